Background: an optimization exercise with open tools, aiming at a short achievable clock period and few clock cycles. Do not read the settings as production practice.
The RTL was checked by simulation tests, not by an equivalence proof against the original design.
Order is by start time. A run may have started before the one above it ended, and the first run may already hold edits.
The series may have gaps, and a smaller design here may also do less where the tests do not look.
No driver is modelled on the clock port, so clocking that relies on it looks cheaper here than on a real chip.

==> flow/design.v <==
`timescale 1ns/100ps
package rv32i_pkg;
    localparam int REG_COUNT  = 32;
    localparam int DMEM_WORDS = 64;
    localparam int DMEM_AW    = $clog2(64);
    typedef logic [32-1:0] word_t;
    typedef logic [4:0]          reg_addr_t;
    typedef struct packed {
        logic reg_write;    
        logic load;         
        logic store;        
        logic branch;       
        logic branch_ne;    
        logic a_pc;         
        logic a_zero;       
        logic b_imm;        
        logic use_rs1;      
        logic use_rs2;      
        logic sub;          
        logic sra;          
        logic r_add;
        logic r_slt;
        logic r_sltu;
        logic r_xor;
        logic r_or;
        logic r_and;
        logic r_sll;
        logic r_sr;
    } ctrl_t;
endpackage
`timescale 1ns/100ps
module rv32i_decoder (
    input  rv32i_pkg::word_t     i_instr,
    output rv32i_pkg::ctrl_t     o_ctrl,
    output rv32i_pkg::word_t     o_imm,
    output rv32i_pkg::reg_addr_t o_rs1,
    output rv32i_pkg::reg_addr_t o_rs2,
    output rv32i_pkg::reg_addr_t o_rd
);
    localparam logic [6:0] OPC_OP     = 7'b0110011;
    localparam logic [6:0] OPC_OP_IMM = 7'b0010011;
    localparam logic [6:0] OPC_LUI    = 7'b0110111;
    localparam logic [6:0] OPC_LOAD   = 7'b0000011;
    localparam logic [6:0] OPC_STORE  = 7'b0100011;
    localparam logic [6:0] OPC_BRANCH = 7'b1100011;
    localparam logic [6:0] OPC_JAL    = 7'b1101111;
    logic [6:0] opcode;
    logic [2:0] funct3;
    logic       is_op, is_opi, is_alu;
    assign opcode = i_instr[6:0];
    assign funct3 = i_instr[14:12];
    assign o_rd   = i_instr[11:7];
    assign o_rs1  = i_instr[19:15];
    assign o_rs2  = i_instr[24:20];
    assign is_op  = opcode == OPC_OP;
    assign is_opi = opcode == OPC_OP_IMM;
    assign is_alu = is_op || is_opi;
    always_comb begin
        o_ctrl = '0;
        o_imm  = '0;
        case (opcode)
            OPC_OP: begin
                o_ctrl.reg_write = 1'b1;
                o_ctrl.use_rs1   = 1'b1;
                o_ctrl.use_rs2   = 1'b1;
            end
            OPC_OP_IMM: begin
                o_ctrl.reg_write = 1'b1;
                o_ctrl.use_rs1   = 1'b1;
                o_ctrl.b_imm     = 1'b1;
                o_imm            = {{20{i_instr[31]}}, i_instr[31:20]};
            end
            OPC_LUI: begin
                o_ctrl.reg_write = 1'b1;
                o_ctrl.a_zero    = 1'b1;
                o_ctrl.b_imm     = 1'b1;
                o_ctrl.r_add     = 1'b1;
                o_imm            = {i_instr[31:12], 12'b0};
            end
            OPC_LOAD: if (funct3 == 3'b010) begin
                o_ctrl.reg_write = 1'b1;
                o_ctrl.load      = 1'b1;
                o_ctrl.use_rs1   = 1'b1;
                o_ctrl.b_imm     = 1'b1;
                o_ctrl.r_add     = 1'b1;
                o_imm            = {{20{i_instr[31]}}, i_instr[31:20]};
            end
            OPC_STORE: if (funct3 == 3'b010) begin
                o_ctrl.store     = 1'b1;
                o_ctrl.use_rs1   = 1'b1;
                o_ctrl.use_rs2   = 1'b1;
                o_ctrl.b_imm     = 1'b1;
                o_ctrl.r_add     = 1'b1;
                o_imm            = {{20{i_instr[31]}}, i_instr[31:25], i_instr[11:7]};
            end
            OPC_BRANCH: if (funct3[2:1] == 2'b00) begin
                o_ctrl.branch    = 1'b1;
                o_ctrl.branch_ne = funct3[0];
                o_ctrl.use_rs1   = 1'b1;
                o_ctrl.use_rs2   = 1'b1;
            end
            OPC_JAL: begin
                o_ctrl.reg_write = 1'b1;
                o_ctrl.a_pc      = 1'b1;
                o_ctrl.b_imm     = 1'b1;
                o_ctrl.r_add     = 1'b1;
                o_imm            = 32'd4;
            end
            default: ;
        endcase
        if (is_alu) begin
            o_ctrl.sub    = (is_op && funct3 == 3'b000 && i_instr[30]) ||
                            funct3 == 3'b010 || funct3 == 3'b011;
            o_ctrl.sra    = i_instr[30];
            o_ctrl.r_add  = funct3 == 3'b000;
            o_ctrl.r_sll  = funct3 == 3'b001;
            o_ctrl.r_slt  = funct3 == 3'b010;
            o_ctrl.r_sltu = funct3 == 3'b011;
            o_ctrl.r_xor  = funct3 == 3'b100;
            o_ctrl.r_sr   = funct3 == 3'b101;
            o_ctrl.r_or   = funct3 == 3'b110;
            o_ctrl.r_and  = funct3 == 3'b111;
        end
        if (o_rd == '0) begin
            o_ctrl.reg_write = 1'b0;
        end
    end
endmodule
`timescale 1ns/100ps
module rv32i_regfile (
    input  logic                 i_clk,
    input  logic                 i_reset,
    input  logic                 i_we,
    input  rv32i_pkg::reg_addr_t i_waddr,
    input  rv32i_pkg::word_t     i_wdata,
    input  rv32i_pkg::reg_addr_t i_raddr1,
    input  rv32i_pkg::reg_addr_t i_raddr2,
    output rv32i_pkg::word_t     o_rdata1,
    output rv32i_pkg::word_t     o_rdata2
);
    rv32i_pkg::word_t regs [rv32i_pkg::REG_COUNT];
    always_ff @(posedge i_clk) begin
        if (i_reset) begin
            for (int i = 0; i < rv32i_pkg::REG_COUNT; i++) begin
                regs[i] <= '0;
            end
        end else if (i_we && i_waddr != '0) begin
            regs[i_waddr] <= i_wdata;
        end
    end
    assign o_rdata1 = (i_raddr1 == '0) ? '0 : regs[i_raddr1];
    assign o_rdata2 = (i_raddr2 == '0) ? '0 : regs[i_raddr2];
endmodule
`timescale 1ns/100ps
module rv32i_hazard_unit (
    input  logic                 i_id_valid,
    input  rv32i_pkg::ctrl_t     i_id_ctrl,
    input  rv32i_pkg::reg_addr_t i_id_rs1,
    input  rv32i_pkg::reg_addr_t i_id_rs2,
    input  rv32i_pkg::ctrl_t     i_ex_ctrl,    
    input  rv32i_pkg::reg_addr_t i_ex_rd,
    output logic                 o_stall,
    output logic                 o_fwd_a,
    output logic                 o_fwd_b,
    output logic                 o_fwd_s
);
    logic hit1, hit2;
    assign hit1 = i_ex_ctrl.reg_write && i_ex_rd == i_id_rs1 && i_id_ctrl.use_rs1;
    assign hit2 = i_ex_ctrl.reg_write && i_ex_rd == i_id_rs2 && i_id_ctrl.use_rs2;
    assign o_stall = i_id_valid && i_ex_ctrl.load && (hit1 || hit2);
    assign o_fwd_a = hit1;
    assign o_fwd_b = hit2 && !i_id_ctrl.b_imm;
    assign o_fwd_s = hit2;
endmodule
`timescale 1ns/100ps
module rv32i_execute (
    input  rv32i_pkg::ctrl_t  i_ctrl,
    input  rv32i_pkg::word_t  i_a,         
    input  rv32i_pkg::word_t  i_b,         
    input  rv32i_pkg::word_t  i_s,         
    input  logic              i_fwd_a,
    input  logic              i_fwd_b,
    input  logic              i_fwd_s,
    input  rv32i_pkg::word_t  i_mem_fwd,   
    output rv32i_pkg::word_t  o_result,
    output rv32i_pkg::word_t  o_store_data,
    output logic              o_equal
);
    rv32i_pkg::word_t a, b, s, b_add, sum;
    logic             carry;
    logic             lt, ltu;
    rv32i_pkg::word_t sll, sr;
    assign a = i_fwd_a ? i_mem_fwd : i_a;
    assign b = i_fwd_b ? i_mem_fwd : i_b;
    assign s = i_fwd_s ? i_mem_fwd : i_s;
    assign b_add        = i_ctrl.sub ? ~b : b;
    assign {carry, sum} = {1'b0, a} + {1'b0, b_add} + {32'd0, i_ctrl.sub};
    assign ltu = ~carry;
    assign lt  = (a[31] ^ b[31]) ? a[31] : sum[31];
    assign sll = a << b[4:0];
    assign sr  = rv32i_pkg::word_t'($signed({i_ctrl.sra & a[31], a}) >>> b[4:0]);
    assign o_result = ({32{i_ctrl.r_add}}  & sum)
                    | ({32{i_ctrl.r_slt}}  & {31'd0, lt})
                    | ({32{i_ctrl.r_sltu}} & {31'd0, ltu})
                    | ({32{i_ctrl.r_xor}}  & (a ^ b))
                    | ({32{i_ctrl.r_or}}   & (a | b))
                    | ({32{i_ctrl.r_and}}  & (a & b))
                    | ({32{i_ctrl.r_sll}}  & sll)
                    | ({32{i_ctrl.r_sr}}   & sr);
    assign o_store_data = s;
    assign o_equal      = a == s;
endmodule
`timescale 1ns/100ps
module rv32i_data_mem (
    input  logic  i_clk,
    input  logic  i_we,
    input  rv32i_pkg::word_t i_addr,
    input  rv32i_pkg::word_t i_wdata,
    output rv32i_pkg::word_t o_rdata
);
    rv32i_pkg::word_t                  mem [rv32i_pkg::DMEM_WORDS];
    logic [rv32i_pkg::DMEM_AW-1:0]     word_idx;
    assign word_idx = i_addr[rv32i_pkg::DMEM_AW+1:2];
    always_ff @(posedge i_clk) begin
        if (i_we) begin
            mem[word_idx] <= i_wdata;
        end
    end
    assign o_rdata = mem[word_idx];
endmodule
`timescale 1ns/100ps
module rv32i_core (
    input  logic                 i_clk,
    input  logic                 i_reset,
    output rv32i_pkg::word_t     o_imem_addr,
    input  rv32i_pkg::word_t     i_imem_data,
    output logic                 o_wb_valid,
    output rv32i_pkg::reg_addr_t o_wb_rd,
    output rv32i_pkg::word_t     o_wb_data
);
    logic [11:1]          f_lo_q;
    rv32i_pkg::word_t     f_base_q;
    rv32i_pkg::word_t     f_step_q;
    logic                 d_valid_q;
    rv32i_pkg::word_t     d_instr_q;
    rv32i_pkg::word_t     d_pc_q;
    rv32i_pkg::ctrl_t     x_ctrl_q;
    rv32i_pkg::word_t     x_a_q;
    rv32i_pkg::word_t     x_b_q;
    rv32i_pkg::word_t     x_s_q;
    logic                 x_fwd_a_q;
    logic                 x_fwd_b_q;
    logic                 x_fwd_s_q;
    rv32i_pkg::reg_addr_t x_rd_q;
    rv32i_pkg::word_t     x_alt_q;
    rv32i_pkg::word_t     m_result_q;
    rv32i_pkg::word_t     m_sdata_q;
    rv32i_pkg::reg_addr_t m_rd_q;
    logic                 m_we_q;
    logic                 m_load_q;
    logic                 m_store_q;
    logic                 w_valid_q;
    rv32i_pkg::reg_addr_t w_rd_q;
    rv32i_pkg::word_t     w_data_q;
    logic             f_jal, f_bne;
    rv32i_pkg::word_t f_jimm, f_bimm, f_step;
    rv32i_pkg::word_t f_pc;
    logic             stall;
    logic             redirect;
    assign o_imem_addr = {f_base_q[31:12], f_lo_q, 1'b0};
    assign f_jal  = i_imem_data[6:0] == 7'b1101111;
    assign f_bne  = i_imem_data[6:0] == 7'b1100011 && i_imem_data[14:12] == 3'b001;
    assign f_jimm = {{12{i_imem_data[31]}}, i_imem_data[19:12], i_imem_data[20],
                     i_imem_data[30:21], 1'b0};
    assign f_bimm = {{20{i_imem_data[31]}}, i_imem_data[7], i_imem_data[30:25],
                     i_imem_data[11:8], 1'b0};
    assign f_step = f_jal ? f_jimm : f_bne ? f_bimm : 32'd4;
    assign f_pc = f_base_q + f_step_q;
    always_ff @(posedge i_clk) begin
        if (i_reset) begin
            f_lo_q   <= '0;
            f_base_q <= 32'h0000_0000;
            f_step_q <= '0;
        end else if (redirect) begin
            f_lo_q   <= x_alt_q[11:1];
            f_base_q <= x_alt_q;
            f_step_q <= '0;
        end else if (!stall) begin
            f_lo_q   <= f_lo_q + f_step[11:1];
            f_base_q <= f_pc;
            f_step_q <= f_step;
        end
    end
    always_ff @(posedge i_clk) begin
        if (i_reset || redirect) begin
            d_valid_q <= 1'b0;
        end else if (!stall) begin
            d_valid_q <= 1'b1;
        end
    end
    always_ff @(posedge i_clk) begin
        if (!stall) begin
            d_instr_q <= i_imem_data;
            d_pc_q    <= f_pc;
        end
    end
    rv32i_pkg::ctrl_t     d_ctrl;
    rv32i_pkg::word_t     d_imm;
    rv32i_pkg::reg_addr_t d_rs1, d_rs2, d_rd;
    rv32i_pkg::word_t     rf_rdata1, rf_rdata2;
    rv32i_pkg::word_t     d_rs1_val, d_rs2_val;
    rv32i_pkg::word_t     d_bimm;
    logic                 fwd_a, fwd_b, fwd_s;
    rv32i_pkg::word_t     m_value;
    rv32i_decoder u_decoder (
        .i_instr (d_instr_q),
        .o_ctrl  (d_ctrl),
        .o_imm   (d_imm),
        .o_rs1   (d_rs1),
        .o_rs2   (d_rs2),
        .o_rd    (d_rd)
    );
    rv32i_regfile u_regfile (
        .i_clk    (i_clk),
        .i_reset  (i_reset),
        .i_we     (w_valid_q),
        .i_waddr  (w_rd_q),
        .i_wdata  (w_data_q),
        .i_raddr1 (d_rs1),
        .i_raddr2 (d_rs2),
        .o_rdata1 (rf_rdata1),
        .o_rdata2 (rf_rdata2)
    );
    always_comb begin
        if (m_we_q && m_rd_q == d_rs1) begin
            d_rs1_val = m_value;
        end else if (w_valid_q && w_rd_q == d_rs1) begin
            d_rs1_val = w_data_q;
        end else begin
            d_rs1_val = rf_rdata1;
        end
        if (m_we_q && m_rd_q == d_rs2) begin
            d_rs2_val = m_value;
        end else if (w_valid_q && w_rd_q == d_rs2) begin
            d_rs2_val = w_data_q;
        end else begin
            d_rs2_val = rf_rdata2;
        end
    end
    rv32i_hazard_unit u_hazard (
        .i_id_valid (d_valid_q),
        .i_id_ctrl  (d_ctrl),
        .i_id_rs1   (d_rs1),
        .i_id_rs2   (d_rs2),
        .i_ex_ctrl  (x_ctrl_q),
        .i_ex_rd    (x_rd_q),
        .o_stall    (stall),
        .o_fwd_a    (fwd_a),
        .o_fwd_b    (fwd_b),
        .o_fwd_s    (fwd_s)
    );
    assign d_bimm = {{20{d_instr_q[31]}}, d_instr_q[7], d_instr_q[30:25], d_instr_q[11:8], 1'b0};
    always_ff @(posedge i_clk) begin
        if (i_reset || redirect || stall || !d_valid_q) begin
            x_ctrl_q <= '0;
        end else begin
            x_ctrl_q <= d_ctrl;
        end
    end
    always_ff @(posedge i_clk) begin
        x_a_q     <= d_ctrl.a_pc ? d_pc_q : d_ctrl.a_zero ? '0 : d_rs1_val;
        x_b_q     <= d_ctrl.b_imm ? d_imm : d_rs2_val;
        x_s_q     <= d_rs2_val;
        x_fwd_a_q <= fwd_a;
        x_fwd_b_q <= fwd_b;
        x_fwd_s_q <= fwd_s;
        x_rd_q    <= d_rd;
        x_alt_q   <= d_ctrl.branch_ne ? d_pc_q + 32'd4 : d_pc_q + d_bimm;
    end
    rv32i_pkg::word_t x_result, x_sdata;
    logic             x_equal;
    rv32i_execute u_execute (
        .i_ctrl       (x_ctrl_q),
        .i_a          (x_a_q),
        .i_b          (x_b_q),
        .i_s          (x_s_q),
        .i_fwd_a      (x_fwd_a_q),
        .i_fwd_b      (x_fwd_b_q),
        .i_fwd_s      (x_fwd_s_q),
        .i_mem_fwd    (m_result_q),
        .o_result     (x_result),
        .o_store_data (x_sdata),
        .o_equal      (x_equal)
    );
    assign redirect = x_ctrl_q.branch && x_equal;
    always_ff @(posedge i_clk) begin
        if (i_reset) begin
            m_we_q    <= 1'b0;
            m_load_q  <= 1'b0;
            m_store_q <= 1'b0;
        end else begin
            m_we_q    <= x_ctrl_q.reg_write;
            m_load_q  <= x_ctrl_q.load;
            m_store_q <= x_ctrl_q.store;
        end
    end
    always_ff @(posedge i_clk) begin
        m_result_q <= x_result;
        m_sdata_q  <= x_sdata;
        m_rd_q     <= x_rd_q;
    end
    rv32i_pkg::word_t dmem_rdata;
    rv32i_data_mem u_data_mem (
        .i_clk   (i_clk),
        .i_we    (m_store_q),
        .i_addr  (m_result_q),
        .i_wdata (m_sdata_q),
        .o_rdata (dmem_rdata)
    );
    assign m_value = m_load_q ? dmem_rdata : m_result_q;
    always_ff @(posedge i_clk) begin
        if (i_reset) begin
            w_valid_q <= 1'b0;
        end else begin
            w_valid_q <= m_we_q;
        end
    end
    always_ff @(posedge i_clk) begin
        w_rd_q   <= m_rd_q;
        w_data_q <= m_value;
    end
    assign o_wb_valid = w_valid_q;
    assign o_wb_rd    = w_rd_q;
    assign o_wb_data  = w_data_q;
endmodule
==> flow/run.sh <==
#!/bin/bash
# synth_recipe.tcl (not shown) runs the flow's synth.tcl, then flattens the netlist and writes it again
# the make line also repeats each setting of config.mk as NAME=value (left out here)
make -C /OpenROAD-flow-scripts/flow DESIGN_CONFIG=/design/flow/config.mk WORK_HOME=/design/flow/orfs CLKGATE_MAP_FILE= SYNTH_SCRIPT=/design/flow/synth_recipe.tcl finish
==> flow/config.mk <==
export PLATFORM = sky130hd
export DESIGN_NAME = rv32i_core
export DESIGN_NICKNAME = rv32i_core
export VERILOG_FILES = /design/flow/design.v
export SDC_FILE = /design/flow/constraint.sdc
export NUM_CORES = 4
export LEC_CHECK = 0
export ABC_CLOCK_PERIOD_IN_PS = 3000
export CAP_MARGIN = 20
export CORE_MARGIN = 2
export CORE_UTILIZATION = 40
export SETUP_SLACK_MARGIN = 5
export SLEW_MARGIN = 20
==> flow/constraint.sdc <==
create_clock -name core_clock -period 10.0 [get_ports {i_clk}]
set_input_delay 2.0000 -clock core_clock [delete_from_list [all_inputs] [get_ports {i_clk}]]
set_output_delay 2.0000 -clock core_clock [all_outputs]
set_load 0.01 [all_outputs]
==> flow_summary_export.csv, run 1 <==
group,metric,value,unit
timing,finClkSkew,0.122,ns
critical_path,critPathArrivalTime,5.93,ns
placed_design,io_buffer_count,102,
die,fp-row-count,228,
synthesis,yosys.area.top_type,"sky130_fd_sc_hd__edfxtp_1",
timing,fin_crit_sh,50.8,%
global_route,grt_pass1_vias,96500,
hold_path,instance_count_along_the_most_critical_hold_path,0,
global_route,track_usage,27.5,%
critical_path,worstSetupEndpointType,"register",
global_route,number_of_antenna_violations_at_the_first_check_in_global_routing,39,
placed_design,place.detailed.instances,15000,
timing,final.min_clock_period,5.08,ns
synthesis,synth_edf_count,3136,
die,die_w,625,um
route,drt_pass1_iterations,6,
critical_path,crit_type,"register to register",
placed_design,dp_hpwl,323000,um
synthesis,synth.top_cells.by_area,"sky130_fd_sc_hd__edfxtp_1, sky130_fd_sc_hd__mux4_2, sky130_fd_sc_hd__dfxtp_1",
layout,instances_no_fill,15600,
cts,cts_inserted_buffers,361,
die,initial_core_util,40.1,%
cts,clk_transition_reported_paths,0.08,ns
synthesis,synthDistinctLibCells,92,
cts,clock-sinks,3470,
timing,rsz_0062_raised_after_global_routing,"false",
die,die_area,0.391,mm2
synthesis,ys_flop_type,"sky130_fd_sc_hd__edfxtp_1",
layout,nFillCells,33300,
synthesis,ys_ff_latch,3470,
timing,timing_max_transition_violations_final,0,
synthesis,asyncSetResetFlopFracSynth,0,%
layout,seq_area,0.101,mm2
timing,maxSlewHeadroom,17.8,%
critical_path,timing.rr.start,"m_result_q[2]",
placed_design,gp_routability_congestion,0.943,
timing,max_clock_freq,0.197,GHz
cts,cts_htree_levels,5,
die,die_height,625,um
layout,share_of_cells_above_drive_strength_1,18.5,%
global_route,grt_start_max_net_pins,113,
critical_path,r2r.worst_path.cells,11,
synthesis,postSynthAreaPerCell,15.1,um2
route,drtAntennaViolNets,0,
die,core-area,0.385,mm2
synthesis,total_standard_cell_area_after_synthesis,0.154,mm2
critical_path,regToRegEndpoint,"x_b_q[17]",
cts,cts-root-to-sink-buffers,4,
timing,fin_tns_setup,0,ns
route,routed_wire_length_per_instance,35.3,um
global_route,grt_pass1_wl,763000,um
cts,clock_tree_from_tritoncts,"done",
hold_path,whs_endpoint,"x_alt_q[0]",
synthesis,yosys_top_cell_area_share,61.0,%
layout,utilization,45.3,%
cts,ctsHoldBuffers,0,
cts,clkLatencyLatePin,1.01,ns
synthesis,count_of_warnings_emitted_by_yosys,4,
synthesis,synth.yosys.seq_area_share,65.3,%
synthesis,postSynthCellCount,10300,
job,max-cap-violations,0,
global_route,grt_overflow,0,
critical_path,start_kind,"register",
route,drc,0,
critical_path,worstPathMaxFanout,37,
hold_path,worst_hold_path_type,"register to register",
run_status,outcome,"complete, no violations",
layout,areaGrowthSynthToFinish,13.0,%
route,drt-vias-per-instance,6.44,
cts,buffer_type_at_the_clock_tree_root,"sky130_fd_sc_hd__clkbuf_16",
critical_path,critical_path_required,10.84,ns
timing,hold_viol_final,0,
hold_path,hold_start,"d_pc_q[0]",
layout,final_net_count,10500,
timing,timing.final.setup_violations,0,
route,totalWireLength,553000,um
route,dr.first_iter.drc_count,16700,
route,routed_via_count,101000,
critical_path,regToRegSetupSlack,4.92,ns
timing,worst_pin_slew,1.22,ns
die,io_pins,104,
layout,multiInputGateArea,0.0510,mm2
[state kept, by name, indices dropped and copies added, names as in the netlist, 11 cells and up, named ones only]
| signal | count |
|---|---|
| d_pc_q | 32 |
| f_step_q | 20 |
| w_data_q | 32 |
| x_alt_q | 32 |
| u_regfile.regs | 1024 |
| x_b_q | 32 |
| m_sdata_q | 32 |
| m_result_q | 32 |
| x_a_q | 32 |
| f_base_q | 32 |
| d_instr_q | 32 |
| u_data_mem.mem | 2048 |
| f_lo_q | 11 |
| x_s_q | 32 |
| x_ctrl_q | 14 |
[cells in the final DEF, fill, tap and decap left out, types with 38 or more instances in the layout]
cell type,Yosys,layout
sky130_fd_sc_hd__xor2_1,82,82
sky130_fd_sc_hd__mux2i_1,154,146
sky130_fd_sc_hd__clkinv_2,0,58
sky130_fd_sc_hd__o21ai_0,279,249
sky130_fd_sc_hd__mux2_2,132,132
sky130_fd_sc_hd__buf_4,26,341
sky130_fd_sc_hd__clkinv_1,5,88
sky130_fd_sc_hd__xnor2_1,126,126
sky130_fd_sc_hd__a22oi_1,491,490
sky130_fd_sc_hd__dfxtp_1,334,279
sky130_fd_sc_hd__edfxtp_1,3136,3136
sky130_fd_sc_hd__clkbuf_1,535,76
sky130_fd_sc_hd__a31oi_1,211,201
sky130_fd_sc_hd__inv_1,126,124
sky130_fd_sc_hd__a221oi_1,255,255
sky130_fd_sc_hd__a21o_1,53,53
sky130_fd_sc_hd__nor2_1,446,347
sky130_fd_sc_hd__o211ai_1,52,52
sky130_fd_sc_hd__nand4_1,49,49
sky130_fd_sc_hd__a21oi_1,360,356
sky130_fd_sc_hd__nand2_1,441,439
sky130_fd_sc_hd__dfxtp_2,0,38
sky130_fd_sc_hd__ha_1,167,167
sky130_fd_sc_hd__clkdlybuf4s50_1,0,101
sky130_fd_sc_hd__clkbuf_16,0,367
sky130_fd_sc_hd__mux4_2,652,652
sky130_fd_sc_hd__nor2_4,0,77
sky130_fd_sc_hd__nand3_1,73,68
sky130_fd_sc_hd__and2_1,1010,1010
sky130_fd_sc_hd__a22o_1,204,204
[synth_stat cells (49+ instances only)]
master                        n
sky130_fd_sc_hd__a21o_1      53
sky130_fd_sc_hd__a21oi_1    360
sky130_fd_sc_hd__a221oi_1   255
sky130_fd_sc_hd__a22o_1     204
sky130_fd_sc_hd__a22oi_1    491
sky130_fd_sc_hd__a31oi_1    211
sky130_fd_sc_hd__and2_1    1010
sky130_fd_sc_hd__buf_1      107
sky130_fd_sc_hd__buf_2      159
sky130_fd_sc_hd__clkbuf_1   535
sky130_fd_sc_hd__dfxtp_1    334
sky130_fd_sc_hd__edfxtp_1  3136
sky130_fd_sc_hd__ha_1       167
sky130_fd_sc_hd__inv_1      126
sky130_fd_sc_hd__mux2_2     132
sky130_fd_sc_hd__mux2i_1    154
sky130_fd_sc_hd__mux4_2     652
sky130_fd_sc_hd__nand2_1    441
sky130_fd_sc_hd__nand3_1     73
sky130_fd_sc_hd__nand4_1     49
sky130_fd_sc_hd__nor2_1     446
sky130_fd_sc_hd__o211ai_1    52
sky130_fd_sc_hd__o21ai_0    279
sky130_fd_sc_hd__xnor2_1    126
sky130_fd_sc_hd__xor2_1      82
[area by class of cell]
cell class | instances | area share, %
Antenna cell | 6 | 0.00861
Clock buffer | 456 | 5.53
Clock inverter | 205 | 1.10
Inverter | 136 | 0.295
Multi-Input combinational cell | 5843 | 29.3
Sequential cell | 3470 | 57.9
Tap cell | 5060 | 3.63
Timing Repair Buffer | 469 | 2.32
[logic make-up after synthesis]
family                   Yosys count  share of synthesized area [%]
AND/OR/NAND/NOR                 2252                           7.68
buffers and inverters            970                           2.58
flip-flops                      3470                           65.3
multiplexers                     941                           11.5
other                              1                        0.00243
adder cells (fa/ha/maj)          171                           1.40
XOR/XNOR                         208                           1.18
AO/OA/AOI/OAI                   2237                           10.3
[through the flow]
| step | setup WS (ns) | cell area [um2] | hold slack [ns] |
|---|---|---|---|
| global placement | 3.64 | 163000 | 0.364 |
| global route | 4.98 | 174000 | 0.381 |
| detailed placement | 3.74 | 163000 | 0.362 |
| finish | 4.92 | 174000 | 0.377 |
| CTS | 4.93 | 174000 | 0.379 |
| floorplan | 4.42 | 155000 | 0.348 |
[worst max path at each step]
stage | end | startpoint | slack, ns
after floorplan | u_regfile.regs[15][0] | i_reset | 4.42
after global placement | f_lo_q[11] | i_imem_data[5] | 3.64
after detailed placement | f_lo_q[11] | i_imem_data[5] | 3.74
after CTS | x_b_q[17] | m_result_q[2] | 4.93
after global routing | f_lo_q[11] | i_imem_data[5] | 4.98
final | x_b_q[17] | m_result_q[2] | 4.92
[routing by layer]
metal  global-route usage (%)  up-vias  routed length (um)
met5                    0.420        -                 278
met4                     10.5       10               23100
met3                     6.07     1109               65500
met2                     41.5     6775              246000
met1                     38.7    52300              217000
li1                         -    40500                   -
[critical path, stage by stage (launching register included)]
cell and delay, ns:
sky130_fd_sc_hd__dfxtp_4 0.69, sky130_fd_sc_hd__buf_6 0.40, sky130_fd_sc_hd__and3b_4 0.47, sky130_fd_sc_hd__buf_4 0.42, sky130_fd_sc_hd__a22o_1 0.27, sky130_fd_sc_hd__a221oi_1 0.20, sky130_fd_sc_hd__a31oi_1 0.11, sky130_fd_sc_hd__a31oi_1 0.58
sky130_fd_sc_hd__a21oi_1 0.42, sky130_fd_sc_hd__o41ai_2 0.74, sky130_fd_sc_hd__a21oi_1 0.25, sky130_fd_sc_hd__o21ba_2 0.28
[timing repair]
item	in CTS	in global routing
setup buffers	2	5
gates cloned	0	1
pin swaps	1	3
resized for setup	15	24
endpoints found under the setup margin	64	42
hold endpoints to repair	0	0
Testbench counts, summed over its fixed seeds: cycles 55,856.
Power of run 1 is not shown: the default activity estimate is doubtful for this run.
==> inputs of run 2 (changes only) <==
==> flow/design.v (replaced) <==
`timescale 1ns/100ps
package rv32i_pkg;
    localparam int REG_COUNT  = 32;
    localparam int DMEM_WORDS = 64;
    localparam int DMEM_AW    = $clog2(64);
    typedef logic [32-1:0] word_t;
    typedef logic [4:0]          reg_addr_t;
    typedef struct packed {
        logic reg_write;    
        logic load;         
        logic store;        
        logic branch;       
        logic branch_ne;    
        logic b_imm;        
        logic use_rs1;      
        logic use_rs2;      
        logic sub;          
        logic sra;          
        logic r_add;
        logic r_slt;
        logic r_sltu;
        logic r_xor;
        logic r_or;
        logic r_and;
        logic r_sll;
        logic r_sr;
        logic r_lui;        
        logic r_jal;        
    } ctrl_t;
endpackage
`timescale 1ns/100ps
module rv32i_decoder (
    input  rv32i_pkg::word_t     i_instr,
    output rv32i_pkg::ctrl_t     o_ctrl,
    output rv32i_pkg::word_t     o_imm,
    output rv32i_pkg::reg_addr_t o_rs1,
    output rv32i_pkg::reg_addr_t o_rs2,
    output rv32i_pkg::reg_addr_t o_rd
);
    localparam logic [6:0] OPC_OP     = 7'b0110011;
    localparam logic [6:0] OPC_OP_IMM = 7'b0010011;
    localparam logic [6:0] OPC_LUI    = 7'b0110111;
    localparam logic [6:0] OPC_LOAD   = 7'b0000011;
    localparam logic [6:0] OPC_STORE  = 7'b0100011;
    localparam logic [6:0] OPC_BRANCH = 7'b1100011;
    localparam logic [6:0] OPC_JAL    = 7'b1101111;
    logic [6:0] opcode;
    logic [2:0] funct3;
    logic       is_op, is_opi, is_alu;
    assign opcode = i_instr[6:0];
    assign funct3 = i_instr[14:12];
    assign o_rd   = i_instr[11:7];
    assign o_rs1  = i_instr[19:15];
    assign o_rs2  = i_instr[24:20];
    assign is_op  = opcode == OPC_OP;
    assign is_opi = opcode == OPC_OP_IMM;
    assign is_alu = is_op || is_opi;
    always_comb begin
        o_ctrl = '0;
        o_imm  = '0;
        case (opcode)
            OPC_OP: begin
                o_ctrl.reg_write = 1'b1;
                o_ctrl.use_rs1   = 1'b1;
                o_ctrl.use_rs2   = 1'b1;
            end
            OPC_OP_IMM: begin
                o_ctrl.reg_write = 1'b1;
                o_ctrl.use_rs1   = 1'b1;
                o_ctrl.b_imm     = 1'b1;
                o_imm            = {{20{i_instr[31]}}, i_instr[31:20]};
            end
            OPC_LUI: begin
                o_ctrl.reg_write = 1'b1;
                o_ctrl.b_imm     = 1'b1;
                o_ctrl.r_lui     = 1'b1;
                o_imm            = {i_instr[31:12], 12'b0};
            end
            OPC_LOAD: if (funct3 == 3'b010) begin
                o_ctrl.reg_write = 1'b1;
                o_ctrl.load      = 1'b1;
                o_ctrl.use_rs1   = 1'b1;
                o_ctrl.b_imm     = 1'b1;
                o_imm            = {{20{i_instr[31]}}, i_instr[31:20]};
            end
            OPC_STORE: if (funct3 == 3'b010) begin
                o_ctrl.store     = 1'b1;
                o_ctrl.use_rs1   = 1'b1;
                o_ctrl.use_rs2   = 1'b1;
                o_ctrl.b_imm     = 1'b1;
                o_imm            = {{20{i_instr[31]}}, i_instr[31:25], i_instr[11:7]};
            end
            OPC_BRANCH: if (funct3[2:1] == 2'b00) begin
                o_ctrl.branch    = 1'b1;
                o_ctrl.branch_ne = funct3[0];
                o_ctrl.use_rs1   = 1'b1;
                o_ctrl.use_rs2   = 1'b1;
            end
            OPC_JAL: begin
                o_ctrl.reg_write = 1'b1;
                o_ctrl.r_jal     = 1'b1;
            end
            default: ;
        endcase
        if (is_alu) begin
            o_ctrl.sub    = (is_op && funct3 == 3'b000 && i_instr[30]) ||
                            funct3 == 3'b010 || funct3 == 3'b011;
            o_ctrl.sra    = i_instr[30];
            o_ctrl.r_add  = funct3 == 3'b000;
            o_ctrl.r_sll  = funct3 == 3'b001;
            o_ctrl.r_slt  = funct3 == 3'b010;
            o_ctrl.r_sltu = funct3 == 3'b011;
            o_ctrl.r_xor  = funct3 == 3'b100;
            o_ctrl.r_sr   = funct3 == 3'b101;
            o_ctrl.r_or   = funct3 == 3'b110;
            o_ctrl.r_and  = funct3 == 3'b111;
        end
        if (o_rd == '0) begin
            o_ctrl.reg_write = 1'b0;
        end
    end
endmodule
`timescale 1ns/100ps
module rv32i_regfile (
    input  logic                            i_clk,
    input  logic                            i_reset,
    input  logic                            i_we,
    input  rv32i_pkg::reg_addr_t            i_waddr,
    input  rv32i_pkg::word_t                i_wdata,
    input  logic [rv32i_pkg::REG_COUNT-1:0] i_rsel1,
    input  logic [rv32i_pkg::REG_COUNT-1:0] i_rsel2,
    output rv32i_pkg::word_t                o_rdata1,
    output rv32i_pkg::word_t                o_rdata2
);
    rv32i_pkg::word_t                regs [1:rv32i_pkg::REG_COUNT-1];
    logic [rv32i_pkg::REG_COUNT-1:1] valid;
    always_ff @(posedge i_clk) begin
        for (int i = 1; i < rv32i_pkg::REG_COUNT; i++) begin
            if (i_reset) begin
                valid[i] <= 1'b0;
            end else if (i_we && i_waddr == i) begin
                valid[i] <= 1'b1;
            end
        end
    end
    always_ff @(posedge i_clk) begin
        for (int i = 1; i < rv32i_pkg::REG_COUNT; i++) begin
            if (i_we && i_waddr == i) begin
                regs[i] <= i_wdata;
            end
        end
    end
    always_comb begin
        o_rdata1 = '0;
        o_rdata2 = '0;
        for (int i = 1; i < rv32i_pkg::REG_COUNT; i++) begin
            o_rdata1 = o_rdata1 | ({32{i_rsel1[i] & valid[i]}} & regs[i]);
            o_rdata2 = o_rdata2 | ({32{i_rsel2[i] & valid[i]}} & regs[i]);
        end
    end
endmodule
`timescale 1ns/100ps
module rv32i_hazard_unit (
    input  rv32i_pkg::ctrl_t     i_id_ctrl,
    input  rv32i_pkg::reg_addr_t i_id_rs1,
    input  rv32i_pkg::reg_addr_t i_id_rs2,
    input  rv32i_pkg::ctrl_t     i_ex_ctrl,    
    input  rv32i_pkg::reg_addr_t i_ex_rd,
    input  logic                 i_mem_we,     
    input  rv32i_pkg::reg_addr_t i_mem_rd,
    input  logic                 i_wb_we,      
    input  rv32i_pkg::reg_addr_t i_wb_rd,
    output logic                 o_stall,
    output logic [3:0]           o_sel_a,      
    output logic [3:0]           o_sel_b,
    output logic [3:0]           o_sel_s
);
    logic ex1, ex2, mem1, mem2, wb1, wb2;
    assign ex1  = i_ex_ctrl.reg_write && i_ex_rd == i_id_rs1 && i_id_ctrl.use_rs1;
    assign ex2  = i_ex_ctrl.reg_write && i_ex_rd == i_id_rs2 && i_id_ctrl.use_rs2;
    assign mem1 = i_mem_we && i_mem_rd == i_id_rs1 && i_id_ctrl.use_rs1;
    assign mem2 = i_mem_we && i_mem_rd == i_id_rs2 && i_id_ctrl.use_rs2;
    assign wb1  = i_wb_we && i_wb_rd == i_id_rs1 && i_id_ctrl.use_rs1;
    assign wb2  = i_wb_we && i_wb_rd == i_id_rs2 && i_id_ctrl.use_rs2;
    assign o_stall = i_ex_ctrl.load && (ex1 || ex2);
    function automatic logic [3:0] pick(logic ex, logic mem, logic wb);
        pick = {ex, !ex && mem, !ex && !mem && wb, !ex && !mem && !wb};
    endfunction
    assign o_sel_a = pick(ex1, mem1, wb1);
    assign o_sel_b = i_id_ctrl.b_imm ? 4'b0001 : pick(ex2, mem2, wb2);
    assign o_sel_s = pick(ex2, mem2, wb2);
endmodule
`timescale 1ns/100ps
module rv32i_execute (
    input  rv32i_pkg::ctrl_t  i_ctrl,
    input  rv32i_pkg::word_t  i_a,         
    input  rv32i_pkg::word_t  i_b,         
    input  rv32i_pkg::word_t  i_s,         
    input  logic [3:0]        i_sel_a,     
    input  logic [3:0]        i_sel_b,
    input  logic [3:0]        i_sel_s,
    input  rv32i_pkg::word_t  i_fwd1,      
    input  rv32i_pkg::word_t  i_fwd2,      
    input  rv32i_pkg::word_t  i_fwd3,      
    input  rv32i_pkg::word_t  i_link,      
    output logic [rv32i_pkg::DMEM_WORDS-1:0] o_dmem_sel,
    output rv32i_pkg::word_t  o_result,
    output rv32i_pkg::word_t  o_store_data,
    output logic              o_equal
);
    rv32i_pkg::word_t a, b, s, b_add, sum, alu;
    logic             carry;
    logic             lt, ltu;
    rv32i_pkg::word_t sll, sr;
    logic [7:0]       addr;
    function automatic rv32i_pkg::word_t fwd(logic [3:0] sel, rv32i_pkg::word_t own,
                                             rv32i_pkg::word_t f1, rv32i_pkg::word_t f2,
                                             rv32i_pkg::word_t f3);
        fwd = ({32{sel[3]}} & f1) | ({32{sel[2]}} & f2) |
              ({32{sel[1]}} & f3) | ({32{sel[0]}} & own);
    endfunction
    assign a = fwd(i_sel_a, i_a, i_fwd1, i_fwd2, i_fwd3);
    assign b = fwd(i_sel_b, i_b, i_fwd1, i_fwd2, i_fwd3);
    assign s = fwd(i_sel_s, i_s, i_fwd1, i_fwd2, i_fwd3);
    assign b_add        = i_ctrl.sub ? ~b : b;
    assign {carry, sum} = {1'b0, a} + {1'b0, b_add} + {32'd0, i_ctrl.sub};
    assign ltu = ~carry;
    assign lt  = (a[31] ^ b[31]) ? a[31] : sum[31];
    assign sll = a << b[4:0];
    assign sr  = rv32i_pkg::word_t'($signed({i_ctrl.sra & a[31], a}) >>> b[4:0]);
    assign alu = ({32{i_ctrl.r_add}}  & sum)
               | ({32{i_ctrl.r_slt}}  & {31'd0, lt})
               | ({32{i_ctrl.r_sltu}} & {31'd0, ltu})
               | ({32{i_ctrl.r_xor}}  & (a ^ b))
               | ({32{i_ctrl.r_or}}   & (a | b))
               | ({32{i_ctrl.r_and}}  & (a & b))
               | ({32{i_ctrl.r_sll}}  & sll)
               | ({32{i_ctrl.r_sr}}   & sr);
    assign addr = a[7:0] + b[7:0];
    always_comb begin
        o_dmem_sel = '0;
        o_dmem_sel[addr[7:2]] = 1'b1;
    end
    assign o_result     = alu
                        | ({32{i_ctrl.r_jal}} & i_link)
                        | ({32{i_ctrl.r_lui}} & i_b);
    assign o_store_data = s;
    assign o_equal      = a == s;
endmodule
`timescale 1ns/100ps
module rv32i_data_mem (
    input  logic                             i_clk,
    input  logic                             i_we,
    input  logic [rv32i_pkg::DMEM_WORDS-1:0] i_sel,
    input  rv32i_pkg::word_t                 i_wdata,
    output rv32i_pkg::word_t                 o_rdata
);
    rv32i_pkg::word_t mem [rv32i_pkg::DMEM_WORDS];
    always_ff @(posedge i_clk) begin
        for (int i = 0; i < rv32i_pkg::DMEM_WORDS; i++) begin
            if (i_we && i_sel[i]) begin
                mem[i] <= i_wdata;
            end
        end
    end
    always_comb begin
        o_rdata = '0;
        for (int i = 0; i < rv32i_pkg::DMEM_WORDS; i++) begin
            o_rdata = o_rdata | ({32{i_sel[i]}} & mem[i]);
        end
    end
endmodule
`timescale 1ns/100ps
module rv32i_core (
    input  logic                 i_clk,
    input  logic                 i_reset,
    output rv32i_pkg::word_t     o_imem_addr,
    input  rv32i_pkg::word_t     i_imem_data,
    output logic                 o_wb_valid,
    output rv32i_pkg::reg_addr_t o_wb_rd,
    output rv32i_pkg::word_t     o_wb_data
);
    logic [11:1]          f_lo_q;
    rv32i_pkg::word_t     f_base_q;
    rv32i_pkg::word_t     f_step_q;
    rv32i_pkg::ctrl_t     x_ctrl_q;
    rv32i_pkg::word_t     x_a_q;
    rv32i_pkg::word_t     x_b_q;
    rv32i_pkg::word_t     x_s_q;
    logic [3:0]           x_sel_a_q;
    logic [3:0]           x_sel_b_q;
    logic [3:0]           x_sel_s_q;
    rv32i_pkg::reg_addr_t x_rd_q;
    rv32i_pkg::word_t     x_pc_q;
    rv32i_pkg::word_t     x_boff_q;
    logic                 x_same_q;
    rv32i_pkg::word_t     m_result_q;
    rv32i_pkg::word_t     m_sdata_q;
    logic [rv32i_pkg::DMEM_WORDS-1:0] m_asel_q;
    rv32i_pkg::reg_addr_t m_rd_q;
    logic                 m_we_q;
    logic                 m_load_q;
    logic                 m_store_q;
    logic                 w_valid_q;
    rv32i_pkg::reg_addr_t w_rd_q;
    rv32i_pkg::word_t     w_data_q;
    rv32i_pkg::word_t     w2_data_q;    
    rv32i_pkg::word_t     w_rf_data_q;  
    rv32i_pkg::reg_addr_t o_rd_q;       
    rv32i_pkg::word_t     o_data_q;
    rv32i_pkg::word_t instr;
    logic             f_jal, f_br_taken;
    rv32i_pkg::word_t f_jimm, f_bimm, f_step;
    rv32i_pkg::word_t f_pc;
    logic             stall;
    logic             redirect;
    rv32i_pkg::word_t redirect_pc;
    assign o_imem_addr = {f_base_q[31:12], f_lo_q, 1'b0};
    assign instr       = i_imem_data;
    assign f_jal  = instr[6:0] == 7'b1101111;
    assign f_br_taken = instr[6:0] == 7'b1100011 &&
                        (instr[14:12] == 3'b001 && instr[19:15] != instr[24:20] ||
                         instr[14:12] == 3'b000 && instr[19:15] == instr[24:20]);
    assign f_jimm = {{12{instr[31]}}, instr[19:12], instr[20], instr[30:21], 1'b0};
    assign f_bimm = {{20{instr[31]}}, instr[7], instr[30:25], instr[11:8], 1'b0};
    assign f_step = f_jal ? f_jimm : f_br_taken ? f_bimm : 32'd4;
    logic [11:1] f_lo_seq, f_lo_jal, f_lo_br, f_lo_next;
    assign f_lo_seq  = f_lo_q + 11'd2;
    assign f_lo_jal  = f_lo_q + f_jimm[11:1];
    assign f_lo_br   = f_lo_q + f_bimm[11:1];
    assign f_lo_next = f_jal ? f_lo_jal : f_br_taken ? f_lo_br : f_lo_seq;
    assign f_pc = f_base_q + f_step_q;
    always_ff @(posedge i_clk) begin
        if (i_reset) begin
            f_lo_q   <= '0;
            f_base_q <= 32'h0000_0000;
            f_step_q <= '0;
        end else if (redirect) begin
            f_lo_q   <= redirect_pc[11:1];
            f_base_q <= redirect_pc;
            f_step_q <= '0;
        end else if (!stall) begin
            f_lo_q   <= f_lo_next;
            f_base_q <= f_pc;
            f_step_q <= f_step;
        end
    end
    rv32i_pkg::ctrl_t     d_ctrl;
    rv32i_pkg::word_t     d_imm;
    rv32i_pkg::reg_addr_t d_rs1, d_rs2, d_rd;
    rv32i_pkg::word_t     rf_rdata1, rf_rdata2;
    logic [3:0]           sel_a, sel_b, sel_s;
    rv32i_decoder u_decoder (
        .i_instr (instr),
        .o_ctrl  (d_ctrl),
        .o_imm   (d_imm),
        .o_rs1   (d_rs1),
        .o_rs2   (d_rs2),
        .o_rd    (d_rd)
    );
    rv32i_regfile u_regfile (
        .i_clk    (i_clk),
        .i_reset  (i_reset),
        .i_we     (w_valid_q),
        .i_waddr  (w_rd_q),
        .i_wdata  (w_rf_data_q),
        .i_rsel1  (rv32i_pkg::REG_COUNT'(1) << d_rs1),
        .i_rsel2  (rv32i_pkg::REG_COUNT'(1) << d_rs2),
        .o_rdata1 (rf_rdata1),
        .o_rdata2 (rf_rdata2)
    );
    rv32i_hazard_unit u_hazard (
        .i_id_ctrl  (d_ctrl),
        .i_id_rs1   (d_rs1),
        .i_id_rs2   (d_rs2),
        .i_ex_ctrl  (x_ctrl_q),
        .i_ex_rd    (x_rd_q),
        .i_mem_we   (m_we_q),
        .i_mem_rd   (m_rd_q),
        .i_wb_we    (w_valid_q),
        .i_wb_rd    (w_rd_q),
        .o_stall    (stall),
        .o_sel_a    (sel_a),
        .o_sel_b    (sel_b),
        .o_sel_s    (sel_s)
    );
    always_ff @(posedge i_clk) begin
        if (i_reset || redirect || stall) begin
            x_ctrl_q <= '0;
        end else begin
            x_ctrl_q <= d_ctrl;
        end
    end
    always_ff @(posedge i_clk) begin
        x_a_q     <= rf_rdata1;
        x_b_q     <= d_ctrl.b_imm ? d_imm : rf_rdata2;
        x_s_q     <= rf_rdata2;
        x_sel_a_q <= sel_a;
        x_sel_b_q <= sel_b;
        x_sel_s_q <= sel_s;
        x_rd_q    <= d_rd;
        x_pc_q    <= f_pc;
        x_same_q  <= d_rs1 == d_rs2;
        x_boff_q  <= (d_ctrl.branch_ne || d_ctrl.r_jal) ? 32'd4 : f_bimm;
    end
    rv32i_pkg::word_t x_result, x_sdata;
    logic             x_equal;
    logic [rv32i_pkg::DMEM_WORDS-1:0] x_dmem_sel;
    rv32i_execute u_execute (
        .i_ctrl       (x_ctrl_q),
        .i_a          (x_a_q),
        .i_b          (x_b_q),
        .i_s          (x_s_q),
        .i_sel_a      (x_sel_a_q),
        .i_sel_b      (x_sel_b_q),
        .i_sel_s      (x_sel_s_q),
        .i_fwd1       (m_result_q),
        .i_fwd2       (w_data_q),
        .i_fwd3       (w2_data_q),
        .i_link       (redirect_pc),
        .o_dmem_sel   (x_dmem_sel),
        .o_result     (x_result),
        .o_store_data (x_sdata),
        .o_equal      (x_equal)
    );
    assign redirect    = x_ctrl_q.branch && !x_same_q && x_equal;
    assign redirect_pc = x_pc_q + x_boff_q;
    always_ff @(posedge i_clk) begin
        if (i_reset) begin
            m_we_q    <= 1'b0;
            m_load_q  <= 1'b0;
            m_store_q <= 1'b0;
        end else begin
            m_we_q    <= x_ctrl_q.reg_write;
            m_load_q  <= x_ctrl_q.load;
            m_store_q <= x_ctrl_q.store;
        end
    end
    always_ff @(posedge i_clk) begin
        m_result_q <= x_result;
        m_sdata_q  <= x_sdata;
        m_asel_q   <= x_dmem_sel;
        m_rd_q     <= x_rd_q;
    end
    rv32i_pkg::word_t dmem_rdata;
    rv32i_pkg::word_t m_value;
    rv32i_data_mem u_data_mem (
        .i_clk   (i_clk),
        .i_we    (m_store_q),
        .i_sel   (m_asel_q),
        .i_wdata (m_sdata_q),
        .o_rdata (dmem_rdata)
    );
    assign m_value = m_load_q ? dmem_rdata : m_result_q;
    always_ff @(posedge i_clk) begin
        if (i_reset) begin
            w_valid_q <= 1'b0;
        end else begin
            w_valid_q <= m_we_q;
        end
    end
    always_ff @(posedge i_clk) begin
        w_rd_q    <= m_rd_q;
        w_data_q  <= m_value;
        w2_data_q <= w_data_q;
    end
    always_ff @(posedge i_clk) begin
        if (m_we_q) begin
            w_rf_data_q <= m_value;
        end
    end
    always_ff @(posedge i_clk) begin
        if (i_reset) begin
            o_rd_q   <= '0;
            o_data_q <= '0;
        end else if (m_we_q) begin
            o_rd_q   <= m_rd_q;
            o_data_q <= m_value;
        end
    end
    assign o_wb_valid = w_valid_q;
    assign o_wb_rd    = o_rd_q;
    assign o_wb_data  = o_data_q;
endmodule
--- a/flow/config.mk
+++ b/flow/config.mk
@@ -6,5 +6,5 @@
 export NUM_CORES = 4
 export LEC_CHECK = 0
-export ABC_CLOCK_PERIOD_IN_PS = 3000
+export ABC_CLOCK_PERIOD_IN_PS = 1500
 export CAP_MARGIN = 20
 export CORE_MARGIN = 2
==> run 2 against run 1 <==
Critical endpoint is now x_b_q[21]; still clean on timing, DRC and antenna; clock skew decreased by 0.016 ns; final cell count down 4.4%; via count rose by 8.4%; die area is 7.0% lower; count of clock-buffer cells in the layout grew 39; global-route usage up 9.3 points; register-to-register slack better by 0.09 ns; synthesized cell count fell by 5.3%.
==> flow_summary_export.csv, run 2 <==
group,metric,value,unit
route,routed_via_count,109000,
die,die_height,603,um
global_route,busiest_layer,"met2",
placed_design,io_buffer_count,102,
route,drt-vias-per-instance,7.30,
route,drt_pass1_iterations,17,
synthesis,yosys.area.top_type,"sky130_fd_sc_hd__edfxtp_1",
synthesis,postSynthCellCount,9708,
global_route,grt_overflow,0,
route,drc,0,
route,routed_wire_length_per_instance,46.3,um
cts,buffer_type_at_the_clock_tree_root,"sky130_fd_sc_hd__clkbuf_16",
cts,cts_htree_levels,5,
synthesis,asyncSetResetFlopFracSynth,0,%
synthesis,ys_flop_type,"sky130_fd_sc_hd__edfxtp_1",
hold_path,worst_hold_path_type,"register to register",
critical_path,critPathArrivalTime,5.93,ns
synthesis,count_of_warnings_emitted_by_yosys,8,
critical_path,start_kind,"input pin",
cts,clock_tree_from_tritoncts,"done",
cts,clkLatencyLatePin,1.01,ns
synthesis,synth_common_cells,"sky130_fd_sc_hd__edfxtp_1, sky130_fd_sc_hd__a22oi_1, sky130_fd_sc_hd__clkbuf_1, sky130_fd_sc_hd__dfxtp_1, sky130_fd_sc_hd__nand3_1",
die,die_w,603,um
critical_path,crit_type,"input pin to register",
die,core-area,0.356,mm2
synthesis,synthDistinctLibCells,94,
timing,timing.final.setup_violations,0,
die,die_area,0.364,mm2
global_route,number_of_antenna_violations_at_the_first_check_in_global_routing,51,
layout,nFillCells,30800,
global_route,track_usage,36.8,%
cts,clock-sinks,3583,
hold_path,instance_count_along_the_most_critical_hold_path,0,
timing,maxSlewHeadroom,13.2,%
synthesis,synth.most_common_cell,"sky130_fd_sc_hd__edfxtp_1",
timing,fin_tns_setup,0,ns
synthesis,synth_edf_count,3072,
placed_design,dp_hpwl,395000,um
global_route,grt_pass1_vias,99300,
timing,fin_crit_sh,50.7,%
route,drtAntennaViolNets,0,
synthesis,synth.yosys.seq_area_share,71.4,%
run_status,outcome,"complete, no violations",
critical_path,worstPathMaxFanout,21,
synthesis,synth.top_cells.by_area,"sky130_fd_sc_hd__edfxtp_1, sky130_fd_sc_hd__a22oi_1, sky130_fd_sc_hd__dfxtp_1",
cts,cts_inserted_buffers,367,
layout,most-common-layout-cells,"sky130_fd_sc_hd__edfxtp_1, sky130_fd_sc_hd__a22oi_1, sky130_fd_sc_hd__dfxtp_1",
global_route,global_route.usage.met1,47.8,%
cts,clk_transition_reported_paths,0.06,ns
layout,final_net_count,10100,
critical_path,worstSetupEndpointType,"register",
job,max-cap-violations,0,
timing,final.min_clock_period,5.07,ns
layout,share_of_cells_above_drive_strength_1,12.5,%
placed_design,pre_cts_ws,3.82,ns
timing,timing_max_transition_violations_final,0,
synthesis,postSynthAreaPerCell,14.8,um2
placed_design,gp_routability_congestion,0.996,
layout,largest_reg_flops,2048,
global_route,grt_start_max_net_pins,67,
layout,largest-register,"u_data_mem.mem",
route,totalWireLength,693000,um
route,dr.first_iter.drc_count,26000,
critical_path,critical_path_required,10.86,ns
synthesis,ys_ff_latch,3583,
die,initial_core_util,40.3,%
die,io_pins,104,
critical_path,r2r.worst_path.cells,11,
layout,multiInputGateArea,0.0385,mm2
global_route,global_route.usage.met3,13.1,%
layout,layout_commonest_cell,"sky130_fd_sc_hd__edfxtp_1",
timing,rsz_0062_raised_after_global_routing,"false",
layout,areaGrowthSynthToFinish,13.7,%
timing,layout_setup_ws,4.93,ns
layout,layout_top_registers,"u_data_mem.mem (2048), u_regfile.regs (992), m_asel_q (64)",
synthesis,yosys_top_cell_area_share,64.3,%
global_route,grt_pass1_wl,907000,um
global_route,grt.met2_usage,52.4,%
layout,seq_area,0.103,mm2
synthesis,total_standard_cell_area_after_synthesis,0.144,mm2
timing,worst_pin_slew,1.30,ns
timing,max_clock_freq,0.197,GHz
timing,hold_viol_final,0,
timing,finClkSkew,0.105,ns
cts,cts-root-to-sink-buffers,4,
die,fp-row-count,219,
==> run 2: cell families after synthesis <==
kind of cell	count (synthesis)	synth area share, %
AOI/OAI and AO/OA	2880	15.5
DFF	3583	71.4
and+or+nand+nor	1866	6.57
buffers and inverters	811	2.30
xor gates and xnor gates	180	1.11
muxes	210	1.52
adders and majority gates	177	1.57
other	1	0.00261
==> run 2: area by class of cell <==
type | count | area share (%)
diodes | 56 | 0.0859
clock buffers | 495 | 6.20
clock inverters | 183 | 0.987
inverters | 113 | 0.261
multi-input cells | 5314 | 23.6
flip-flops and latches | 3583 | 62.9
well taps | 4751 | 3.64
repair buffers | 460 | 2.36
==> run 2: final timing paths <==
| check | startpoint | end | slack, ns |
|---|---|---|---|
| max reg2reg | x_sel_b_q[3] | m_result_q[15] | 5.01 |
| min reg2reg | f_base_q[0] | x_pc_q[0] | 0.36 |
| min | f_base_q[0] | x_pc_q[0] | 0.36 |
| max | i_imem_data[24] | x_b_q[21] | 4.93 |
==> run 2: metal layers <==
| metal | wire (um) | part of all wire, % |
|---|---|---|
| met5 | 279 | 0.040 |
| met4 | 53600 | 7.7 |
| met3 | 113000 | 16 |
| met2 | 285000 | 41 |
| met1 | 240000 | 35 |
==> run 2: per-stage QoR <==
step | hold WS, ns | instance area (um2) | std cells | util, %
finish | 0.356 | 163000 | 15000 | 45.8
global route | 0.360 | 163000 | 14900 | 45.8
CTS | 0.355 | 163000 | 14900 | 45.7
detailed placement | 0.347 | 151000 | 14200 | 42.4
global placement | 0.338 | 151000 | 14200 | 42.4
floorplan | 0.330 | 144000 | 9708 | -
==> run 2: repair_timing <==
action / CTS / global route
setup endpoints to repair: 60 / 68
hold endpoints to repair: 0 / 0
hold buffers: 0 / 0
setup buffers: 2 / 0
pin swaps: 0 / 0
resized for setup: 7 / 19
==> run 2: worst max-delay path: stages <==
cell and delay (ns):
sky130_fd_sc_hd__clkdlybuf4s50_1 0.46, sky130_fd_sc_hd__buf_4 0.25, sky130_fd_sc_hd__nor2b_1 0.57, sky130_fd_sc_hd__and3_2 0.83, sky130_fd_sc_hd__buf_4 0.64, sky130_fd_sc_hd__a22o_1 0.22, sky130_fd_sc_hd__a221oi_1 0.05, sky130_fd_sc_hd__nand3_1 0.14
sky130_fd_sc_hd__or4_1 0.49, sky130_fd_sc_hd__a221o_1 0.22
Testbench counts for the RTL of run 2, summed over its fixed seeds: cycles 53,275.
Power of run 2 is not shown: the default activity estimate is doubtful for this run.
==> inputs of run 3 (changes only) <==
==> flow/flow/run.sh (new file) <==
#!/bin/bash
# The standard layout (standard.sh: standard synthesis, floorplan, power grid, placement,
# CTS, routing) with three changes to how the layout is made; constraints and clock are
# the standard flow's own:
#  - the port buffers are sky130_fd_sc_hd__buf_8 rather than the cell buffer_ports picks
#    by itself (a clock-delay buffer), so every input and output still gets its buffer;
#  - gate sizing may change a cell's footprint (MATCH_CELL_FOOTPRINT=0);
#  - the timing repair after CTS and after global routing aims for more setup slack than
#    the 10 ns clock needs (flow/repair.tcl redefines ORFS's repair_timing_helper there).
# Each make run logs to its own file here; ORFS keeps its per-step logs under orfs/logs.
set -euo pipefail
here=$(pwd)
common=(MATCH_CELL_FOOTPRINT=0 "BUFFER_PORTS_ARGS=-buffer_cell sky130_fd_sc_hd__buf_8")
bash standard.sh "${common[@]}" synth floorplan > standard_synth_floorplan.log 2>&1
bash standard.sh "${common[@]}" PRE_CTS_TCL="$here/flow/repair.tcl" \
    PRE_GLOBAL_ROUTE_TCL="$here/flow/repair.tcl" finish > standard_place_to_finish.log 2>&1
==> flow/flow/repair.tcl (new file) <==
# Sourced by ORFS (PRE_CTS_TCL, PRE_GLOBAL_ROUTE_TCL) before the CTS and global-route steps.
# Same as ORFS's repair_timing_helper, but with a setup margin of 6.5 ns (the repair aims
# for a 3.5 ns path at the 10 ns clock) and a bound on the number of repair iterations.
proc repair_timing_helper { args } {
  set additional_args [list -setup_margin 6.5 -max_iterations 3000]
  append_env_var additional_args HOLD_SLACK_MARGIN -hold_margin 1
  append_env_var additional_args SETUP_MOVE_SEQUENCE -sequence 1
  append_env_var additional_args TNS_END_PERCENT -repair_tns 1
  append_env_var additional_args SKIP_PIN_SWAP -skip_pin_swap 0
  append_env_var additional_args SKIP_GATE_CLONING -skip_gate_cloning 0
  append_env_var additional_args SKIP_BUFFER_REMOVAL -skip_buffer_removal 0
  append_env_var additional_args SKIP_LAST_GASP -skip_last_gasp 0
  append_env_var additional_args SKIP_VT_SWAP -skip_vt_swap 0
  append_env_var additional_args SKIP_CRIT_VT_SWAP -skip_crit_vt_swap 0
  append_env_var additional_args MATCH_CELL_FOOTPRINT -match_cell_footprint 0
  lappend additional_args {*}$args -verbose
  log_cmd repair_timing {*}$additional_args
}
==> flow/standard.sh (new file) <==
#!/bin/bash
# synth_recipe.tcl (not shown) runs the flow's synth.tcl, then flattens the netlist and writes it again
# the make line also repeats each setting of config.mk as NAME=value (left out here)
make -C /OpenROAD-flow-scripts/flow DESIGN_CONFIG=/design/flow/config.mk WORK_HOME=/design/flow/orfs CLKGATE_MAP_FILE= SYNTH_SCRIPT=/design/flow/synth_recipe.tcl "${@:-finish}"
--- a/flow/config.mk
+++ b/flow/config.mk
@@ -10,4 +10,4 @@
 export CORE_MARGIN = 2
 export CORE_UTILIZATION = 40
-export SETUP_SLACK_MARGIN = 5
 export SLEW_MARGIN = 20
+export TNS_END_PERCENT = 10
removed: flow/run.sh
==> run 3 against run 2 <==
Worst hold slack got worse by 0.0032 ns; maximum frequency up 25%; synthesized cell count unchanged.
==> flow_summary_export.csv, run 3 <==
group,metric,value,unit
run_status,outcome,"complete, no violations",
timing,hold_viol_final,0,
layout,layout_top_registers,"u_data_mem.mem (2048), u_regfile.regs (992), m_asel_q (64)",
placed_design,gp_routability_congestion,0.985,
synthesis,synthDistinctLibCells,94,
timing,finClkSkew,0.137,ns
global_route,grt_pass1_wl,903000,um
hold_path,worst_hold_path_type,"register to register",
global_route,number_of_antenna_violations_at_the_first_check_in_global_routing,81,
cts,clock-sinks,3583,
global_route,grt_pass1_vias,99900,
timing,fin_crit_sh,40.7,%
synthesis,yosys.area.top_type,"sky130_fd_sc_hd__edfxtp_1",
synthesis,ys_flop_type,"sky130_fd_sc_hd__edfxtp_1",
synthesis,synth.yosys.seq_area_share,71.4,%
route,routed_wire_length_per_instance,46.4,um
critical_path,start_kind,"input pin",
layout,areaGrowthSynthToFinish,17.6,%
synthesis,synth.most_common_cell,"sky130_fd_sc_hd__edfxtp_1",
cts,clock_tree_from_tritoncts,"done",
synthesis,asyncSetResetFlopFracSynth,0,%
synthesis,synth.top_cells.by_area,"sky130_fd_sc_hd__edfxtp_1, sky130_fd_sc_hd__a22oi_1, sky130_fd_sc_hd__dfxtp_1",
cts,clkLatencyLatePin,1.01,ns
global_route,grt_overflow,0,
die,die_w,603,um
hold_path,instance_count_along_the_most_critical_hold_path,0,
layout,largest-register,"u_data_mem.mem",
critical_path,worstSetupEndpointType,"register",
route,drtAntennaViolNets,0,
die,fp-row-count,219,
route,totalWireLength,706000,um
die,initial_core_util,40.3,%
placed_design,io_buffer_count,102,
timing,timing_max_transition_violations_final,0,
critical_path,critical_path_required,10.75,ns
die,core-area,0.356,mm2
layout,most-common-layout-cells,"sky130_fd_sc_hd__edfxtp_1, sky130_fd_sc_hd__a22oi_1, sky130_fd_sc_hd__buf_4",
synthesis,total_standard_cell_area_after_synthesis,0.144,mm2
synthesis,postSynthCellCount,9708,
die,die_area,0.364,mm2
layout,largest_reg_flops,2048,
global_route,track_usage,36.5,%
global_route,grt_start_max_net_pins,95,
timing,final.min_clock_period,4.07,ns
route,drc,0,
route,routed_via_count,112000,
job,max-cap-violations,0,
cts,cts_inserted_buffers,365,
route,dr.first_iter.drc_count,27100,
layout,layout_commonest_cell,"sky130_fd_sc_hd__edfxtp_1",
synthesis,count_of_warnings_emitted_by_yosys,8,
timing,worst_pin_slew,1.31,ns
layout,final_net_count,10300,
cts,ctsHoldBuffers,0,
critical_path,crit_type,"input pin to register",
cts,clk_transition_reported_paths,0.06,ns
synthesis,ys_ff_latch,3583,
synthesis,yosys_top_cell_area_share,64.3,%
die,die_height,603,um
route,drt-vias-per-instance,7.37,
die,io_pins,104,
placed_design,dp_hpwl,383000,um
synthesis,synth_common_cells,"sky130_fd_sc_hd__edfxtp_1, sky130_fd_sc_hd__a22oi_1, sky130_fd_sc_hd__clkbuf_1, sky130_fd_sc_hd__dfxtp_1, sky130_fd_sc_hd__nand3_1",
critical_path,critPathArrivalTime,4.82,ns
critical_path,r2r.worst_path.cells,8,
critical_path,worstPathMaxFanout,21,
synthesis,postSynthAreaPerCell,14.8,um2
timing,maxSlewHeadroom,12.9,%
layout,share_of_cells_above_drive_strength_1,17.7,%
synthesis,synth_edf_count,3072,
timing,rsz_0062_raised_after_global_routing,"true",
timing,fin_tns_setup,0,ns
route,drt_pass1_iterations,11,
timing,max_clock_freq,0.246,GHz
timing,timing.final.setup_violations,0,
## run 3: cell counts after synthesis
Identical to the previous run, type by type.
## run 3: layout make-up
cell class / count / area (um2)
antenna: 90 / 225
clock buffer: 501 / 10000
clock inverter: 160 / 1550
fill: 30200 / 188000
inverter: 113 / 438
multi-input combinational: 5320 / 40100
sequential: 3583 / 103000
tap: 4751 / 5940
timing repair buffer: 704 / 7850
## run 3: per-stage QoR
stage / setup WS [ns] / std cells / area (um2) / utilization (%) / hold WS (ns)
after floorplan: 5.77 / 9708 / 144000 / - / 0.330
after global placement: 4.64 / 14200 / 151000 / 42.5 / 0.338
after detailed placement: 4.71 / 14200 / 151000 / 42.5 / 0.350
after CTS: 6.25 / 15000 / 166000 / 46.5 / 0.348
after global routing: 6.16 / 15200 / 169000 / 47.3 / 0.357
final: 5.93 / 15200 / 169000 / 47.4 / 0.352
## run 3: path summary, 6_finish.rpt
path	startpoint	endpoint	slack [ns]
worst max-delay path	i_imem_data[19]	x_a_q[21]	5.93
worst min-delay path	w_data_q[11]	w2_data_q[11]	0.35
worst max register to register	m_load_q	o_data_q[23]	6.07
worst min register to register	w_data_q[11]	w2_data_q[11]	0.35
## run 3: what timing repair did
item                                    CTS  global route
resized for setup                       326           280
endpoints found under the setup margin  326           305
pin swaps                                86           100
setup buffers                            96           125
gates cloned                             17            26
## run 3: cells by family after synthesis
family / after synthesis / synth area share (%)
xor+xnor: 180 / 1.11
compound gates: 2880 / 15.5
flops: 3583 / 71.4
buf+inv: 811 / 2.30
fa+ha+maj: 177 / 1.57
simple gates: 1866 / 6.57
mux: 210 / 1.52
other cells: 1 / 0.00261
## run 3: critical path, stage by stage
cell,delay (ns)
sky130_fd_sc_hd__buf_8,0.19
sky130_fd_sc_hd__nor3b_4,0.67
sky130_fd_sc_hd__and3_4,0.56
sky130_fd_sc_hd__buf_4,0.58
sky130_fd_sc_hd__a22oi_1,0.16
sky130_fd_sc_hd__nand3_1,0.12
sky130_fd_sc_hd__or3_1,0.40
## run 3: metal layers
metal,track usage [%],vias to the layer above,share of wire [%]
met4,23.3,48,8.7
met2,51.2,12600,40
met5,0.344,-,0.097
li1,-,40600,-
met3,14.1,3293,17
met1,47.1,55500,34
Power of run 3 is not shown: the default activity estimate is doubtful for this run.
==> inputs of run 4 (changes only) <==
--- a/flow/design.v
+++ b/flow/design.v
@@ -213,5 +213,5 @@
     logic             lt, ltu;
     rv32i_pkg::word_t sll, sr;
-    logic [7:0]       addr;
+    logic [7:0]       addr_own, addr_f1, addr_f2, addr_f3;
     function automatic rv32i_pkg::word_t fwd(logic [3:0] sel, rv32i_pkg::word_t own,
                                              rv32i_pkg::word_t f1, rv32i_pkg::word_t f2,
@@ -237,9 +237,16 @@
                | ({32{i_ctrl.r_sll}}  & sll)
                | ({32{i_ctrl.r_sr}}   & sr);
-    assign addr = a[7:0] + b[7:0];
-    always_comb begin
-        o_dmem_sel = '0;
-        o_dmem_sel[addr[7:2]] = 1'b1;
-    end
+    function automatic logic [rv32i_pkg::DMEM_WORDS-1:0] word_dec(logic [7:0] addr);
+        word_dec = '0;
+        word_dec[addr[7:2]] = 1'b1;
+    endfunction
+    assign addr_own = i_a[7:0] + i_b[7:0];
+    assign addr_f1  = i_fwd1[7:0] + i_b[7:0];
+    assign addr_f2  = i_fwd2[7:0] + i_b[7:0];
+    assign addr_f3  = i_fwd3[7:0] + i_b[7:0];
+    assign o_dmem_sel = ({rv32i_pkg::DMEM_WORDS{i_sel_a[3]}} & word_dec(addr_f1))
+                      | ({rv32i_pkg::DMEM_WORDS{i_sel_a[2]}} & word_dec(addr_f2))
+                      | ({rv32i_pkg::DMEM_WORDS{i_sel_a[1]}} & word_dec(addr_f3))
+                      | ({rv32i_pkg::DMEM_WORDS{i_sel_a[0]}} & word_dec(addr_own));
     assign o_result     = alu
                         | ({32{i_ctrl.r_jal}} & i_link)
@@ -282,4 +289,5 @@
 );
     logic [11:1]          f_lo_q;
+    logic [11:1]          f_lo_n_q;     
     rv32i_pkg::word_t     f_base_q;
     rv32i_pkg::word_t     f_step_q;
@@ -303,4 +311,5 @@
     logic                 m_store_q;
     logic                 w_valid_q;
+    logic                 o_valid_n_q;  
     rv32i_pkg::reg_addr_t w_rd_q;
     rv32i_pkg::word_t     w_data_q;
@@ -316,5 +325,5 @@
     logic             redirect;
     rv32i_pkg::word_t redirect_pc;
-    assign o_imem_addr = {f_base_q[31:12], f_lo_q, 1'b0};
+    assign o_imem_addr = {f_base_q[31:12], ~f_lo_n_q, 1'b0};
     assign instr       = i_imem_data;
     assign f_jal  = instr[6:0] == 7'b1101111;
@@ -333,4 +342,13 @@
     always_ff @(posedge i_clk) begin
         if (i_reset) begin
+            f_lo_n_q <= '1;
+        end else if (redirect) begin
+            f_lo_n_q <= ~redirect_pc[11:1];
+        end else if (!stall) begin
+            f_lo_n_q <= ~f_lo_next;
+        end
+    end
+    always_ff @(posedge i_clk) begin
+        if (i_reset) begin
             f_lo_q   <= '0;
             f_base_q <= 32'h0000_0000;
@@ -455,7 +473,9 @@
     always_ff @(posedge i_clk) begin
         if (i_reset) begin
-            w_valid_q <= 1'b0;
+            w_valid_q   <= 1'b0;
+            o_valid_n_q <= 1'b1;
         end else begin
-            w_valid_q <= m_we_q;
+            w_valid_q   <= m_we_q;
+            o_valid_n_q <= !m_we_q;
         end
     end
@@ -479,5 +499,5 @@
         end
     end
-    assign o_wb_valid = w_valid_q;
+    assign o_wb_valid = !o_valid_n_q;
     assign o_wb_rd    = o_rd_q;
     assign o_wb_data  = o_data_q;
==> run 4 against run 3 <==
Still clean; maximum frequency increased by 2.1%; sequential share of layout area is 1.1 points lower; core utilization increased by 0.12 points; clock skew fell by 0.052 ns; via count up 3.4%; area after synthesis rose by 1.8%; design area up 2.1%; wire length increased by 3.0%; critical path depth is 2 higher; worst setup slack better by 0.085 ns.
==> flow_summary_export.csv, run 4 <==
group,metric,value,unit
timing,fin_tns_setup,0,ns
route,totalWireLength,727000,um
synthesis,synth.yosys.seq_area_share,70.3,%
critical_path,critical_path_required,10.85,ns
timing,max_clock_freq,0.251,GHz
run_status,outcome,"complete, no violations",
critical_path,worstPathMaxFanout,23,
synthesis,synth.top_cells.by_area,"sky130_fd_sc_hd__edfxtp_1, sky130_fd_sc_hd__a22oi_1, sky130_fd_sc_hd__dfxtp_1",
global_route,grt_pass1_vias,106000,
route,drt-vias-per-instance,7.36,
hold_path,instance_count_along_the_most_critical_hold_path,0,
cts,clock_tree_from_tritoncts,"done",
die,initial_core_util,40.2,%
synthesis,ys_ff_latch,3595,
timing,rsz_0062_raised_after_global_routing,"true",
job,max-cap-violations,0,
critical_path,cpMaxStageDelayCell,"sky130_fd_sc_hd__nor4_4",
die,io_pins,104,
critical_path,start_kind,"register",
placed_design,io_buffer_count,102,
placed_design,dp_hpwl,399000,um
cts,clk_transition_reported_paths,0.07,ns
layout,largest_reg_flops,2048,
route,routed_via_count,116000,
synthesis,synthDistinctLibCells,92,
critical_path,path_buf_inv,2,
layout,final_net_count,10800,
layout,areaGrowthSynthToFinish,18.0,%
critical_path,slowest_delay,0.73,ns
global_route,grt_pass1_wl,942000,um
timing,hold_viol_final,0,
synthesis,postSynthAreaPerCell,14.4,um2
critical_path,r2r.worst_path.cells,9,
synthesis,postSynthCellCount,10200,
global_route,grt_overflow,0,
die,die_area,0.370,mm2
synthesis,yosys.area.top_type,"sky130_fd_sc_hd__edfxtp_1",
critical_path,critPathArrivalTime,4.83,ns
route,routed_wire_length_per_instance,46.1,um
critical_path,worstSetupEndpointType,"register",
critical_path,worstSetupPathDepth,9,
route,dr.first_iter.drc_count,26500,
die,die_height,608,um
global_route,grt_start_max_net_pins,77,
synthesis,synth_common_cells,"sky130_fd_sc_hd__edfxtp_1, sky130_fd_sc_hd__a22oi_1, sky130_fd_sc_hd__clkbuf_1, sky130_fd_sc_hd__dfxtp_1, sky130_fd_sc_hd__nand2_1",
critical_path,critical-path-top-delay-family,"simple AND/OR/NAND/NOR gates",
layout,layout_commonest_cell,"sky130_fd_sc_hd__edfxtp_1",
global_route,track_usage,37.3,%
synthesis,asyncSetResetFlopFracSynth,0,%
die,die_w,608,um
layout,most-common-layout-cells,"sky130_fd_sc_hd__edfxtp_1, sky130_fd_sc_hd__a22oi_1, sky130_fd_sc_hd__buf_4",
cts,cts_inserted_buffers,367,
timing,fin_crit_sh,39.9,%
timing,final.min_clock_period,3.99,ns
layout,largest-register,"u_data_mem.mem",
timing,finClkSkew,0.0853,ns
global_route,global_route.usage.met1,45.4,%
critical_path,critical_path.cell_chain,"buf_4, buf_6, nand3_1, a221oi_1, nand4_1, nor4_4, a21oi_1, mux2i_1, nor2_1",
route,drt_pass1_iterations,17,
route,drtAntennaViolNets,0,
synthesis,ys_flop_type,"sky130_fd_sc_hd__edfxtp_1",
global_route,grt.met2_usage,54.3,%
cts,clkLatencyLatePin,0.98,ns
cts,clock-sinks,3595,
route,drc,0,
layout,share_of_cells_above_drive_strength_1,17.9,%
synthesis,synth_edf_count,3072,
synthesis,yosys_top_cell_area_share,63.1,%
die,core-area,0.363,mm2
layout,layout_top_registers,"u_data_mem.mem (2048), u_regfile.regs (992), m_asel_q (64)",
timing,worst_pin_slew,1.30,ns
critical_path,crit_type,"register to register",
synthesis,count_of_warnings_emitted_by_yosys,8,
timing,maxSlewHeadroom,12.9,%
global_route,global_route.usage.met3,13.9,%
global_route,busiest_layer,"met2",
synthesis,synth.most_common_cell,"sky130_fd_sc_hd__edfxtp_1",
die,fp-row-count,221,
placed_design,gp_routability_congestion,0.985,
hold_path,worst_hold_path_type,"register to register",
synthesis,total_standard_cell_area_after_synthesis,0.146,mm2
global_route,number_of_antenna_violations_at_the_first_check_in_global_routing,84,
timing,timing_max_transition_violations_final,0,
timing,timing.final.setup_violations,0,
==> run 4: timing repair <==
action,CTS,global route
endpoints found under the setup margin,408,357
cloned,24,22
pin swaps,90,98
setup buffers,101,166
gates resized for setup,377,232
hold buffers,0,0
hold endpoints to repair,0,0
==> run 4: final cells by class <==
type                    instances  area (um2)
fillers                     31000      191000
diodes                         66         165
clock inverters               197        2040
well taps                    4794        6000
repair inverters                1        11.3
repair buffers                764        8160
flip-flops and latches       3595      103000
clock buffers                 478       10100
multi-input cells            5719       42400
inverters                     142         571
==> run 4: worst paths after layout <==
| check | start | endpoint | slack (ns) |
|---|---|---|---|
| worst min register to register | w_data_q[13] | w2_data_q[13] | 0.33 |
| worst max register to register | m_load_q | o_data_q[13] | 6.01 |
| worst min-delay path | w_data_q[13] | w2_data_q[13] | 0.33 |
| worst max-delay path | m_load_q | o_data_q[13] | 6.01 |
==> run 4: stage by stage <==
| step | cell area, um2 | instances | setup WS [ns] | utilization, % | hold WS, ns |
|---|---|---|---|---|---|
| floorplan | 146000 | 10200 | 5.55 | - | 0.331 |
| global placement | 154000 | 14700 | 4.22 | 42.5 | 0.336 |
| detailed placement | 154000 | 14700 | 4.15 | 42.5 | 0.339 |
| CTS | 169000 | 15500 | 6.24 | 46.6 | 0.327 |
| global route | 172000 | 15700 | 6.06 | 47.4 | 0.343 |
| finish | 172000 | 15800 | 6.01 | 47.5 | 0.329 |
==> run 4: metal layers <==
| layer | share of wire (%) | up-vias |
|---|---|---|
| li1 | - | 42300 |
| met1 | 32 | 57200 |
| met2 | 41 | 12900 |
| met3 | 17 | 3563 |
| met4 | 9.6 | 42 |
| met5 | 0.054 | - |
==> run 4: kinds of logic after synthesis <==
| group | after synthesis | share of synthesized area, % |
|---|---|---|
| other cells | 1 | 0.00257 |
| simple gates | 2037 | 6.89 |
| fa+ha+maj | 204 | 1.77 |
| compound gates | 3046 | 16.0 |
| buf+inv | 866 | 2.34 |
| mux | 171 | 1.18 |
| xor+xnor | 248 | 1.53 |
| flops | 3595 | 70.3 |
Testbench counts for the RTL of run 4, summed over its fixed seeds: cycles 53,275.
Power of run 4 is not shown: the default activity estimate is doubtful for this run.
==> inputs of run 5 (changes only) <==
--- a/flow/config.mk
+++ b/flow/config.mk
@@ -9,5 +9,6 @@
 export CAP_MARGIN = 20
 export CORE_MARGIN = 2
-export CORE_UTILIZATION = 40
+export CORE_UTILIZATION = 55
+export PLACE_DENSITY = 0.68
 export SLEW_MARGIN = 20
 export TNS_END_PERCENT = 10
==> run 5 against run 4 <==
Wire length decreased by 4.2%; sequential share of layout area increased by 0.78 points; die area decreased by 27%; first-iteration DRC count increased by 7.2%; worst hold slack improved by 0.023 ns; final cell count decreased by 8.5%; register-to-register slack got worse by 0.02 ns; clock skew decreased by 0.0069 ns.
==> flow_summary_export.csv, run 5 <==
group,metric,value,unit
route,dr.first_iter.drc_count,28500,
timing,hold_viol_final,0,
synthesis,asyncSetResetFlopFracSynth,0,%
critical_path,timing.rr.start,"m_asel_q[56]",
timing,fin_crit_sh,40.1,%
layout,layout_commonest_cell,"sky130_fd_sc_hd__edfxtp_1",
route,drtAntennaViolNets,0,
synthesis,synthDistinctLibCells,92,
timing,fin_tns_setup,0,ns
timing,rsz_0062_raised_after_global_routing,"true",
run_status,outcome,"complete, no violations",
layout,areaGrowthSynthToFinish,16.4,%
critical_path,worstPathMaxFanout,19,
timing,timing.final.setup_violations,0,
die,die_area,0.270,mm2
synthesis,yosys_top_cell_area_share,63.1,%
die,fp-row-count,189,
critical_path,worstSetupStartpoint,"m_asel_q[56]",
cts,clkLatencyLatePin,1.00,ns
synthesis,synth_edf_count,3072,
timing,worst_pin_slew,1.30,ns
synthesis,count_of_warnings_emitted_by_yosys,8,
critical_path,r2r.worst_path.cells,9,
placed_design,dp_hpwl,374000,um
placed_design,io_buffer_count,102,
layout,share_of_cells_above_drive_strength_1,17.2,%
route,drt-vias-per-instance,8.03,
cts,clock_tree_from_tritoncts,"done",
cts,cts_inserted_buffers,362,
placed_design,gp_routability_congestion,0.995,
synthesis,synth.yosys.seq_area_share,70.3,%
cts,clk_transition_reported_paths,0.06,ns
route,drt_pass1_iterations,15,
global_route,grt_overflow,0,
die,die_height,519,um
job,max-cap-violations,0,
synthesis,postSynthAreaPerCell,14.4,um2
route,drc,0,
route,routed_via_count,116000,
synthesis,ys_flop_type,"sky130_fd_sc_hd__edfxtp_1",
synthesis,synth_common_cells,"sky130_fd_sc_hd__edfxtp_1, sky130_fd_sc_hd__a22oi_1, sky130_fd_sc_hd__clkbuf_1, sky130_fd_sc_hd__dfxtp_1, sky130_fd_sc_hd__nand2_1",
layout,most-common-layout-cells,"sky130_fd_sc_hd__edfxtp_1, sky130_fd_sc_hd__a22oi_1, sky130_fd_sc_hd__buf_4",
critical_path,crit_type,"register to register",
die,io_pins,104,
timing,timing_max_transition_violations_final,0,
layout,largest-register,"u_data_mem.mem",
critical_path,regToRegSetupSlack,5.99,ns
layout,largest_reg_flops,2048,
synthesis,synth.most_common_cell,"sky130_fd_sc_hd__edfxtp_1",
critical_path,regToRegEndpoint,"o_data_q[1]",
cts,clock-sinks,3595,
timing,finClkSkew,0.0784,ns
timing,final.min_clock_period,4.01,ns
die,core-area,0.265,mm2
global_route,track_usage,48.9,%
critical_path,critical_path_required,10.82,ns
critical_path,slowest_delay,0.98,ns
critical_path,start_kind,"register",
synthesis,total_standard_cell_area_after_synthesis,0.146,mm2
critical_path,endpoint,"o_data_q[1]",
global_route,grt_start_max_net_pins,108,
layout,layout_top_registers,"u_data_mem.mem (2048), u_regfile.regs (992), m_asel_q (64)",
synthesis,ys_ff_latch,3595,
synthesis,postSynthCellCount,10200,
critical_path,critical_path.cell_chain,"buf_4, a22oi_1, nand3_1, a221oi_1, nand4_1, nor4_1, a21oi_4, mux2i_1, nor2_1",
critical_path,worstSetupEndpointType,"register",
layout,final_net_count,10800,
timing,maxSlewHeadroom,13.4,%
die,die_w,519,um
route,totalWireLength,696000,um
route,routed_wire_length_per_instance,48.3,um
critical_path,cpMaxStageDelayCell,"sky130_fd_sc_hd__nor4_1",
synthesis,synth.top_cells.by_area,"sky130_fd_sc_hd__edfxtp_1, sky130_fd_sc_hd__a22oi_1, sky130_fd_sc_hd__dfxtp_1",
cts,ctsHoldBuffers,0,
hold_path,worst_hold_path_type,"register to register",
global_route,grt_pass1_wl,897000,um
global_route,number_of_antenna_violations_at_the_first_check_in_global_routing,62,
die,initial_core_util,55.2,%
global_route,grt_pass1_vias,105000,
critical_path,critPathArrivalTime,4.82,ns
timing,max_clock_freq,0.250,GHz
synthesis,yosys.area.top_type,"sky130_fd_sc_hd__edfxtp_1",
-- run 5: per-layer routing --
metal / share of wire (%) / vias up / wire length, um / global-route usage, %
li1: - / 42100 / - / -
met1: 31 / 55900 / 216000 / 60.0
met2: 41 / 13700 / 285000 / 69.6
met3: 18 / 3935 / 124000 / 19.8
met4: 10 / 68 / 70300 / 36.2
met5: 0.086 / - / 596 / 0
-- run 5: metrics by stage --
step	hold slack [ns]	utilization (%)	instance area, um2	setup slack [ns]	std cells
6_report	0.352	64.3	170000	5.99	14400
5_1_grt	0.360	64.2	170000	6.09	14400
3_5_place_dp	0.342	57.6	153000	4.18	13400
2_1_floorplan	0.331	-	146000	5.55	10200
3_3_place_gp	0.335	57.6	153000	4.21	13400
4_1_cts	0.354	62.9	166000	6.07	14100
-- run 5: final cells by class --
cell class                      count  area [um2]
Antenna cell                       60         150
Clock buffer                      459        9780
Clock inverter                    204        2340
Fill cell                       18800       94600
Inverter                          142         557
Multi-Input combinational cell   5719       42400
Sequential cell                  3595      103000
Tap cell                         3533        4420
Timing Repair Buffer              697        7460
-- run 5: worst min path at each step --
| stage | start | to | depth (start not counted) |
|---|---|---|---|
| final | f_base_q[0] | x_pc_q[0] | 0 |
| after global routing | f_base_q[0] | x_pc_q[0] | 0 |
| after CTS | f_base_q[0] | x_pc_q[0] | 0 |
| after detailed placement | f_base_q[0] | x_pc_q[0] | 0 |
| after global placement | f_base_q[0] | x_pc_q[0] | 0 |
| after floorplan | f_base_q[0] | x_pc_q[0] | 0 |
-- run 5: logic make-up after synthesis --
| kind of cell | Yosys count | synth area share (%) |
|---|---|---|
| mux | 171 | 1.18 |
| xor+xnor | 248 | 1.53 |
| other cells | 1 | 0.00257 |
| flops | 3595 | 70.3 |
| fa+ha+maj | 204 | 1.77 |
| simple gates | 2037 | 6.89 |
| buf+inv | 866 | 2.34 |
| compound gates | 3046 | 16.0 |
-- run 5: what timing repair did --
item                       4_1_cts  5_1_grt
pin swaps                       51      121
setup endpoints to repair      372      360
cloned                           9       33
gates resized for setup        282      293
setup buffers                   58      176
-- run 5: critical path: cells and delay by family, from the launching register on --
kind,cells,cell delay (ns)
AOI/OAI and AO/OA,3,1.09
buffers and inverters,1,0.43
DFF,1,0.56
muxes,1,0.29
and+or+nand+nor,4,1.40
Power of run 5 is not shown: the default activity estimate is doubtful for this run.
==> inputs of run 6 (changes only) <==
--- a/flow/design.v
+++ b/flow/design.v
@@ -128,6 +128,6 @@
     input  rv32i_pkg::reg_addr_t            i_waddr,
     input  rv32i_pkg::word_t                i_wdata,
-    input  logic [rv32i_pkg::REG_COUNT-1:0] i_rsel1,
-    input  logic [rv32i_pkg::REG_COUNT-1:0] i_rsel2,
+    input  rv32i_pkg::reg_addr_t            i_raddr1,
+    input  rv32i_pkg::reg_addr_t            i_raddr2,
     output rv32i_pkg::word_t                o_rdata1,
     output rv32i_pkg::word_t                o_rdata2
@@ -135,4 +135,6 @@
     rv32i_pkg::word_t                regs [1:rv32i_pkg::REG_COUNT-1];
     logic [rv32i_pkg::REG_COUNT-1:1] valid;
+    rv32i_pkg::word_t                rd_word [rv32i_pkg::REG_COUNT];
+    logic [rv32i_pkg::REG_COUNT-1:0] rd_valid;
     always_ff @(posedge i_clk) begin
         for (int i = 1; i < rv32i_pkg::REG_COUNT; i++) begin
@@ -152,11 +154,13 @@
     end
     always_comb begin
-        o_rdata1 = '0;
-        o_rdata2 = '0;
+        rd_word[0]  = '0;
+        rd_valid[0] = 1'b0;
         for (int i = 1; i < rv32i_pkg::REG_COUNT; i++) begin
-            o_rdata1 = o_rdata1 | ({32{i_rsel1[i] & valid[i]}} & regs[i]);
-            o_rdata2 = o_rdata2 | ({32{i_rsel2[i] & valid[i]}} & regs[i]);
+            rd_word[i]  = regs[i];
+            rd_valid[i] = valid[i];
         end
     end
+    assign o_rdata1 = {32{rd_valid[i_raddr1]}} & rd_word[i_raddr1];
+    assign o_rdata2 = {32{rd_valid[i_raddr2]}} & rd_word[i_raddr2];
 endmodule
 `timescale 1ns/100ps
@@ -383,6 +387,6 @@
         .i_waddr  (w_rd_q),
         .i_wdata  (w_rf_data_q),
-        .i_rsel1  (rv32i_pkg::REG_COUNT'(1) << d_rs1),
-        .i_rsel2  (rv32i_pkg::REG_COUNT'(1) << d_rs2),
+        .i_raddr1 (d_rs1),
+        .i_raddr2 (d_rs2),
         .o_rdata1 (rf_rdata1),
         .o_rdata2 (rf_rdata2)
--- a/flow/config.mk
+++ b/flow/config.mk
@@ -9,6 +9,5 @@
 export CAP_MARGIN = 20
 export CORE_MARGIN = 2
-export CORE_UTILIZATION = 55
-export PLACE_DENSITY = 0.68
+export CORE_UTILIZATION = 40
 export SLEW_MARGIN = 20
 export TNS_END_PERCENT = 10
==> run 6 against run 5 <==
Die area increased by 38%; critical path type unchanged; count of clock-buffer cells in the layout increased by 3; largest cell class unchanged; register-to-register slack improved by 0.16 ns.
==> flow_summary_export.csv, run 6 <==
group,metric,value,unit
hold_path,worst_hold_path_type,"register to register",
synthesis,synth.yosys.seq_area_share,69.8,%
timing,final.min_clock_period,3.84,ns
synthesis,yosys_top_cell_area_share,62.7,%
critical_path,worstSetupStartpoint,"m_asel_q[9]",
route,totalWireLength,709000,um
timing,worst_pin_slew,1.32,ns
timing,timing.final.setup_violations,0,
route,drc,0,
critical_path,critical_path_required,10.55,ns
cts,clkLatencyLatePin,1.01,ns
synthesis,synth_common_cells,"sky130_fd_sc_hd__edfxtp_1, sky130_fd_sc_hd__a22oi_1, sky130_fd_sc_hd__dfxtp_1, sky130_fd_sc_hd__a221oi_1, sky130_fd_sc_hd__clkbuf_1",
synthesis,count_of_warnings_emitted_by_yosys,9,
synthesis,postSynthCellCount,10100,
synthesis,synth.most_common_cell,"sky130_fd_sc_hd__edfxtp_1",
timing,max_clock_freq,0.260,GHz
critical_path,critical_path.cell_chain,"buf_4, a22oi_1, nand4_1, nor4_1, a21oi_2",
critical_path,worstPathMaxFanout,21,
critical_path,path_buf_inv,1,
route,routed_wire_length_per_instance,45.2,um
cts,clk_transition_reported_paths,0.06,ns
layout,final_net_count,10700,
global_route,grt_pass1_vias,105000,
synthesis,yosys.area.top_type,"sky130_fd_sc_hd__edfxtp_1",
synthesis,ys_ff_latch,3595,
layout,share_of_cells_above_drive_strength_1,17.7,%
synthesis,ys_flop_type,"sky130_fd_sc_hd__edfxtp_1",
global_route,grt_overflow,0,
critical_path,regToRegSetupSlack,6.16,ns
cts,clock_tree_from_tritoncts,"done",
layout,largest-register,"u_data_mem.mem",
die,die_height,610,um
run_status,outcome,"complete, no violations",
die,die_area,0.373,mm2
route,routed_via_count,115000,
critical_path,timing.rr.start,"m_asel_q[9]",
die,fp-row-count,222,
die,io_pins,104,
layout,largest_reg_flops,2048,
synthesis,asyncSetResetFlopFracSynth,0,%
placed_design,dp_hpwl,404000,um
critical_path,worstSetupEndpointType,"register",
critical_path,crit_type,"register to register",
timing,fin_crit_sh,38.4,%
layout,areaGrowthSynthToFinish,17.2,%
route,drtAntennaViolNets,0,
die,die_w,610,um
cts,ctsHoldBuffers,0,
die,initial_core_util,40.2,%
route,dr.first_iter.drc_count,27900,
global_route,grt_pass1_wl,932000,um
synthesis,synthDistinctLibCells,100,
critical_path,worstSetupPathDepth,5,
timing,timing_max_transition_violations_final,0,
timing,finClkSkew,0.0882,ns
layout,layout_top_registers,"u_data_mem.mem (2048), u_regfile.regs (992), m_asel_q (64)",
route,drt-vias-per-instance,7.36,
die,core-area,0.366,mm2
critical_path,slowest_delay,1.12,ns
critical_path,critical-path-top-delay-family,"compound AO/OA/AOI/OAI gates",
layout,layout_commonest_cell,"sky130_fd_sc_hd__edfxtp_1",
synthesis,synth.top_cells.by_area,"sky130_fd_sc_hd__edfxtp_1, sky130_fd_sc_hd__dfxtp_1, sky130_fd_sc_hd__a22oi_1",
critical_path,start_kind,"register",
route,drt_pass1_iterations,15,
placed_design,gp_routability_congestion,0.984,
hold_path,instance_count_along_the_most_critical_hold_path,0,
hold_path,whs_endpoint,"x_pc_q[0]",
synthesis,total_standard_cell_area_after_synthesis,0.147,mm2
job,max-cap-violations,0,
layout,most-common-layout-cells,"sky130_fd_sc_hd__edfxtp_1, sky130_fd_sc_hd__a22oi_1, sky130_fd_sc_hd__a221oi_1",
timing,rsz_0062_raised_after_global_routing,"true",
timing,maxSlewHeadroom,12.2,%
timing,hold_viol_final,0,
critical_path,cpMaxStageDelayCell,"sky130_fd_sc_hd__dfxtp_2",
critical_path,critPathArrivalTime,4.39,ns
hold_path,hold_start,"f_base_q[0]",
placed_design,io_buffer_count,102,
critical_path,r2r.worst_path.cells,5,
timing,fin_tns_setup,0,ns
global_route,number_of_antenna_violations_at_the_first_check_in_global_routing,44,
synthesis,synth_edf_count,3072,
global_route,track_usage,36.6,%
critical_path,regToRegEndpoint,"w_rf_data_q[17]",
cts,clock-sinks,3595,
global_route,grt_start_max_net_pins,107,
synthesis,postSynthAreaPerCell,14.5,um2
cts,cts_inserted_buffers,363,
==> run 6: how the worst max path moves through the flow <==
stage                     slack, ns              end
after CTS                      6.26         x_a_q[1]
after global routing           6.26     f_lo_n_q[11]
after floorplan                5.67        x_b_q[14]
final                          6.16  w_rf_data_q[17]
after detailed placement       4.13   m_result_q[24]
after global placement         4.08   m_result_q[24]
==> run 6: kinds of logic (layout without fill, tap and decap cells) <==
logic type | count (synthesis) | in the layout | synth area share [%]
AOI/OAI and AO/OA | 3103 | 3103 | 16.5
xor gates and xnor gates | 254 | 254 | 1.56
adders and majority gates | 204 | 204 | 1.76
buffers and inverters | 820 | 1487 | 2.28
DFF | 3595 | 3595 | 69.8
muxes | 223 | 223 | 1.69
other | 1 | 65 | 0.00255
and+or+nand+nor | 1918 | 1919 | 6.37
==> run 6: per-stage QoR <==
step | worst slack [ns] | area (um2) | std cells | utilization, % | hold slack (ns)
after floorplan | 5.67 | 147000 | 10100 | - | 0.330
after global placement | 4.08 | 156000 | 14700 | 42.6 | 0.335
after detailed placement | 4.13 | 156000 | 14700 | 42.6 | 0.341
after CTS | 6.26 | 171000 | 15500 | 46.7 | 0.350
after global routing | 6.26 | 172000 | 15600 | 47.1 | 0.362
final | 6.16 | 172000 | 15700 | 47.1 | 0.354
==> run 6: routing by layer <==
layer	up-vias	global-route usage (%)	part of all wire, %
li1	42300	-	-
met1	57300	47.2	34
met2	12600	50.4	40
met3	3124	14.9	17
met4	34	23.8	8.2
met5	-	0.646	0.11
==> run 6: layout make-up <==
cell class | instances | area (um2)
Inverter | 148 | 574
Timing Repair Buffer | 670 | 7070
Tap cell | 4816 | 6030
Clock inverter | 207 | 2070
Sequential cell | 3595 | 103000
Multi-Input combinational cell | 5704 | 43700
Antenna cell | 64 | 160
Clock buffer | 462 | 9830
Fill cell | 31000 | 193000
==> run 6: worst reg2reg max path: stages (launching register included) <==
cell                      delay [ns]
sky130_fd_sc_hd__dfxtp_2        1.12
sky130_fd_sc_hd__buf_4          0.71
sky130_fd_sc_hd__a22oi_1        0.20
sky130_fd_sc_hd__nand4_1        0.23
sky130_fd_sc_hd__nor4_1         0.13
sky130_fd_sc_hd__a21oi_2        1.02
==> run 6: timing repair <==
action / in CTS / in global routing
setup buffers: 125 / 50
resized for setup: 368 / 211
cloned: 22 / 2
pin swaps: 82 / 72
endpoints found under the hold margin: 0 / 0
endpoints found under the setup margin: 326 / 304
Testbench counts for the RTL of run 6, summed over its fixed seeds: cycles 53,275.
Power of run 6 is not shown: the default activity estimate is doubtful for this run.
==> inputs of run 7 (changes only) <==
--- a/flow/design.v
+++ b/flow/design.v
@@ -208,5 +208,5 @@
     input  rv32i_pkg::word_t  i_fwd3,      
     input  rv32i_pkg::word_t  i_link,      
-    output logic [rv32i_pkg::DMEM_WORDS-1:0] o_dmem_sel,
+    output logic [rv32i_pkg::DMEM_AW-1:0] o_dmem_word,
     output rv32i_pkg::word_t  o_result,
     output rv32i_pkg::word_t  o_store_data,
@@ -241,16 +241,12 @@
                | ({32{i_ctrl.r_sll}}  & sll)
                | ({32{i_ctrl.r_sr}}   & sr);
-    function automatic logic [rv32i_pkg::DMEM_WORDS-1:0] word_dec(logic [7:0] addr);
-        word_dec = '0;
-        word_dec[addr[7:2]] = 1'b1;
-    endfunction
     assign addr_own = i_a[7:0] + i_b[7:0];
     assign addr_f1  = i_fwd1[7:0] + i_b[7:0];
     assign addr_f2  = i_fwd2[7:0] + i_b[7:0];
     assign addr_f3  = i_fwd3[7:0] + i_b[7:0];
-    assign o_dmem_sel = ({rv32i_pkg::DMEM_WORDS{i_sel_a[3]}} & word_dec(addr_f1))
-                      | ({rv32i_pkg::DMEM_WORDS{i_sel_a[2]}} & word_dec(addr_f2))
-                      | ({rv32i_pkg::DMEM_WORDS{i_sel_a[1]}} & word_dec(addr_f3))
-                      | ({rv32i_pkg::DMEM_WORDS{i_sel_a[0]}} & word_dec(addr_own));
+    assign o_dmem_word = ({rv32i_pkg::DMEM_AW{i_sel_a[3]}} & addr_f1[7:2])
+                       | ({rv32i_pkg::DMEM_AW{i_sel_a[2]}} & addr_f2[7:2])
+                       | ({rv32i_pkg::DMEM_AW{i_sel_a[1]}} & addr_f3[7:2])
+                       | ({rv32i_pkg::DMEM_AW{i_sel_a[0]}} & addr_own[7:2]);
     assign o_result     = alu
                         | ({32{i_ctrl.r_jal}} & i_link)
@@ -263,5 +259,5 @@
     input  logic                             i_clk,
     input  logic                             i_we,
-    input  logic [rv32i_pkg::DMEM_WORDS-1:0] i_sel,
+    input  logic [rv32i_pkg::DMEM_AW-1:0]    i_word,
     input  rv32i_pkg::word_t                 i_wdata,
     output rv32i_pkg::word_t                 o_rdata
@@ -270,15 +266,10 @@
     always_ff @(posedge i_clk) begin
         for (int i = 0; i < rv32i_pkg::DMEM_WORDS; i++) begin
-            if (i_we && i_sel[i]) begin
+            if (i_we && i_word == i) begin
                 mem[i] <= i_wdata;
             end
         end
     end
-    always_comb begin
-        o_rdata = '0;
-        for (int i = 0; i < rv32i_pkg::DMEM_WORDS; i++) begin
-            o_rdata = o_rdata | ({32{i_sel[i]}} & mem[i]);
-        end
-    end
+    assign o_rdata = mem[i_word];
 endmodule
 `timescale 1ns/100ps
@@ -309,5 +300,5 @@
     rv32i_pkg::word_t     m_result_q;
     rv32i_pkg::word_t     m_sdata_q;
-    logic [rv32i_pkg::DMEM_WORDS-1:0] m_asel_q;
+    logic [rv32i_pkg::DMEM_AW-1:0] m_word_q;
     rv32i_pkg::reg_addr_t m_rd_q;
     logic                 m_we_q;
@@ -428,5 +419,5 @@
     rv32i_pkg::word_t x_result, x_sdata;
     logic             x_equal;
-    logic [rv32i_pkg::DMEM_WORDS-1:0] x_dmem_sel;
+    logic [rv32i_pkg::DMEM_AW-1:0] x_dmem_word;
     rv32i_execute u_execute (
         .i_ctrl       (x_ctrl_q),
@@ -441,5 +432,5 @@
         .i_fwd3       (w2_data_q),
         .i_link       (redirect_pc),
-        .o_dmem_sel   (x_dmem_sel),
+        .o_dmem_word  (x_dmem_word),
         .o_result     (x_result),
         .o_store_data (x_sdata),
@@ -462,5 +453,5 @@
         m_result_q <= x_result;
         m_sdata_q  <= x_sdata;
-        m_asel_q   <= x_dmem_sel;
+        m_word_q   <= x_dmem_word;
         m_rd_q     <= x_rd_q;
     end
@@ -470,5 +461,5 @@
         .i_clk   (i_clk),
         .i_we    (m_store_q),
-        .i_sel   (m_asel_q),
+        .i_word  (m_word_q),
         .i_wdata (m_sdata_q),
         .o_rdata (dmem_rdata)
==> run 7 against run 6 <==
Largest cell class unchanged; design area up 0.29%; final cell count decreased by 0.92%; register-to-register slack got worse by 0.095 ns; worst hold slack worse by 0.081 ns; maximum frequency fell by 3.1%; die area down 2.4%; non-clock buffer count grew 196.
==> flow_summary_export.csv, run 7 <==
group,metric,value,unit
layout,largest_reg_flops,2048,
placed_design,gp_routability_congestion,0.980,
critical_path,critical_path.cell_chain,"buf_12, or2_4, buf_4, nor2_4, buf_6, a22o_1, a221oi_1, nand4_1, nor3_1, nor2_1, mux2_2",
die,die_w,603,um
die,io_pins,104,
global_route,grt_overflow,0,
critical_path,crit_type,"input pin to register",
timing,worst_pin_slew,1.29,ns
die,initial_core_util,40.3,%
layout,share_of_cells_above_drive_strength_1,19.7,%
placed_design,placed_cell_area,0.153,mm2
synthesis,total_standard_cell_area_after_synthesis,0.144,mm2
timing,rsz_0062_raised_after_global_routing,"true",
timing,finClkSkew,0.139,ns
route,drc,0,
timing,fin_crit_sh,39.7,%
global_route,number_of_antenna_violations_at_the_first_check_in_global_routing,41,
synthesis,yosys.area.top_type,"sky130_fd_sc_hd__edfxtp_1",
synthesis,ys_flop_type,"sky130_fd_sc_hd__edfxtp_1",
layout,nFillCells,29900,
critical_path,cpMaxStageDelayCell,"sky130_fd_sc_hd__nor2_4",
route,routed_via_count,112000,
layout,layout_commonest_cell,"sky130_fd_sc_hd__edfxtp_1",
layout,instances_no_fill,15500,
route,drtAntennaViolNets,0,
cts,clk_transition_reported_paths,0.06,ns
critical_path,critical-path-top-delay-family,"simple AND/OR/NAND/NOR gates",
synthesis,synth.most_common_cell,"sky130_fd_sc_hd__edfxtp_1",
die,die_area,0.364,mm2
placed_design,place.detailed.instances,14400,
critical_path,worstSetupEndpointType,"register",
global_route,grt_start_max_net_pins,95,
hold_path,worst_hold_path_type,"register to register",
route,dr.first_iter.drc_count,25500,
global_route,grt_pass1_wl,917000,um
die,fp-row-count,219,
critical_path,path_buf_inv,3,
timing,fin_tns_setup,0,ns
synthesis,postSynthCellCount,9845,
critical_path,worstPathMaxFanout,13,
timing,timing.final.setup_violations,0,
critical_path,slowest_delay,0.69,ns
placed_design,dp_hpwl,394000,um
global_route,grt_pass1_vias,103000,
layout,areaGrowthSynthToFinish,20.5,%
layout,most-common-layout-cells,"sky130_fd_sc_hd__edfxtp_1, sky130_fd_sc_hd__a22oi_1, sky130_fd_sc_hd__buf_4",
route,routed_wire_length_per_instance,45.1,um
layout,largest-register,"u_data_mem.mem",
route,totalWireLength,701000,um
cts,clock-sinks,3537,
cts,clock_tree_from_tritoncts,"done",
global_route,track_usage,37.0,%
layout,stdcell_area,0.173,mm2
synthesis,ys_ff_latch,3537,
synthesis,count_of_warnings_emitted_by_yosys,9,
layout,utilization,48.5,%
job,max-cap-violations,0,
synthesis,yosys_top_cell_area_share,64.3,%
synthesis,synthDistinctLibCells,84,
route,drt_pass1_iterations,14,
cts,clkLatencyLatePin,1.01,ns
route,drt-vias-per-instance,7.24,
synthesis,synth.top_cells.by_area,"sky130_fd_sc_hd__edfxtp_1, sky130_fd_sc_hd__a22oi_1, sky130_fd_sc_hd__dfxtp_1",
cts,cts_inserted_buffers,363,
layout,final_net_count,10700,
synthesis,synth_common_cells,"sky130_fd_sc_hd__edfxtp_1, sky130_fd_sc_hd__a22oi_1, sky130_fd_sc_hd__nor2_1, sky130_fd_sc_hd__nand2_1, sky130_fd_sc_hd__dfxtp_1",
synthesis,synth_edf_count,3072,
die,die_height,603,um
timing,hold_viol_final,0,
timing,final.min_clock_period,3.97,ns
synthesis,asyncSetResetFlopFracSynth,0,%
critical_path,critical_path_required,10.85,ns
critical_path,critPathArrivalTime,4.81,ns
timing,max_clock_freq,0.252,GHz
synthesis,synth.yosys.seq_area_share,70.8,%
die,core-area,0.356,mm2
timing,timing_max_transition_violations_final,0,
critical_path,start_kind,"input pin",
timing,maxSlewHeadroom,13.8,%
placed_design,io_buffer_count,102,
layout,layout_top_registers,"u_data_mem.mem (2048), u_regfile.regs (992)",
synthesis,postSynthAreaPerCell,14.6,um2
run_status,outcome,"complete, no violations",
[run 7: changes by cell type in the layout (fill, tap and decap cells not counted), sizes merged, moves of 66 or more]
cell / change
a22oi: +262
a21oi: -66
nand2: +135
buf: +187
nor2: +100
nand3: -86
a22o: -89
a221oi: -118
[run 7: area by class of cell]
class / instances / area, um2 / share of cell area [%]
Tap cell: 4751 / 5940 / 3.44
Inverter: 134 / 546 / 0.315
Clock buffer: 461 / 9830 / 5.68
Sequential cell: 3537 / 102000 / 58.8
Clock inverter: 197 / 2260 / 1.31
Multi-Input combinational cell: 5543 / 42800 / 24.8
Antenna cell: 33 / 82.6 / 0.0478
Timing Repair Buffer: 866 / 9730 / 5.62
[run 7: final timing paths]
check / start / endpoint / slack, ns / cells past startpoint
max reg2reg: m_word_q[4] / u_data_mem.mem[42][17] / 6.06 / 7
min: w_data_q[16] / w2_data_q[16] / 0.27 / 0
max: i_imem_data[24] / x_b_q[31] / 6.03 / 11
min reg2reg: w_data_q[16] / w2_data_q[16] / 0.27 / 0
[run 7: routing by layer]
| metal | share of wire (%) | global-route usage, % |
|---|---|---|
| met5 | 0.036 | 0 |
| met4 | 8.8 | 24.8 |
| met3 | 17 | 14.7 |
| met2 | 40 | 51.8 |
| met1 | 34 | 47.3 |
[run 7: what timing repair did]
action	in CTS	in global routing
endpoints found under the hold margin	0	0
endpoints found under the setup margin	1533	548
hold buffers	0	0
pin swaps	183	88
gates cloned	25	7
setup buffers	257	91
resized for setup	638	214
[run 7: stage by stage]
stage	worst slack (ns)	hold WS [ns]
after floorplan	5.62	0.331
after global routing	6.15	0.296
after detailed placement	4.14	0.347
final	6.03	0.274
after global placement	4.06	0.337
after CTS	6.01	0.270
[run 7: cell families after synthesis]
| logic type | share of synthesized area, % |
|---|---|
| and+or+nand+nor | 6.51 |
| DFF | 70.8 |
| xor gates and xnor gates | 1.31 |
| muxes | 1.71 |
| buffers and inverters | 2.20 |
| adders and majority gates | 1.77 |
| other | 0.00261 |
| AOI/OAI and AO/OA | 15.7 |
Testbench counts for the RTL of run 7, summed over its fixed seeds: cycles 53,275.
Power of run 7 is not shown: the default activity estimate is doubtful for this run.

[what the ideal ports hide]
In the flow no input, the clock included, has a driving cell. The finished layouts below were timed again as built, in two steps.
Step 1, drivers: a clkbuf_16 drives i_clk and a buf_2 each remaining input, both assumed.
Step 2, shift: input delay + t, output delay - t, t = (earliest + latest rising clock arrival at the registers) / 2. This alone moves slack from input paths to output paths.
Three values: no drivers, after step 1, after step 2; two values: the first two.
run | t, ns | slack for setup (ns) | latest minus earliest clock arrival (ns) | pins driven straight from the clock port
run 1 | 1.054 | 4.917 / 4.917 / 4.259 | 0.141 / 0.141 | 1
run 2 | 1.071 | 4.930 / 5.006 / 3.948 | 0.114 / 0.114 | 1
run 3 | 1.066 | 5.929 / 5.994 / 4.929 | 0.139 / 0.139 | 1
run 4 | 1.061 | 6.014 / 6.014 / 5.011 | 0.100 / 0.100 | 1
run 5 | 1.063 | 5.992 / 5.993 / 4.999 | 0.084 / 0.084 | 1
run 6 | 1.089 | 6.155 / 6.155 / 5.113 | 0.093 / 0.093 | 1
run 7 | 1.071 | 6.034 / 6.025 / 4.954 | 0.147 / 0.148 | 1
After both steps every run listed still meets setup and hold. For run 7, which loses most, drivers alone change the setup slack by -0.009 ns; drivers and shift together by -1.080 ns.
